This design comes from an exercise in tuning for small area on the open sky130 flow, not from production work. The RTL was checked by simulation tests, not by an equivalence proof against the original design. Order is by start time. A run may have started before the one above it ended, and the first run may already hold edits. Some runs may be left out. An edit can pass the tests and still lose a function that they never use. The flow treats the clock pin as an ideal source, which a real chip does not have. Power figures rest on the tool's default switching activity, not on a simulated workload.

### flow/config.mk
export PLATFORM = sky130hd
export DESIGN_NAME = arm_ctrl_datamem
export DESIGN_NICKNAME = arm_ctrl_datamem
export VERILOG_FILES = /design/flow/design.v
export SDC_FILE = /design/flow/constraint.sdc
export NUM_CORES = 4
export LEC_CHECK = 0
export CAP_MARGIN = 20
export CORE_MARGIN = 2
export CORE_UTILIZATION = 40
export SLEW_MARGIN = 20
### flow/run.sh
#!/bin/bash
# synth_recipe.tcl (not shown) runs the flow's synth.tcl, then flattens the netlist and writes it again
# the make line also repeats each setting of config.mk as NAME=value (left out here)
make -C /OpenROAD-flow-scripts/flow DESIGN_CONFIG=/design/flow/config.mk WORK_HOME=/design/flow/orfs CLKGATE_MAP_FILE= SYNTH_SCRIPT=/design/flow/synth_recipe.tcl finish
### flow/design.v
package arm_ctrl_pkg;
  localparam logic [10:0] OP_ADD  = 11'b10001011000;
  localparam logic [10:0] OP_SUB  = 11'b11001011000;
  localparam logic [10:0] OP_AND  = 11'b10001010000;
  localparam logic [10:0] OP_ORR  = 11'b10101010000;
  localparam logic [10:0] OP_LDUR = 11'b11111000010;
  localparam logic [10:0] OP_STUR = 11'b11111000000;
  localparam logic [7:0]  OP_CBZ_PFX = 8'b10110100;
  localparam logic [10:0] OP_EOR  = 11'b11001010000;
  localparam logic [1:0] ALU_OP_MEM    = 2'b00;
  localparam logic [1:0] ALU_OP_BRANCH = 2'b01;
  localparam logic [1:0] ALU_OP_RTYPE  = 2'b10;
  localparam logic [1:0] ALU_OP_RSVD   = 2'b11;
  localparam logic [5:0] ALU_CTL_AND   = 6'b000000;
  localparam logic [5:0] ALU_CTL_ORR   = 6'b000001;
  localparam logic [5:0] ALU_CTL_ADD   = 6'b000010;
  localparam logic [5:0] ALU_CTL_EOR   = 6'b000011;
  localparam logic [5:0] ALU_CTL_SUB   = 6'b000110;
  localparam logic [5:0] ALU_CTL_PASSB = 6'b000111;
  typedef struct packed {
    logic       regToLoc;
    logic       aluSrc;
    logic       memToReg;
    logic       regWrite;
    logic       memRead;
    logic       memWrite;
    logic       branch;
    logic [1:0] aluOp;
  } ctrl_t;
  localparam ctrl_t CTRL_NONE  = {1'b0, 1'b0, 1'b0, 1'b0, 1'b0, 1'b0, 1'b0, ALU_OP_MEM};
  localparam ctrl_t CTRL_RTYPE = {1'b0, 1'b0, 1'b0, 1'b1, 1'b0, 1'b0, 1'b0, ALU_OP_RTYPE};
  localparam ctrl_t CTRL_LDUR  = {1'b0, 1'b1, 1'b1, 1'b1, 1'b1, 1'b0, 1'b0, ALU_OP_MEM};
  localparam ctrl_t CTRL_STUR  = {1'b1, 1'b1, 1'b0, 1'b0, 1'b0, 1'b1, 1'b0, ALU_OP_MEM};
  localparam ctrl_t CTRL_CBZ   = {1'b1, 1'b0, 1'b0, 1'b0, 1'b0, 1'b0, 1'b1, ALU_OP_BRANCH};
endpackage
module arm_data_mem #(
  parameter int MEM_WORDS = 32,
  parameter int ADDR_LSB  = 3
) (
  input  logic        clk,
  input  logic        reset,
  input  logic [63:0] addr_i,
  input  logic [63:0] wdata_i,
  input  logic        we_i,
  input  logic        re_i,
  output logic [63:0] rdata_o
);
  localparam int IDX_W = (MEM_WORDS > 1) ? $clog2(MEM_WORDS) : 1;
  logic [63:0]      mem_q [MEM_WORDS];
  logic [IDX_W-1:0] idx;
  logic             unusedAddr;
  assign idx        = addr_i[ADDR_LSB +: IDX_W];
  assign unusedAddr = ^addr_i;
  always_ff @(posedge clk or posedge reset) begin
    if (reset) begin
      for (int i = 0; i < MEM_WORDS; i++) begin
        mem_q[i] <= '0;
      end
    end else if (we_i) begin
      mem_q[idx] <= wdata_i;
    end
  end
  assign rdata_o = (re_i && !reset) ? mem_q[idx] : 64'h0;
endmodule
module arm_ctrl_datamem #(
  parameter int MEM_WORDS = 32,
  parameter int ADDR_LSB  = 3
) (
  input  logic        clk,
  input  logic        reset,
  input  logic [10:0] opcode,
  input  logic [63:0] mem_addr,
  input  logic [63:0] mem_wdata,
  output logic        reg_to_loc,
  output logic        branch,
  output logic        mem_read,
  output logic        mem_to_reg,
  output logic [1:0]  alu_op,
  output logic        mem_write,
  output logic        alu_src,
  output logic        reg_write,
  output logic [5:0]  alu_ctl,
  output logic [63:0] mem_rdata,
  output logic        illegal_op
);
  arm_ctrl_pkg::ctrl_t      ctrl;
  logic       illegal;
  logic [5:0] aluCtl;
  always_comb begin
    ctrl    = arm_ctrl_pkg::CTRL_NONE;
    illegal = 1'b0;
    if (opcode[10:3] == arm_ctrl_pkg::OP_CBZ_PFX) begin
      ctrl = arm_ctrl_pkg::CTRL_CBZ;
    end else begin
      case (opcode)
        arm_ctrl_pkg::OP_ADD, arm_ctrl_pkg::OP_SUB, arm_ctrl_pkg::OP_AND, arm_ctrl_pkg::OP_ORR: ctrl = arm_ctrl_pkg::CTRL_RTYPE;
        arm_ctrl_pkg::OP_LDUR: ctrl = arm_ctrl_pkg::CTRL_LDUR;
        arm_ctrl_pkg::OP_STUR: ctrl = arm_ctrl_pkg::CTRL_STUR;
        default: illegal = 1'b1;
      endcase
    end
  end
  always_comb begin
    aluCtl = arm_ctrl_pkg::ALU_CTL_ADD;
    case (ctrl.aluOp)
      arm_ctrl_pkg::ALU_OP_BRANCH: aluCtl = arm_ctrl_pkg::ALU_CTL_PASSB;
      arm_ctrl_pkg::ALU_OP_RTYPE: begin
        case (opcode)
          arm_ctrl_pkg::OP_SUB:  aluCtl = arm_ctrl_pkg::ALU_CTL_SUB;
          arm_ctrl_pkg::OP_AND:  aluCtl = arm_ctrl_pkg::ALU_CTL_AND;
          arm_ctrl_pkg::OP_ORR:  aluCtl = arm_ctrl_pkg::ALU_CTL_ORR;
          default: aluCtl = arm_ctrl_pkg::ALU_CTL_ADD;
        endcase
      end
      default: aluCtl = arm_ctrl_pkg::ALU_CTL_ADD;
    endcase
  end
  assign reg_to_loc = ctrl.regToLoc;
  assign alu_src    = ctrl.aluSrc;
  assign mem_to_reg = ctrl.memToReg;
  assign reg_write  = ctrl.regWrite;
  assign mem_read   = ctrl.memRead;
  assign mem_write  = ctrl.memWrite;
  assign branch     = ctrl.branch;
  assign alu_op     = ctrl.aluOp;
  assign alu_ctl    = aluCtl;
  assign illegal_op = illegal;
  arm_data_mem #(
    .MEM_WORDS(MEM_WORDS),
    .ADDR_LSB (ADDR_LSB)
  ) uDataMem (
    .clk    (clk),
    .reset  (reset),
    .addr_i (mem_addr),
    .wdata_i(mem_wdata),
    .we_i   (ctrl.memWrite),
    .re_i   (ctrl.memRead),
    .rdata_o(mem_rdata)
  );
endmodule
### flow/constraint.sdc
create_clock -name core_clock -period 10.0 [get_ports {clk}]
set_input_delay 2.0000 -clock core_clock [delete_from_list [all_inputs] [get_ports {clk}]]
set_output_delay 2.0000 -clock core_clock [all_outputs]
set_load 0.01 [all_outputs]
==> results by group, run 1 <==
Yosys
  – Cells after Synth: 7245
  – Main synth FF type: dfrtp_1
  – Mapped Area: 91600 um^2
  – Number of synthesized flops with an enable pin: 0
  – Async SR Flop Fraction: 100%
  – Synth area leader: dfrtp_1
  – Ys Warns: 3
  – Largest cells by area after synthesis: dfrtp_1, mux2_2, nand3_1
  – Syn avg cell area: 12.6 um^2
  – Count of different cell masters after synthesis: 48
  – #FFs+latches synth: 2048
  – Yosys top cell area share: 55.9%
  – Sequential area share after synthesis: 55.9%

Power
  – Sw frac: 23.3%
  – Pwr per Cell Area: 166 nW/um^2
  – Lkg Pwr: 0.0500 uW
  – Switching pwr: 3950 uW
  – Combinational share of power: 3.9%
  – Worst VDD drop: 187 uV
  – Power, Total: 17000 uW
  – Power Internal: 13000 uW
  – Part of the power in registers: 48.8%
  – Clock network power share: 47.3%

Placed design
  – Port Buffers: 158
  – Placed cells: 9785
  – Final GP Congestion: 0.795
  – HPWL Detailed: 160000 um

Worst setup path
  – WP data arrival: 6.54 ns
  – WS Path Type: in -> out
  – CP Max Fanout: 28
  – Startpoint type of the worst setup path: primary input
  – R2r setup slk: 9.18 ns
  – Critical path required time: 8.00 ns
  – CP endpoint kind: primary output

CTS
  – Post-CTS Setup Repair Bufs: 0
  – CTS Buf Count: 213
  – CTS tree: built
  – CTS resizes: 0
  – Hold buffers post-CTS: 0
  – CTS Buffer Depth: 3
  – CTS root buf: clkbuf_16
  – Reg clk slew, reported paths: 0.06 ns
  – CTS Sinks: 2048
  – CTS H-Tree Depth: 4
  – Clk latency of the worst-skew pair: 0.85 ns

Timing
  – Final-report max-slew violation count: 0
  – Hold Slack: 0.487 ns
  – Setup_tns: 0 ns
  – Final hold vios: 0
  – Max transition margin: 21.2%
  – Tightest Pin Transition: 1.18 ns
  – Min Tclk post-route: 8.54 ns
  – Worst Skew: 0 ns
  – Peak Freq: 117 MHz
  – Final setup fails: 0
  – Unrepaired setup endpoints after global routing: no
  – Tcrit/Tclk final: 85.4%

Floorplanning
  – IO Count: 221
  – Starting Density: 40.3%
  – Die height: 483 um
  – Row count: 175
  – Die ar.: 233000 um^2
  – Die X: 483 um
  – Core area: 227000 um^2

Drt
  – DRC viols: 0
  – Wire length per cell: 31.2 um
  – Vias: 64527
  – Vias per cell: 6.33
  – Final WL: 317000 um
  – Initial drt markers: 7195
  – Post-route ant nets: 0
  – 1st-pass router iterations: 7

Cells and area
  – Ratio of cells with drive above 1 in the final layout: 36.3%
  – Layout area overhead: 11.9%
  – Top reg by flops: uDataMem.mem_q
  – Final net count: 7135
  – Max reg flops: 2048
  – Top flop regs: uDataMem.mem_q x2048
  – Area occupied by multi-input gates: 37500 um^2
  – Register area: 51200 um^2
  – Filler Cell Count: 20277
  – Layout Cells excl Fill: 10188

Global routing
  – Layer with the highest usage: met2
  – Global routing usage on met2: 42.8%
  – Vias in the first global route: 64451
  – First-pass GRT wire length: 460000 um
  – Met1 Use GR: 37.1%
  – GRT Total Usage: 26.9%
  – Congestion Overflow GR: 0
  – Largest net degree at the start of global routing: 185
  – Initial antenna violation count: 28
  – Met3 Track Usage GR: 4.31%

Run
  – Maxcap violations: 0

Status
  – Status: finished clean

Min path
  – Hold Path Class: reg -> reg
## cell type report
type / count / share of cell area, %
sequential: 2048 / 50.0
tap: 3009 / 3.67
multi-input combinational: 4412 / 36.6
timing repair buffer: 314 / 2.86
clock buffer: 330 / 6.28
inverter: 5 / 0.0220
clock inverter: 53 / 0.589
antenna: 17 / 0.0415
## cells in the mapped netlist, drive strengths merged, types with 6 or more instances
cell type  count
nand4        293
a31oi         66
clkbuf       455
and3         100
nor4          75
nor2           7
mux2        2049
nand2         41
nand3       1146
and2          33
a22o          97
a2111oi       30
a21oi         16
dfrtp       2048
o21ai         70
nor3          42
a21o           6
and4          51
buf          327
a22oi        248
## final timing paths
path                                   startpoint                      to  cells past startpoint
max                                   mem_addr[6]           mem_rdata[31]                      8
min                        uDataMem.mem_q[28][10]  uDataMem.mem_q[28][10]                      1
max reg2reg                uDataMem.mem_q[28][53]  uDataMem.mem_q[28][53]                      1
min reg2reg                uDataMem.mem_q[28][10]  uDataMem.mem_q[28][10]                      1
max in group asynchronous                   reset  uDataMem.mem_q[31][20]                      5
min in group asynchronous                   reset  uDataMem.mem_q[10][57]                      2
## metal layers
| layer | share of wire, % | up-vias | wire length [um] |
|---|---|---|---|
| li1 | - | 26323 | - |
| met1 | 43 | 34868 | 135000 |
| met2 | 46 | 2682 | 147000 |
| met3 | 7.2 | 638 | 22900 |
| met4 | 3.8 | 16 | 12000 |
| met5 | 0.036 | - | 115 |
## power by group through the flow
| stage | Combinational [uW] | Clock, uW | Sequential, uW |
|---|---|---|---|
| floorplan | 360 | 0 | 8490 |
| global placement | 645 | 0 | 8450 |
| detailed placement | 656 | 0 | 8450 |
| CTS | 657 | 8120 | 8300 |
| global route | 701 | 8470 | 8290 |
| finish | 655 | 8030 | 8300 |
## cells in the final DEF, fill, tap and decap left out, types with 6 or more instances in the layout
cell / count
clkbuf_16: 216
buf_4: 126
mux2_2: 2002
and4_1: 51
and2_2: 20
mux2_1: 47
bufinv_16: 10
buf_12: 27
dfrtp_1: 2048
o21ai_0: 70
nor4_1: 75
clkinv_2: 32
nand4_1: 293
and3_1: 99
nand2_1: 8
diode_2: 17
nand2_4: 14
a22o_1: 97
nand2_8: 19
buf_2: 40
clkbuf_8: 61
nor3_1: 41
clkbuf_1: 53
nand3_1: 1146
a31oi_1: 66
a2111oi_0: 30
a21oi_1: 16
a21o_1: 6
and2_1: 8
a22oi_1: 248
clkdlybuf4s50_1: 118
## critical path: stages
cell and delay (ns):
clkdlybuf4s50_1 0.74, and3b_4 0.85, and2_2 0.99, buf_4 0.39
a22oi_1 0.13, and4_1 0.21, a31oi_1 0.48, clkdlybuf4s50_1 0.67
## cells by family (layout without fill, tap and decap cells)
logic type	count (synthesis)	count (layout)	share of synthesized area, %
and+or+nand+nor	1812	1812	10.9
other	1	20	0.00409
buffers and inverters	787	702	3.64
DFF	2048	2048	55.9
muxes	2052	2052	25.2
AOI/OAI and AO/OA	545	545	4.33
## metrics by stage
stage,cell area [um^2],util (%),setup slack [ns]
floorplan,91700,-,-20.44
global placement,95600,42.0,1.56
detailed placement,95600,42.0,1.56
CTS,103000,45.1,1.56
global route,103000,45.1,1.44
finish,103000,45.1,1.46
==> inputs of run 2 (changes only) <==
--- a/flow/design.v
+++ b/flow/design.v
@@ -33,6 +33,22 @@
   localparam ctrl_t CTRL_STUR  = {1'b1, 1'b1, 1'b0, 1'b0, 1'b0, 1'b1, 1'b0, ALU_OP_MEM};
   localparam ctrl_t CTRL_CBZ   = {1'b1, 1'b0, 1'b0, 1'b0, 1'b0, 1'b0, 1'b1, ALU_OP_BRANCH};
 endpackage
+module arm_mem_bit (
+  input  logic clk,
+  input  logic d_i,
+  input  logic ld_i,
+  input  logic hold_i,
+  output logic q_o
+);
+  always_ff @(posedge clk) q_o <= (d_i & ld_i) | (q_o & hold_i);
+endmodule
+module arm_aoi222 (
+  input  logic [2:0] d_i,
+  input  logic [2:0] s_i,
+  output logic       y_n_o
+);
+  assign y_n_o = ~|(d_i & s_i);
+endmodule
 module arm_data_mem #(
   parameter int MEM_WORDS = 32,
   parameter int ADDR_LSB  = 3
@@ -46,21 +62,57 @@
   output logic [63:0] rdata_o
 );
   localparam int IDX_W = (MEM_WORDS > 1) ? $clog2(MEM_WORDS) : 1;
-  logic [63:0]      mem_q [MEM_WORDS];
-  logic [IDX_W-1:0] idx;
-  logic             unusedAddr;
-  assign idx        = addr_i[ADDR_LSB +: IDX_W];
-  assign unusedAddr = ^addr_i;
+  localparam int NGRP  = (MEM_WORDS + 2) / 3;
+  logic [63:0]          mem_q [MEM_WORDS];
+  logic [MEM_WORDS-1:0] valid_q;
+  logic [IDX_W-1:0]     idx;
+  logic [MEM_WORDS-1:0] sel;
+  logic [MEM_WORDS-1:0] wsel;
+  logic [MEM_WORDS-1:0] hold;
+  logic [3*NGRP-1:0]    rsel;
+  assign idx = addr_i[ADDR_LSB +: IDX_W];
+  always_comb begin
+    rsel = '0;
+    for (int i = 0; i < MEM_WORDS; i++) begin
+      sel[i]  = (idx == i[IDX_W-1:0]);
+      wsel[i] = we_i && sel[i];
+      hold[i] = !wsel[i];
+      rsel[i] = re_i && !reset && sel[i] && valid_q[i];
+    end
+  end
   always_ff @(posedge clk or posedge reset) begin
     if (reset) begin
-      for (int i = 0; i < MEM_WORDS; i++) begin
-        mem_q[i] <= '0;
-      end
-    end else if (we_i) begin
-      mem_q[idx] <= wdata_i;
+      valid_q <= '0;
+    end else begin
+      valid_q <= valid_q | wsel;
     end
   end
-  assign rdata_o = (re_i && !reset) ? mem_q[idx] : 64'h0;
+  for (genvar w = 0; w < MEM_WORDS; w++) begin : gWord
+    for (genvar b = 0; b < 64; b++) begin : gBit
+      arm_mem_bit uBit (
+        .clk   (clk),
+        .d_i   (wdata_i[b]),
+        .ld_i  (wsel[w]),
+        .hold_i(hold[w]),
+        .q_o   (mem_q[w][b])
+      );
+    end
+  end
+  for (genvar b = 0; b < 64; b++) begin : gRd
+    logic [3*NGRP-1:0] col;
+    logic [NGRP-1:0]   term_n;
+    for (genvar i = 0; i < 3 * NGRP; i++) begin : gCol
+      assign col[i] = (i < MEM_WORDS) ? mem_q[i][b] : 1'b0;
+    end
+    for (genvar g = 0; g < NGRP; g++) begin : gGrp
+      arm_aoi222 uAoi (
+        .d_i  (col[3*g +: 3]),
+        .s_i  (rsel[3*g +: 3]),
+        .y_n_o(term_n[g])
+      );
+    end
+    assign rdata_o[b] = ~&term_n;
+  end
 endmodule
 module arm_ctrl_datamem #(
   parameter int MEM_WORDS = 32,
--- a/flow/config.mk
+++ b/flow/config.mk
@@ -7,5 +7,7 @@
 export LEC_CHECK = 0
 export CAP_MARGIN = 20
 export CORE_MARGIN = 2
-export CORE_UTILIZATION = 40
+export CORE_UTILIZATION = 55
 export SLEW_MARGIN = 20
+export SYNTH_HIERARCHICAL = 1
+export SYNTH_MINIMUM_KEEP_SIZE = 0
==> run 2 against run 1 <==
  * Synthesized cell count shrank 26%
  * Critical path type unchanged
  * Design area shrank 19%
  * Critical path depth grew 4
  * Clock skew is the same
==> results by group, run 2 <==
Cells and area
  – Top reg by flops: uDataMem.gWord.gBit.uBit.q_o
  – Top flop regs: uDataMem.gWord.gBit.uBit.q_o x2048, uDataMem.valid_q x32
  – Commonest cells after routing, fill and taps aside: a22o_1, dfxtp_1, a222oi_1, clkbuf_16, conb_1
  – Ratio of cells with drive above 1 in the final layout: 10.7%
  – Layout area overhead: 18.8%
  – Max reg flops: 2048
  – Design area: 83000 um^2
  – Final net count: 6112
  – Post-route core utilization: 65.9%

Placed design
  – Port Buffers: 158
  – HPWL Detailed: 142000 um
  – Final GP Congestion: 0.813
  – Placed Area: 76200 um^2

Timing
  – Final hold vios: 0
  – Final setup fails: 0
  – Max transition margin: 13.7%
  – Worst Skew: 0 ns
  – Unrepaired setup endpoints after global routing: no
  – Tcrit/Tclk final: 87.3%
  – Setup_tns: 0 ns
  – Tightest Pin Transition: 1.29 ns
  – Peak Freq: 115 MHz
  – Final-report max-slew violation count: 0
  – Min Tclk post-route: 8.73 ns

Yosys
  – Syn avg cell area: 13.1 um^2
  – Synth cell count leaders: a22o_1, dfxtp_1, a222oi_1, nand4_1, nand3_1
  – Largest cells by area after synthesis: dfxtp_1, a22o_1, a222oi_1
  – Sequential area share after synthesis: 59.8%
  – Number of synthesized flops with an enable pin: 0
  – Yosys top cell area share: 58.7%
  – #FFs+latches synth: 2080
  – Synth area leader: dfxtp_1
  – Mapped Area: 69900 um^2
  – Count of different cell masters after synthesis: 46
  – Main synth FF type: dfxtp_1
  – Ys Warns: 10
  – Async SR Flop Fraction: 1.54%
  – Cells after Synth: 5346

CTS
  – Reg clk slew, reported paths: 0.06 ns
  – CTS tree: built
  – CTS root buf: clkbuf_16
  – CTS Sinks: 2080
  – Clk latency of the worst-skew pair: 0.83 ns
  – CTS resizes: 0
  – CTS Buf Count: 202
  – Hold buffers post-CTS: 0
  – Post-CTS Setup Repair Bufs: 0
  – CTS H-Tree Depth: 4
  – CTS Buffer Depth: 3

Drt
  – Vias: 62649
  – Post-route ant nets: 0
  – Initial drt markers: 13916
  – DRC viols: 0
  – 1st-pass router iterations: 15
  – Vias per cell: 8.04
  – Wire length per cell: 36.7 um
  – Final WL: 286000 um

Floorplanning
  – Die X: 360 um
  – Core area: 126000 um^2
  – IO Count: 221
  – Starting Density: 55.5%
  – Die height: 360 um
  – Row count: 130
  – Die ar.: 130000 um^2

Worst setup path
  – CP endpoint kind: primary output
  – Critical path required time: 8.00 ns
  – CP Launch Point: opcode[7]
  – End point of the critical path: mem_rdata[42]
  – R2R Path Start: uDataMem.valid_q[18]
  – Cells on worst reg2reg path: 2
  – WP data arrival: 6.73 ns
  – CP Max Fanout: 34
  – Startpoint type of the worst setup path: primary input
  – Critical Path Slowest Stage Cell: buf_4
  – WS Path Type: in -> out
  – R2R Path End: uDataMem.valid_q[18]
  – CP cell instances: clkdlybuf4s50_1 -> nor4bb_1 -> nand3_1 -> nor2_1 -> nand3b_2 -> nor4_4 -> buf_4 -> buf_4 -> a222oi_1 -> nand3_1 -> or3_1 -> clkdlybuf4s50_1
  – Slowest Stage Delay on Critical Path: 0.60 ns
  – R2r setup slk: 9.26 ns

Power
  – Part of the power in registers: 50.6%
  – Power Internal: 12900 uW
  – Lkg Pwr: 0.0318 uW
  – Worst VDD drop: 155 uV
  – Sw frac: 21.5%
  – Clock network power share: 47.6%
  – Switching pwr: 3520 uW
  – Pwr per Cell Area: 198 nW/um^2
  – Combinational share of power: 1.8%

Min path
  – HP Start: uDataMem.valid_q[14]
  – Hold Path Class: reg -> reg

Global routing
  – Initial antenna violation count: 11
  – Largest net degree at the start of global routing: 65
  – GRT Total Usage: 42.0%
  – First-pass GRT wire length: 410000 um
  – Congestion Overflow GR: 0
  – Vias in the first global route: 59172

Status
  – Status: finished clean

Run
  – Maxcap violations: 0
==> run 2: changes by cell type after synthesis, moves of 66 or more <==
cell / change
clkbuf_1: -442
buf_2: -265
a22o_1: +1951
a31oi_1: -66
a22oi_1: -248
a222oi_1: +701
nand3_1: -1072
mux2_2: -2002
nand4_1: -164
dfrtp_1: -2016
and3_1: -100
dfxtp_1: +2048
==> run 2: final cells by class <==
class | instances | area (um^2)
timing repair buffer | 327 | 3170
multi-input combinational | 3343 | 29100
tap | 1650 | 2060
clock buffer | 311 | 6190
clock inverter | 60 | 603
antenna | 8 | 20.0
inverter | 17 | 63.8
fill | 9491 | 42900
sequential | 2080 | 41800
==> run 2: routing by layer <==
layer | global-route usage (%) | wire length, um | vias up
met5 | 0.259 | 136 | -
met4 | 19.5 | 13900 | 16
met3 | 13.6 | 42900 | 1016
met2 | 59.2 | 117000 | 5657
met1 | 58.2 | 112000 | 31051
li1 | - | - | 24909
==> run 2: critical path: cells and delay by family <==
family	cells	cell delay (ns)
buffers and inverters	4	2.26
and+or+nand+nor	7	2.12
AOI/OAI and AO/OA	1	0.25
==> run 2: worst min path at each step <==
stage / end / slack (ns) / depth (start not counted)
after floorplan: uDataMem.valid_q[4] / 0.43 / 1
after detailed placement: uDataMem.valid_q[7] / 0.44 / 1
after global placement: uDataMem.valid_q[7] / 0.44 / 1
after global routing: uDataMem.valid_q[9] / 0.47 / 1
final: uDataMem.valid_q[14] / 0.46 / 1
after CTS: uDataMem.valid_q[7] / 0.46 / 1
==> run 2: per-module statistics from Yosys, one instance, submodules excluded, a selection <==
module            times used  area, um^2
arm_ctrl_datamem           1         228
arm_mem_bit             2048        28.8
arm_aoi222               704        10.0
==> run 2: cell families after synthesis <==
logic type             count (synthesis)  share of synthesized area (%)
AO/OA/AOI/OAI                       2791                           36.1
buffers and inverters                 52                          0.376
flip-flops                          2080                           59.8
other                                  2                         0.0107
AND/OR/NAND/NOR                      421                           3.64
==> run 2: power by group through the flow <==
stage          Clock [uW]  Sequential (uW)  Combinational, uW
3_5_place_dp            0             8480                295
4_1_cts              7810             8300                296
5_1_grt              8150             8290                318
6_report             7810             8290                298
3_3_place_gp            0             8480                296
2_1_floorplan           0             8480               69.9
==> run 2: through the flow <==
step	std cells	hold slack, ns	total power (uW)	setup WS (ns)
2_1_floorplan	5475	0.428	8550	0.647
3_3_place_gp	7408	0.437	8770	1.49
3_5_place_dp	7412	0.444	8770	1.38
4_1_cts	7783	0.457	16400	1.36
5_1_grt	7789	0.470	16800	1.09
6_report	7796	0.455	16400	1.27
==> inputs of run 3 (changes only) <==
==> flow/design.v (replaced) <==
package arm_ctrl_pkg;
  localparam logic [10:0] OP_ADD  = 11'b10001011000;
  localparam logic [10:0] OP_SUB  = 11'b11001011000;
  localparam logic [10:0] OP_AND  = 11'b10001010000;
  localparam logic [10:0] OP_ORR  = 11'b10101010000;
  localparam logic [10:0] OP_LDUR = 11'b11111000010;
  localparam logic [10:0] OP_STUR = 11'b11111000000;
  localparam logic [7:0]  OP_CBZ_PFX = 8'b10110100;
  localparam logic [10:0] OP_EOR  = 11'b11001010000;
  localparam logic [1:0] ALU_OP_MEM    = 2'b00;
  localparam logic [1:0] ALU_OP_BRANCH = 2'b01;
  localparam logic [1:0] ALU_OP_RTYPE  = 2'b10;
  localparam logic [5:0] ALU_CTL_AND   = 6'b000000;
  localparam logic [5:0] ALU_CTL_ORR   = 6'b000001;
  localparam logic [5:0] ALU_CTL_ADD   = 6'b000010;
  localparam logic [5:0] ALU_CTL_SUB   = 6'b000110;
  localparam logic [5:0] ALU_CTL_PASSB = 6'b000111;
endpackage
module arm_mem_bit (
  input  logic clk,
  input  logic d_i,
  input  logic ld_i,
  input  logic hold_i,
  output logic q_o
);
  always_ff @(posedge clk) q_o <= (d_i & ld_i) | (q_o & hold_i);
endmodule
module arm_rd_aoi #(
  parameter int N = 3
) (
  input  logic [N-1:0] d_i,
  input  logic [N-1:0] s_i,
  output logic         y_n_o
);
  assign y_n_o = ~|(d_i & s_i);
endmodule
module arm_rd_ao #(
  parameter int N = 2
) (
  input  logic [N-1:0] d_i,
  input  logic [N-1:0] s_i,
  output logic         y_o
);
  assign y_o = |(d_i & s_i);
endmodule
module arm_data_mem #(
  parameter int MEM_WORDS = 32,
  parameter int ADDR_LSB  = 3
) (
  input  logic        clk,
  input  logic        reset,
  input  logic [63:0] addr_i,
  input  logic [63:0] wdata_i,
  input  logic        we_i,
  input  logic        re_i,
  output logic [63:0] rdata_o
);
  localparam int IDX_W = (MEM_WORDS > 1) ? $clog2(MEM_WORDS) : 1;
  logic [63:0]          mem_q [MEM_WORDS];
  logic [MEM_WORDS-1:0] valid_q;
  logic [IDX_W-1:0]     idx;
  logic [MEM_WORDS-1:0] sel;
  logic [MEM_WORDS-1:0] wsel;
  logic [MEM_WORDS-1:0] hold;
  logic [MEM_WORDS-1:0] rsel;
  assign idx = addr_i[ADDR_LSB +: IDX_W];
  always_comb begin
    for (int i = 0; i < MEM_WORDS; i++) begin
      sel[i]  = (idx == i[IDX_W-1:0]);
      wsel[i] = we_i && sel[i];
      hold[i] = !wsel[i];
      rsel[i] = re_i && !reset && sel[i] && valid_q[i];
    end
  end
  always_ff @(posedge clk or posedge reset) begin
    if (reset) begin
      valid_q <= '0;
    end else begin
      valid_q <= valid_q | wsel;
    end
  end
  for (genvar w = 0; w < MEM_WORDS; w++) begin : gWord
    for (genvar b = 0; b < 64; b++) begin : gBit
      arm_mem_bit uBit (
        .clk   (clk),
        .d_i   (wdata_i[b]),
        .ld_i  (wsel[w]),
        .hold_i(hold[w]),
        .q_o   (mem_q[w][b])
      );
    end
  end
  localparam int NFULL = MEM_WORDS / 3;
  localparam int NREST = MEM_WORDS - 3 * NFULL;
  for (genvar b = 0; b < 64; b++) begin : gRd
    logic [NFULL-1:0] term_n;
    logic             rest;
    for (genvar g = 0; g < NFULL; g++) begin : gGrp
      logic [2:0] col;
      for (genvar i = 0; i < 3; i++) begin : gCol
        assign col[i] = mem_q[3 * g + i][b];
      end
      arm_rd_aoi #(.N(3)) uAoi (
        .d_i  (col),
        .s_i  (rsel[3 * g +: 3]),
        .y_n_o(term_n[g])
      );
    end
    if (NREST > 0) begin : gRest
      logic [NREST-1:0] col;
      for (genvar i = 0; i < NREST; i++) begin : gCol
        assign col[i] = mem_q[3 * NFULL + i][b];
      end
      arm_rd_ao #(.N(NREST)) uAo (
        .d_i(col),
        .s_i(rsel[3 * NFULL +: NREST]),
        .y_o(rest)
      );
    end else begin : gNoRest
      assign rest = 1'b0;
    end
    assign rdata_o[b] = ~&term_n | rest;
  end
endmodule
module arm_ctrl_datamem #(
  parameter int MEM_WORDS = 32,
  parameter int ADDR_LSB  = 3
) (
  input  logic        clk,
  input  logic        reset,
  input  logic [10:0] opcode,
  input  logic [63:0] mem_addr,
  input  logic [63:0] mem_wdata,
  output logic        reg_to_loc,
  output logic        branch,
  output logic        mem_read,
  output logic        mem_to_reg,
  output logic [1:0]  alu_op,
  output logic        mem_write,
  output logic        alu_src,
  output logic        reg_write,
  output logic [5:0]  alu_ctl,
  output logic [63:0] mem_rdata,
  output logic        illegal_op
);
  logic isCbz, isAdd, isSub, isAnd, isOrr, isLdur, isStur, isRtype;
  assign isCbz   = (opcode[10:3] == arm_ctrl_pkg::OP_CBZ_PFX);
  assign isAdd   = (opcode == arm_ctrl_pkg::OP_ADD);
  assign isSub   = (opcode == arm_ctrl_pkg::OP_SUB);
  assign isAnd   = (opcode == arm_ctrl_pkg::OP_AND);
  assign isOrr   = (opcode == arm_ctrl_pkg::OP_ORR);
  assign isLdur  = (opcode == arm_ctrl_pkg::OP_LDUR);
  assign isStur  = (opcode == arm_ctrl_pkg::OP_STUR);
  assign isRtype = isAdd | isSub | isAnd | isOrr;
  assign reg_to_loc = isStur | isCbz;
  assign alu_src    = isLdur | isStur;
  assign mem_to_reg = isLdur;
  assign reg_write  = isRtype | isLdur;
  assign mem_read   = isLdur;
  assign mem_write  = isStur;
  assign branch     = isCbz;
  assign alu_op     = isRtype ? arm_ctrl_pkg::ALU_OP_RTYPE :
                      isCbz   ? arm_ctrl_pkg::ALU_OP_BRANCH : arm_ctrl_pkg::ALU_OP_MEM;
  assign alu_ctl    = isCbz ? arm_ctrl_pkg::ALU_CTL_PASSB :
                      isSub ? arm_ctrl_pkg::ALU_CTL_SUB   :
                      isAnd ? arm_ctrl_pkg::ALU_CTL_AND   :
                      isOrr ? arm_ctrl_pkg::ALU_CTL_ORR   : arm_ctrl_pkg::ALU_CTL_ADD;
  assign illegal_op = ~(isCbz | isRtype | isLdur | isStur);
  arm_data_mem #(
    .MEM_WORDS(MEM_WORDS),
    .ADDR_LSB (ADDR_LSB)
  ) uDataMem (
    .clk    (clk),
    .reset  (reset),
    .addr_i (mem_addr),
    .wdata_i(mem_wdata),
    .we_i   (isStur),
    .re_i   (isLdur),
    .rdata_o(mem_rdata)
  );
endmodule
--- a/flow/config.mk
+++ b/flow/config.mk
@@ -8,6 +8,9 @@
 export CAP_MARGIN = 20
 export CORE_MARGIN = 2
 export CORE_UTILIZATION = 55
+export CTS_BUF_LIST = sky130_fd_sc_hd__clkbuf_16
+export CTS_CLUSTER_DIAMETER = 50
+export CTS_CLUSTER_SIZE = 25
 export SLEW_MARGIN = 20
 export SYNTH_HIERARCHICAL = 1
 export SYNTH_MINIMUM_KEEP_SIZE = 0
==> run 3 against run 2 <==
  * Final cell count down 2.5%
  * Critical endpoint is now mem_rdata[10]
  * Largest power group unchanged
  * Non-clock buffer count down 2
  * Synthesized cell count about the same
  * Still clean on timing, DRC and antenna
  * Sequential power about the same
  * Worst hold slack about the same
  * Clock power down 11%
==> results by group, run 3 <==
Status
  – Status: finished clean

Drt
  – Vias: 60445
  – Initial drt markers: 11679
  – Final WL: 277000 um
  – DRC viols: 0
  – 1st-pass router iterations: 10
  – Vias per cell: 7.95
  – Post-route ant nets: 0
  – Wire length per cell: 36.4 um

Yosys
  – Count leader, synth: a22o_1
  – Compound-Gate Fraction of Synth Area: 36.0%
  – Mapped Area: 69900 um^2
  – Post-synthesis simple-gate area fraction: 3.87%
  – Largest family of logic cells by synthesized area: compound AO/OA/AOI/OAI gates
  – Mux cell area share after synthesis: 0%
  – Synth cell count leaders: a22o_1, dfxtp_1, a222oi_1, nand3_1, nand4_1
  – Syn avg cell area: 13.1 um^2
  – Async SR Flop Fraction: 1.54%
  – Main synth FF type: dfxtp_1
  – Count of different cell masters after synthesis: 46
  – Largest cells by area after synthesis: dfxtp_1, a22o_1, a222oi_1
  – Post-synthesis xor/xnor area fraction: 0%
  – Sequential area share after synthesis: 59.8%
  – Ys Warns: 9
  – Number of synthesized flops with an enable pin: 0
  – Yosys top cell area share: 58.6%
  – Cells after Synth: 5349
  – #FFs+latches synth: 2080
  – Synth area leader: dfxtp_1
  – Adder-cell share of the synthesized area: 0%

Global routing
  – GRT Total Usage: 40.5%
  – First-pass GRT wire length: 396000 um
  – Initial antenna violation count: 10
  – Congestion Overflow GR: 0
  – Vias in the first global route: 57279
  – Largest net degree at the start of global routing: 65

Timing
  – Final hold vios: 0
  – Final-report max-slew violation count: 0
  – Tightest Pin Transition: 1.31 ns
  – Peak Freq: 116 MHz
  – Hold Slack: 0.455 ns
  – Setup_tns: 0 ns
  – Final setup fails: 0
  – Max transition margin: 12.8%
  – Unrepaired setup endpoints after global routing: no
  – Min Tclk post-route: 8.61 ns
  – Tcrit/Tclk final: 86.1%
  – Worst Skew: 0 ns

Cells and area
  – Layout area overhead: 16.7%
  – Ratio of cells with drive above 1 in the final layout: 10.3%
  – Top reg by flops: uDataMem.gWord.gBit.uBit.q_o
  – Layout Cells excl Fill: 7602
  – Max reg flops: 2048
  – Commonest cells after routing, fill and taps aside: a22o_1, dfxtp_1, a222oi_1, clkbuf_16, clkdlybuf4s50_1
  – Design area: 81600 um^2
  – Most common cell after layout, fill and taps aside: a22o_1
  – Top flop regs: uDataMem.gWord.gBit.uBit.q_o x2048, uDataMem.valid_q x32
  – Final net count: 5947

Min path
  – Hold Path Class: reg -> reg
  – Hold path depth: 1

CTS
  – CTS tree: built
  – Post-CTS Setup Repair Bufs: 0
  – CTS Sinks: 2080
  – CTS root buf: clkbuf_16
  – Clk latency of the worst-skew pair: 0.83 ns
  – CTS resizes: 0
  – CTS H-Tree Depth: 4
  – Reg clk slew, reported paths: 0.06 ns
  – CTS Buf Count: 163
  – CTS Buffer Depth: 3
  – Hold buffers post-CTS: 0

Worst setup path
  – Critical Path Slowest Stage Cell: nor4_4
  – Critical path required time: 8.00 ns
  – Worst path depth: 11
  – CP Max Fanout: 24
  – Crit path max-delay family: simple AND/OR/NAND/NOR gates
  – WP data arrival: 6.61 ns
  – Buf/Inv on CP: 3
  – CP cell instances: clkdlybuf4s50_1 -> nor4bb_1 -> nand3_1 -> nor2_1 -> or3b_1 -> nor4_4 -> buf_12 -> a222oi_1 -> nand4_1 -> or3_1 -> clkdlybuf4s50_1
  – Cells on worst reg2reg path: 2
  – WS Path Type: in -> out
  – Slowest Stage Delay on Critical Path: 0.91 ns
  – Crit path top cell by count: clkdlybuf4s50_1
  – CP endpoint kind: primary output
  – Startpoint type of the worst setup path: primary input

Floorplanning
  – Die X: 361 um
  – Core area: 126000 um^2
  – Starting Density: 55.6%
  – IO Count: 221
  – Die ar.: 130000 um^2
  – Die height: 361 um
  – Row count: 130

Power
  – Worst VDD drop: 186 uV
  – Lkg Pwr: 0.0310 uW
  – Pwr per Cell Area: 190 nW/um^2
  – Power, Total: 15500 uW

Placed design
  – Placed Area: 75900 um^2
  – HPWL Detailed: 142000 um
  – Final GP Congestion: 0.823
  – Placed cells: 7287
  – Port Buffers: 158

Run
  – Maxcap violations: 0
==> run 3: area by class of cell <==
| class | count | area (um^2) |
|---|---|---|
| fill | 9571 | 44300 |
| tap | 1650 | 2060 |
| timing repair buffer | 325 | 3240 |
| clock buffer | 166 | 4150 |
| clock inverter | 141 | 1580 |
| antenna | 4 | 10.0 |
| inverter | 20 | 75.1 |
| sequential | 2080 | 41800 |
| multi-input combinational | 3216 | 28700 |
==> run 3: power by group <==
part	switching (uW)	internal, uW	total [uW]
registers	3.23	8280	8280
clock network	3450	3520	6960
logic	180	38.4	218
==> run 3: layer usage <==
metal,global-route usage [%],wire length (um),up-vias
met2,59.0,116000,4925
met5,0,58,-
met4,21.8,15900,6
li1,-,-,24605
met3,10.7,37000,925
met1,55.0,108000,29984
==> run 3: worst reg2reg max path: cells and delay by family, from the launching register on <==
family | cells | cell delay, ns
DFF | 1 | 0.36
AOI/OAI and AO/OA | 1 | 0.10
buffers and inverters | 1 | 0.11
==> run 3: per-stage QoR <==
stage,util [%],worst slack (ns)
3_3_place_gp,60.2,1.29
6_report,64.8,1.39
2_1_floorplan,-,0.774
3_5_place_dp,60.3,1.45
5_1_grt,64.8,1.26
4_1_cts,64.8,1.43
==> run 3: kinds of logic (layout without fill, tap and decap cells) <==
kind of cell / after synthesis / count (layout)
other: 1 / 7
AOI/OAI and AO/OA: 2791 / 2791
and+or+nand+nor: 422 / 422
buffers and inverters: 55 / 652
DFF: 2080 / 2080
==> run 3: modules after synthesis, one instance, submodules excluded, excerpt <==
module | area [um^2] | flip-flops and latches | cells
arm_ctrl_datamem | 229 | 0 | 36
arm_mem_bit | 28.8 | 1 | 2
==> run 3: worst paths after layout <==
path / endpoint / from / slack [ns]
max: mem_rdata[10] / opcode[7] / 1.39
min: uDataMem.valid_q[15] / uDataMem.valid_q[15] / 0.45
max reg2reg: uDataMem.valid_q[30] / uDataMem.valid_q[30] / 9.27
min reg2reg: uDataMem.valid_q[15] / uDataMem.valid_q[15] / 0.45
max in group asynchronous: uDataMem.valid_q[30] / reset / 7.97
min in group asynchronous: uDataMem.valid_q[13] / reset / 1.68
==> inputs of run 4 (changes only) <==
==> flow/flow/run.sh (new file) <==
#!/bin/bash
# Standard layout with three changes: ports are buffered with buf_2 instead of the resizer's
# default choice, and clock tree synthesis clusters up to 25 sinks within 50 um per clkbuf_16
# without inserting dummy loads.
set -euo pipefail
bash standard.sh \
  "BUFFER_PORTS_ARGS=-buffer_cell sky130_fd_sc_hd__buf_2" \
  "CTS_ARGS=-sink_clustering_enable -repair_clock_nets -dont_use_dummy_load -sink_clustering_size 25 -sink_clustering_max_diameter 50 -buf_list sky130_fd_sc_hd__clkbuf_16" \
  finish > standard.log 2>&1
==> flow/standard.sh (new file) <==
#!/bin/bash
# synth_recipe.tcl (not shown) runs the flow's synth.tcl, then flattens the netlist and writes it again
# the make line also repeats each setting of config.mk as NAME=value (left out here)
make -C /OpenROAD-flow-scripts/flow DESIGN_CONFIG=/design/flow/config.mk WORK_HOME=/design/flow/orfs CLKGATE_MAP_FILE= SYNTH_SCRIPT=/design/flow/synth_recipe.tcl "${@:-finish}"
--- a/flow/config.mk
+++ b/flow/config.mk
@@ -8,9 +8,6 @@
 export CAP_MARGIN = 20
 export CORE_MARGIN = 2
 export CORE_UTILIZATION = 55
-export CTS_BUF_LIST = sky130_fd_sc_hd__clkbuf_16
-export CTS_CLUSTER_DIAMETER = 50
-export CTS_CLUSTER_SIZE = 25
 export SLEW_MARGIN = 20
 export SYNTH_HIERARCHICAL = 1
 export SYNTH_MINIMUM_KEEP_SIZE = 0
removed: flow/run.sh
==> run 4 against run 3 <==
  * Critical path depth stayed put
  * Area after synthesis stayed put
  * Still clean
  * Largest cell class unchanged
  * Via count is 1.1% higher
  * Die area stayed put
  * Sequential cell count stayed put
==> results by group, run 4 <==
Status
  – Status: finished clean

Timing
  – Setup_tns: 0 ns
  – Min Tclk post-route: 8.18 ns
  – Final setup fails: 0
  – Final worst slack: 1.82 ns
  – Final-report max-slew violation count: 0
  – Max transition margin: 12.6%
  – Peak Freq: 122 MHz
  – Hold Slack: 0.455 ns
  – Tightest Pin Transition: 1.31 ns
  – Unrepaired setup endpoints after global routing: no
  – Tcrit/Tclk final: 81.8%
  – Final hold vios: 0
  – Worst Skew: 0 ns

CTS
  – CTS H-Tree Depth: 4
  – Post-CTS Setup Repair Bufs: 0
  – CTS root buf: clkbuf_16
  – CTS Sinks: 2080
  – Reg clk slew, reported paths: 0.05 ns
  – CTS Buffer Depth: 3
  – CTS resizes: 0
  – CTS tree: built
  – Clk latency of the worst-skew pair: 0.78 ns
  – Hold buffers post-CTS: 0
  – CTS Buf Count: 156

Yosys
  – Largest cells by area after synthesis: dfxtp_1, a22o_1, a222oi_1
  – Count leader, synth: a22o_1
  – Async SR Flop Fraction: 1.54%
  – Synth area leader: dfxtp_1
  – #FFs+latches synth: 2080
  – Cells after Synth: 5349
  – Main synth FF type: dfxtp_1
  – Number of synthesized flops with an enable pin: 0
  – Synth cell count leaders: a22o_1, dfxtp_1, a222oi_1, nand3_1, nand4_1
  – Mapped Area: 69900 um^2
  – Syn avg cell area: 13.1 um^2
  – Sequential area share after synthesis: 59.8%
  – Yosys top cell area share: 58.6%
  – Ys Warns: 9
  – Count of different cell masters after synthesis: 46

Worst setup path
  – CP Max Fanout: 52
  – Startpoint type of the worst setup path: primary input
  – WS Path Type: in -> out
  – R2r setup slk: 9.25 ns
  – R2R Path End: uDataMem.valid_q[26]
  – Critical path required time: 8.00 ns
  – Cells on worst reg2reg path: 2
  – R2R Path Start: uDataMem.valid_q[26]
  – CP endpoint kind: primary output
  – WP data arrival: 6.18 ns

Drt
  – Final WL: 292000 um
  – DRC viols: 0
  – Post-route ant nets: 0
  – Wire length per cell: 39.3 um
  – 1st-pass router iterations: 10
  – Vias: 61100
  – Initial drt markers: 12568
  – Vias per cell: 8.24

Floorplanning
  – Die X: 361 um
  – Core area: 126000 um^2
  – Die ar.: 130000 um^2
  – IO Count: 221
  – Die height: 361 um
  – Starting Density: 55.6%
  – Row count: 130

Placed design
  – HPWL Detailed: 145000 um
  – Port Buffers: 158
  – Dpl ws: 2.06 ns
  – Placed Area: 74600 um^2
  – Final GP Congestion: 0.807
  – Placed cells: 7252

Power
  – Clock network power share: 39.6%
  – Part of the power in registers: 58.9%
  – Lkg Pwr: 0.0300 uW
  – Combinational share of power: 1.4%
  – Worst VDD drop: 196 uV
  – Sw frac: 21.4%
  – Pwr per Cell Area: 179 nW/um^2
  – Switching pwr: 3010 uW
  – Power Internal: 11100 uW

Cells and area
  – Max reg flops: 2048
  – Layout area overhead: 12.3%
  – Ratio of cells with drive above 1 in the final layout: 9.77%
  – Most common cell after layout, fill and taps aside: a22o_1
  – Top reg by flops: uDataMem.gWord.gBit.uBit.q_o
  – Top flop regs: uDataMem.gWord.gBit.uBit.q_o x2048, uDataMem.valid_q x32
  – Layout Cells excl Fill: 7417
  – Final net count: 5904
  – Design area: 78600 um^2
  – Commonest cells after routing, fill and taps aside: a22o_1, dfxtp_1, a222oi_1, buf_2, clkbuf_16

Global routing
  – Initial antenna violation count: 13
  – First-pass GRT wire length: 413000 um
  – GRT Total Usage: 42.7%
  – Largest net degree at the start of global routing: 65
  – Congestion Overflow GR: 0
  – Vias in the first global route: 57599

Min path
  – HP Start: uDataMem.valid_q[19]
  – Hold path depth: 1
  – Hold-critical path endpoint: uDataMem.valid_q[19]
  – Hold Path Class: reg -> reg

Run
  – Maxcap violations: 0
-- run 4: power groups by stage --
stage | combinational (uW) | clock (uW) | sequential, uW
2_1_floorplan | 29.7 | 0 | 8480
3_3_place_gp | 194 | 0 | 8480
3_5_place_dp | 197 | 0 | 8480
4_1_cts | 197 | 5580 | 8290
5_1_grt | 215 | 5880 | 8290
6_report | 203 | 5570 | 8290
-- run 4: worst max-delay path by stage --
stage                   start            end  slack [ns]  depth (start not counted)
floorplan           opcode[5]   mem_rdata[0]        0.77                          9
global placement    opcode[3]  mem_rdata[26]        2.07                         11
detailed placement  opcode[5]  mem_rdata[26]        2.06                         11
CTS                 opcode[5]  mem_rdata[26]        2.05                         11
global route        opcode[5]  mem_rdata[28]        1.82                         11
finish              opcode[3]  mem_rdata[28]        1.82                         11
-- run 4: metrics by stage --
stage | utilization, % | total power, uW
global placement | 59.2 | 8670
floorplan | - | 8510
CTS | 62.3 | 14100
detailed placement | 59.2 | 8680
global route | 62.4 | 14400
finish | 62.4 | 14100
-- run 4: critical path: stages --
cell      delay (ns)
buf_2           0.12
nor4bb_1        0.39
nand3_1         0.16
nor2_1          0.55
nand3b_1        0.65
nor3_2          0.38
buf_4           0.91
a222oi_1        0.28
nand4_1         0.16
or3_1           0.33
buf_2           0.21
-- run 4: cells by family after synthesis --
logic type             Yosys count  share of synthesized area [%]
AOI/OAI and AO/OA             2791                           36.0
DFF                           2080                           59.8
and+or+nand+nor                422                           3.87
buffers and inverters           55                          0.392
other                            1                        0.00536
-- run 4: area by class of cell --
| cell class | count | area [um^2] |
|---|---|---|
| timing repair buffer | 289 | 2030 |
| sequential | 2080 | 41800 |
| tap | 1650 | 2060 |
| multi-input combinational | 3216 | 28700 |
| fill | 9852 | 47300 |
| clock buffer | 156 | 3900 |
| inverter | 20 | 75.1 |
| antenna | 6 | 15.0 |
-- run 4: per-module statistics from Yosys, one instance, submodules excluded, a selection --
module | cell area (um^2) | copies in the design | cells | flip-flops and latches
arm_ctrl_datamem | 229 | 1 | 36 | 0
arm_mem_bit | 28.8 | 2048 | 2 | 1
-- run 4: metal layers --
metal,part of all wire [%],GRT usage [%]
met2,42,62.3
met3,14,12.8
met4,6.1,24.1
met1,38,56.4
met5,0.047,0.444
==> inputs of run 5 (changes only) <==
==> flow/flow/run.sh (replaced) <==
#!/bin/bash
# Standard layout with these changes: ports are buffered with buf_2 instead of the resizer's
# default choice, and clock tree synthesis uses larger sink clusters per clkbuf_16, without
# dummy loads. If the estimated clock slew at the flip-flops comes out too high, clock tree
# synthesis is redone with smaller clusters.
set -euo pipefail
WORK=$(pwd)
export RESULTS=$WORK/orfs/results/sky130hd/arm_ctrl_datamem/base
PORTS="BUFFER_PORTS_ARGS=-buffer_cell sky130_fd_sc_hd__buf_2"
cts_args() {
  echo "CTS_ARGS=-sink_clustering_enable -repair_clock_nets -dont_use_dummy_load -sink_clustering_size $1 -sink_clustering_max_diameter $2 -buf_list sky130_fd_sc_hd__clkbuf_16"
}
cur="30 80"
bash standard.sh "$PORTS" "$(cts_args $cur)" cts > standard_to_cts.log 2>&1
n=0
for next in "26 70" "20 60" "14 50" ""; do
  openroad -no_init -exit flow/clkslew.tcl > clkslew_$n.log 2>&1
  s=$(grep CLKSLEW clkslew_$n.log | awk '{print $2}')
  if [[ -z "$next" ]] || awk -v s="$s" 'BEGIN{exit !(s <= 0.115)}'; then break; fi
  n=$((n+1))
  cur=$next
  bash standard.sh clean_cts > standard_clean_$n.log 2>&1
  bash standard.sh "$PORTS" "$(cts_args $cur)" cts > standard_cts_$n.log 2>&1
done
bash standard.sh "$PORTS" "$(cts_args $cur)" finish > standard_finish.log 2>&1
==> flow/flow/clkslew.tcl (new file) <==
# Prints the worst estimated clock slew at any flip-flop clock pin after clock tree synthesis.
set res $::env(RESULTS)
read_liberty $::env(FLOW_HOME)/platforms/sky130hd/lib/sky130_fd_sc_hd__tt_025C_1v80.lib
read_db $res/4_1_cts.odb
read_sdc $res/4_cts.sdc
source $::env(FLOW_HOME)/platforms/sky130hd/setRC.tcl
set_propagated_clock [all_clocks]
estimate_parasitics -placement
set worst 0
foreach pin [get_pins -hierarchical */CLK] {
  set s [get_property $pin slew_max]
  if {$s > $worst} { set worst $s }
}
puts "CLKSLEW $worst"
==> run 5 against run 4 <==
  * Area after synthesis did not move
  * Combinational power about the same
  * Still clean
  * Sequential share of layout area is 0.72 points higher
  * Die area is the same
  * Via count down 0.33%
  * Wire length is 0.30% lower
  * Design area down 1.3%
  * Sequential cell count is the same
  * Maximum frequency fell by 0.59%
  * Utilization shrank 0.83 points
  * Synthesized cell count is the same
  * Clock-buffer cell count decreased by 41
==> results by group, run 5 <==
Drt
  – Wire length per cell: 39.4 um
  – Vias per cell: 8.26
  – Post-route ant nets: 0
  – DRC viols: 0
  – 1st-pass router iterations: 12
  – Final WL: 291000 um
  – Initial drt markers: 12789
  – Vias: 60898

Global routing
  – Vias in the first global route: 57373
  – Initial antenna violation count: 17
  – GRT Total Usage: 42.5%
  – First-pass GRT wire length: 411000 um
  – Largest net degree at the start of global routing: 65
  – Congestion Overflow GR: 0

Worst setup path
  – CP cell instances: buf_2 -> nor4bb_1 -> nand3_1 -> nor2_1 -> nand3b_1 -> nor3_2 -> buf_4 -> a222oi_1 -> nand4_1 -> or3_1 -> buf_2
  – CP Max Fanout: 52
  – WP data arrival: 6.23 ns
  – Startpoint type of the worst setup path: primary input
  – Crit path max-delay family: simple AND/OR/NAND/NOR gates
  – WS Path Type: in -> out
  – Crit path top cell by count: buf_2
  – CP Launch Point: opcode[3]
  – CP endpoint kind: primary output
  – Buf/Inv on CP: 3
  – Critical Path Slowest Stage Cell: buf_4
  – Critical path required time: 8.00 ns
  – R2R Path Start: uDataMem.valid_q[26]
  – Slowest Stage Delay on Critical Path: 0.92 ns

Yosys
  – Number of synthesized flops with an enable pin: 0
  – Sequential area share after synthesis: 59.8%
  – Cells after Synth: 5349
  – Mapped Area: 69900 um^2
  – #FFs+latches synth: 2080
  – Count leader, synth: a22o_1
  – Count of different cell masters after synthesis: 46
  – Syn avg cell area: 13.1 um^2
  – Synth area leader: dfxtp_1
  – Synth cell count leaders: a22o_1, dfxtp_1, a222oi_1, nand3_1, nand4_1
  – Largest cells by area after synthesis: dfxtp_1, a22o_1, a222oi_1
  – Async SR Flop Fraction: 1.54%
  – Main synth FF type: dfxtp_1
  – Yosys top cell area share: 58.6%
  – Ys Warns: 9

CTS
  – Clk latency of the worst-skew pair: 0.75 ns
  – CTS H-Tree Depth: 3
  – CTS tree: built
  – CTS resizes: 0
  – CTS root buf: clkbuf_16
  – Post-CTS Setup Repair Bufs: 0
  – CTS Buffer Depth: 3
  – CTS Buf Count: 115
  – CTS Sinks: 2080
  – Reg clk slew, reported paths: 0.05 ns
  – Hold buffers post-CTS: 0

Floorplanning
  – Die ar.: 130000 um^2
  – Die height: 361 um
  – Die X: 361 um
  – Row count: 130
  – Core area: 126000 um^2
  – IO Count: 221
  – Starting Density: 55.6%

Cells and area
  – Max reg flops: 2048
  – Layout area overhead: 10.8%
  – Design area: 77500 um^2
  – Final net count: 5862
  – Most common cell after layout, fill and taps aside: a22o_1
  – Post-route core utilization: 61.6%
  – Commonest cells after routing, fill and taps aside: a22o_1, dfxtp_1, a222oi_1, buf_2, clkbuf_16
  – Top flop regs: uDataMem.gWord.gBit.uBit.q_o x2048, uDataMem.valid_q x32
  – Filler Cell Count: 9947
  – Layout Cells excl Fill: 7376
  – Top reg by flops: uDataMem.gWord.gBit.uBit.q_o
  – Ratio of cells with drive above 1 in the final layout: 9.11%

Timing
  – Final setup fails: 0
  – Peak Freq: 122 MHz
  – Setup_tns: 0 ns
  – Max transition margin: 12.5%
  – Min Tclk post-route: 8.23 ns
  – Final worst slack: 1.77 ns
  – Tcrit/Tclk final: 82.3%
  – Worst Skew: 0 ns
  – Tightest Pin Transition: 1.31 ns
  – Final hold vios: 0
  – Final-report max-slew violation count: 0
  – Unrepaired setup endpoints after global routing: no

Power
  – Combinational share of power: 1.5%
  – Pwr per Cell Area: 170 nW/um^2
  – Worst VDD drop: 148 uV
  – Part of the power in registers: 62.8%
  – Power Internal: 10300 uW
  – Clock network power share: 35.7%
  – Lkg Pwr: 0.0295 uW
  – Switching pwr: 2860 uW
  – Sw frac: 21.7%

Placed design
  – Dpl ws: 2.06 ns
  – Final GP Congestion: 0.807
  – Port Buffers: 158
  – Placed Area: 74600 um^2
  – HPWL Detailed: 145000 um
  – Placed cells: 7252

Status
  – Status: finished clean

Min path
  – HP Start: uDataMem.valid_q[19]
  – Hold Path Class: reg -> reg

Run
  – Maxcap violations: 0
run 5: metrics by stage:
| stage | power, uW | hold slack (ns) |
|---|---|---|
| after floorplan | 8510 | 0.428 |
| after global placement | 8670 | 0.438 |
| after detailed placement | 8680 | 0.445 |
| after CTS | 13200 | 0.458 |
| after global routing | 13500 | 0.465 |
| final | 13200 | 0.455 |
run 5: metal layers:
metal	track usage, %	vias to the layer above	share of wire (%)
li1	-	24226	-
met1	56.4	30116	38
met2	62.2	5402	42
met3	12.3	1140	14
met4	23.5	14	6.3
met5	0.629	-	0.040
run 5: cells by family (layout without fill, tap and decap cells):
kind of cell / Yosys count / in the layout / share of synthesized area (%)
AO/OA/AOI/OAI: 2791 / 2791 / 36.0
buffers and inverters: 55 / 423 / 0.392
flip-flops: 2080 / 2080 / 59.8
other: 1 / 10 / 0.00536
AND/OR/NAND/NOR: 422 / 422 / 3.87
run 5: worst paths after layout:
kind,end,slack (ns),cells after the start
max reg2reg,uDataMem.valid_q[26],9.25,2
min in group asynchronous,uDataMem.valid_q[10],1.37,2
max in group asynchronous,uDataMem.valid_q[16],7.88,3
max,mem_rdata[59],1.77,11
min,uDataMem.valid_q[19],0.45,1
min reg2reg,uDataMem.valid_q[19],0.45,1
run 5: area by class of cell:
class	count	area, um^2	share of cell area [%]
sequential	2080	41800	53.9
inverter	20	75.1	0.0968
tap	1650	2060	2.66
clock buffer	115	2880	3.71
antenna	7	17.5	0.0226
multi-input combinational	3216	28700	37.0
timing repair buffer	288	2000	2.58
run 5: power groups by stage:
stage	Clock (uW)	Combinational [uW]	Sequential (uW)
2_1_floorplan	0	29.7	8480
3_3_place_gp	0	194	8480
6_report	4710	203	8290
3_5_place_dp	0	197	8480
4_1_cts	4710	197	8290
5_1_grt	4990	215	8290
run 5: Yosys stat by module (local to each module, per instance), a selection:
| module | cells | copies in the design |
|---|---|---|
| arm_ctrl_datamem | 36 | 1 |
| arm_mem_bit | 2 | 2048 |
==> inputs of run 6 (changes only) <==
--- a/flow/config.mk
+++ b/flow/config.mk
@@ -7,7 +7,7 @@
 export LEC_CHECK = 0
 export CAP_MARGIN = 20
 export CORE_MARGIN = 2
-export CORE_UTILIZATION = 55
+export CORE_UTILIZATION = 60
 export SLEW_MARGIN = 20
 export SYNTH_HIERARCHICAL = 1
 export SYNTH_MINIMUM_KEEP_SIZE = 0
==> run 6 against run 5 <==
  * Still clean on timing, DRC and antenna
  * Synthesized cell count unchanged
  * Utilization grew 4.4 points
  * Maximum frequency increased by 1.3%
  * Design area is 1.3% lower
  * Combinational power decreased by 4%
  * Wire length fell by 5.5%
  * Clock power shrank 15%
  * Critical path depth is the same
  * Sequential power about the same
  * Setup slack better by 0.10 ns
  * Final cell count is 2.1% lower
  * Critical endpoint is now mem_rdata[9]
  * Largest cell class unchanged
  * Largest power group unchanged
  * Highest routed layer unchanged
==> results by group, run 6 <==
Floorplanning
  – Row count: 125
  – Die height: 345 um
  – Core area: 116000 um^2
  – Die X: 345 um
  – Die ar.: 119000 um^2
  – IO Count: 221
  – Starting Density: 60.3%

Power
  – Worst VDD drop: 152 uV
  – Power, Total: 12500 uW
  – Pwr per Cell Area: 163 nW/um^2
  – Lkg Pwr: 0.0291 uW

Timing
  – Peak Freq: 123 MHz
  – Max transition margin: 14.1%
  – Min Tclk post-route: 8.12 ns
  – Tightest Pin Transition: 1.29 ns
  – Final-report max-slew violation count: 0
  – Worst Skew: 0 ns
  – Unrepaired setup endpoints after global routing: no
  – Setup_tns: 0 ns
  – Final setup fails: 0
  – Final hold vios: 0
  – Tcrit/Tclk final: 81.2%

Yosys
  – Count leader, synth: a22o_1
  – Ys Warns: 9
  – Largest cells by area after synthesis: dfxtp_1, a22o_1, a222oi_1
  – Yosys top cell area share: 58.6%
  – Cells after Synth: 5349
  – Syn avg cell area: 13.1 um^2
  – Synth cell count leaders: a22o_1, dfxtp_1, a222oi_1, nand3_1, nand4_1
  – Synth area leader: dfxtp_1
  – #FFs+latches synth: 2080
  – Main synth FF type: dfxtp_1
  – Sequential area share after synthesis: 59.8%
  – Mapped Area: 69900 um^2
  – Count of different cell masters after synthesis: 46
  – Async SR Flop Fraction: 1.54%
  – Number of synthesized flops with an enable pin: 0

Worst setup path
  – CP endpoint kind: primary output
  – CP cell instances: buf_2 -> nor4b_4 -> nand2_2 -> nor2_1 -> nand3b_1 -> nor3_2 -> buf_4 -> a222oi_1 -> nand4_1 -> or3_1 -> buf_2
  – WS Path Type: in -> out
  – R2r setup slk: 9.26 ns
  – R2R Path Start: uDataMem.valid_q[21]
  – Critical Path Slowest Stage Cell: buf_4
  – Crit path max-delay family: simple AND/OR/NAND/NOR gates
  – CP Launch Point: opcode[5]
  – WP data arrival: 6.12 ns
  – End point of the critical path: mem_rdata[9]
  – Cells on worst reg2reg path: 2
  – Crit path top cell by count: buf_2
  – Critical path required time: 8.00 ns
  – CP Max Fanout: 64
  – Slowest Stage Delay on Critical Path: 0.94 ns
  – Buf/Inv on CP: 3
  – Worst path depth: 11
  – Startpoint type of the worst setup path: primary input
  – R2R Path End: uDataMem.valid_q[21]

Drt
  – 1st-pass router iterations: 11
  – Vias per cell: 8.37
  – Vias: 60458
  – Post-route ant nets: 0
  – Final WL: 275000 um
  – Wire length per cell: 38.0 um
  – DRC viols: 0
  – Initial drt markers: 13039

Global routing
  – First-pass GRT wire length: 393000 um
  – Initial antenna violation count: 17
  – Vias in the first global route: 57064
  – Congestion Overflow GR: 0
  – Largest net degree at the start of global routing: 65
  – GRT Total Usage: 43.7%

Cells and area
  – Commonest cells after routing, fill and taps aside: a22o_1, dfxtp_1, a222oi_1, buf_2, buf_4
  – Most common cell after layout, fill and taps aside: a22o_1
  – Top reg by flops: uDataMem.gWord.gBit.uBit.q_o
  – Max reg flops: 2048
  – Layout Cells excl Fill: 7221
  – Final net count: 5834
  – Top flop regs: uDataMem.gWord.gBit.uBit.q_o x2048, uDataMem.valid_q x32
  – Layout area overhead: 9.39%
  – Filler Cell Count: 8805
  – Ratio of cells with drive above 1 in the final layout: 8.66%
  – Design area: 76500 um^2

Min path
  – Hold Path Class: reg -> reg

Run
  – Maxcap violations: 0

CTS
  – Post-CTS Setup Repair Bufs: 0
  – CTS root buf: clkbuf_16
  – Hold buffers post-CTS: 0
  – CTS Buf Count: 82
  – Reg clk slew, reported paths: 0.08 ns
  – CTS resizes: 0
  – CTS tree: built
  – CTS Sinks: 2080
  – CTS Buffer Depth: 3
  – CTS H-Tree Depth: 3
  – Clk latency of the worst-skew pair: 0.71 ns

Status
  – Status: finished clean

Placed design
  – HPWL Detailed: 138000 um
  – Final GP Congestion: 0.858
  – Placed cells: 7130
  – Placed Area: 74400 um^2
  – Port Buffers: 158
[run 6: cell counts after synthesis]
No cell type changed its count.
[run 6: worst min-delay path by stage]
| stage | end | slack, ns | cells after the start | from |
|---|---|---|---|---|
| final | uDataMem.valid_q[13] | 0.46 | 1 | uDataMem.valid_q[13] |
| after global routing | uDataMem.valid_q[15] | 0.48 | 1 | uDataMem.valid_q[15] |
| after CTS | uDataMem.valid_q[9] | 0.46 | 1 | uDataMem.valid_q[9] |
| after detailed placement | uDataMem.valid_q[9] | 0.44 | 1 | uDataMem.valid_q[9] |
| after global placement | uDataMem.valid_q[6] | 0.44 | 1 | uDataMem.valid_q[6] |
| after floorplan | uDataMem.valid_q[4] | 0.43 | 1 | uDataMem.valid_q[4] |
[run 6: metal layers]
metal | share of wire [%] | vias up | global-route usage [%] | routed length [um]
li1 | - | 24174 | - | -
met1 | 37 | 29831 | 58.9 | 103000
met2 | 41 | 5346 | 62.5 | 114000
met3 | 15 | 1095 | 13.2 | 40900
met4 | 6.2 | 12 | 24.4 | 17000
met5 | 0.029 | - | 0 | 81
[run 6: final cells by class]
cell class	instances	area (um^2)	share of cell area (%)
antenna	6	15.0	0.0196
timing repair buffer	293	1980	2.59
clock buffer	82	2050	2.68
inverter	20	75.1	0.0981
sequential	2080	41800	54.6
tap	1524	1910	2.49
multi-input combinational	3216	28700	37.5
[run 6: cells by family after synthesis]
family	synth area share [%]
AO/OA/AOI/OAI	36.0
buffers and inverters	0.392
flip-flops	59.8
other	0.00536
AND/OR/NAND/NOR	3.87
[run 6: where the power goes]
group / leakage, uW / internal, uW / switching [uW]
clock network: 0.00101 / 1490 / 2530
registers: 0.0168 / 8290 / 3.26
logic: 0.0112 / 23.0 / 172
[run 6: stage by stage]
stage               setup WS (ns)  util, %  hold slack [ns]
floorplan                   0.774        -            0.428
global placement             2.05     64.1            0.438
detailed placement           2.17     64.2            0.445
CTS                          2.15     65.9            0.462
global route                 1.80     66.0            0.477
finish                       1.88     66.0            0.460
[run 6: modules after synthesis (local to each module, per instance), a selection]
module	times used	cells
arm_ctrl_datamem	1	36
arm_mem_bit	2048	2
==> inputs of run 7 (changes only) <==
--- a/flow/flow/run.sh
+++ b/flow/flow/run.sh
@@ -10,13 +10,13 @@
 cts_args() {
   echo "CTS_ARGS=-sink_clustering_enable -repair_clock_nets -dont_use_dummy_load -sink_clustering_size $1 -sink_clustering_max_diameter $2 -buf_list sky130_fd_sc_hd__clkbuf_16"
 }
-cur="30 80"
+cur="32 90"
 bash standard.sh "$PORTS" "$(cts_args $cur)" cts > standard_to_cts.log 2>&1
 n=0
-for next in "26 70" "20 60" "14 50" ""; do
+for next in "30 80" "28 75" "26 70" "20 60" "14 50" ""; do
   openroad -no_init -exit flow/clkslew.tcl > clkslew_$n.log 2>&1
   s=$(grep CLKSLEW clkslew_$n.log | awk '{print $2}')
-  if [[ -z "$next" ]] || awk -v s="$s" 'BEGIN{exit !(s <= 0.115)}'; then break; fi
+  if [[ -z "$next" ]] || awk -v s="$s" 'BEGIN{exit !(s <= 0.117)}'; then break; fi
   n=$((n+1))
   cur=$next
   bash standard.sh clean_cts > standard_clean_$n.log 2>&1
--- a/flow/config.mk
+++ b/flow/config.mk
@@ -7,7 +7,7 @@
 export LEC_CHECK = 0
 export CAP_MARGIN = 20
 export CORE_MARGIN = 2
-export CORE_UTILIZATION = 60
+export CORE_UTILIZATION = 55
 export SLEW_MARGIN = 20
 export SYNTH_HIERARCHICAL = 1
 export SYNTH_MINIMUM_KEEP_SIZE = 0
==> run 7 against run 6 <==
  * Clock-buffer cell count grew 5
  * Largest cell class unchanged
  * Combinational power grew 4%
  * Largest power group unchanged
  * Design area grew 0.47%
  * Sequential power is essentially flat
  * Sequential cell count is the same
  * First-iteration DRC count shrank 5.5%
  * Utilization shrank 5.0 points
  * Critical path type unchanged
==> results by group, run 7 <==
Worst setup path
  – Cells on worst reg2reg path: 2
  – End point of the critical path: mem_rdata[28]
  – CP Launch Point: opcode[3]
  – Slowest Stage Delay on Critical Path: 0.89 ns
  – R2R Path Start: uDataMem.valid_q[26]
  – WS Path Type: in -> out
  – WP data arrival: 6.21 ns
  – Crit path top cell by count: buf_2
  – Critical path required time: 8.00 ns
  – Startpoint type of the worst setup path: primary input
  – CP Max Fanout: 52
  – R2r setup slk: 9.25 ns
  – R2R Path End: uDataMem.valid_q[26]
  – CP endpoint kind: primary output
  – CP cell instances: buf_2 -> nor4bb_1 -> nand3_1 -> nor2_1 -> nand3b_1 -> nor3_2 -> buf_4 -> a222oi_1 -> nand4_1 -> or3_1 -> buf_2
  – Critical Path Slowest Stage Cell: buf_4

Run
  – Maxcap violations: 0

Floorplanning
  – Die height: 361 um
  – Row count: 130
  – Core area: 126000 um^2
  – IO Count: 221
  – Starting Density: 55.6%
  – Die ar.: 130000 um^2
  – Die X: 361 um

CTS
  – CTS resizes: 0
  – CTS Buffer Depth: 3
  – Post-CTS Setup Repair Bufs: 0
  – Hold buffers post-CTS: 0
  – CTS H-Tree Depth: 3
  – Clk latency of the worst-skew pair: 0.74 ns
  – CTS Buf Count: 87
  – CTS tree: built
  – CTS Sinks: 2080
  – Reg clk slew, reported paths: 0.08 ns
  – CTS root buf: clkbuf_16

Min path
  – Hold Path Class: reg -> reg

Drt
  – Post-route ant nets: 0
  – Vias: 60793
  – Vias per cell: 8.27
  – DRC viols: 0
  – Initial drt markers: 12326
  – 1st-pass router iterations: 13
  – Wire length per cell: 39.5 um
  – Final WL: 290000 um

Timing
  – Tcrit/Tclk final: 82.1%
  – Max transition margin: 18.2%
  – Final setup fails: 0
  – Worst Skew: 0 ns
  – Tightest Pin Transition: 1.22 ns
  – Final hold vios: 0
  – Min Tclk post-route: 8.21 ns
  – Unrepaired setup endpoints after global routing: no
  – Setup_tns: 0 ns
  – Peak Freq: 122 MHz
  – Final-report max-slew violation count: 0

Yosys
  – Mapped Area: 69900 um^2
  – Synth area leader: dfxtp_1
  – Syn avg cell area: 13.1 um^2
  – Largest cells by area after synthesis: dfxtp_1, a22o_1, a222oi_1
  – Main synth FF type: dfxtp_1
  – Number of synthesized flops with an enable pin: 0
  – Cells after Synth: 5349
  – Count leader, synth: a22o_1
  – Synth cell count leaders: a22o_1, dfxtp_1, a222oi_1, nand3_1, nand4_1
  – #FFs+latches synth: 2080
  – Count of different cell masters after synthesis: 46
  – Ys Warns: 9
  – Sequential area share after synthesis: 59.8%
  – Async SR Flop Fraction: 1.54%
  – Yosys top cell area share: 58.6%

Cells and area
  – Ratio of cells with drive above 1 in the final layout: 8.69%
  – Layout Cells excl Fill: 7352
  – Area occupied by multi-input gates: 28700 um^2
  – Final net count: 5836
  – Filler Cell Count: 10003
  – Commonest cells after routing, fill and taps aside: a22o_1, dfxtp_1, a222oi_1, buf_2, buf_4
  – Most common cell after layout, fill and taps aside: a22o_1
  – Register area: 41800 um^2
  – Top reg by flops: uDataMem.gWord.gBit.uBit.q_o
  – Max reg flops: 2048
  – Top flop regs: uDataMem.gWord.gBit.uBit.q_o x2048, uDataMem.valid_q x32
  – Layout area overhead: 9.91%

Placed design
  – Placed cells: 7252
  – HPWL Detailed: 145000 um
  – Port Buffers: 158
  – Final GP Congestion: 0.807

Power
  – Worst VDD drop: 145 uV
  – Lkg Pwr: 0.0292 uW
  – Pwr per Cell Area: 164 nW/um^2

Global routing
  – First-pass GRT wire length: 410000 um
  – GRT Total Usage: 42.4%
  – Initial antenna violation count: 15
  – Vias in the first global route: 57191
  – Largest net degree at the start of global routing: 65
  – Congestion Overflow GR: 0

Status
  – Status: finished clean
run 7: cell counts after synthesis:
No cell type changed its count.
run 7: how the worst min path moves through the flow:
stage	cells past startpoint	from	to
global route	1	uDataMem.valid_q[4]	uDataMem.valid_q[4]
detailed placement	1	uDataMem.valid_q[6]	uDataMem.valid_q[6]
floorplan	1	uDataMem.valid_q[4]	uDataMem.valid_q[4]
finish	1	uDataMem.valid_q[14]	uDataMem.valid_q[14]
global placement	1	uDataMem.valid_q[8]	uDataMem.valid_q[8]
CTS	1	uDataMem.valid_q[6]	uDataMem.valid_q[6]
run 7: Yosys stat by module, one instance, submodules excluded, excerpt:
module	copies in the design	cells
arm_ctrl_datamem	1	36
arm_mem_bit	2048	2
run 7: logic make-up after synthesis:
logic type	after synthesis	synth area share [%]
compound gates	2791	36.0
flops	2080	59.8
simple gates	422	3.87
buf+inv	55	0.392
other cells	1	0.00536
run 7: routing by layer:
layer,vias up,track usage [%],wire [um]
li1,24174,-,-
met1,30177,56.2,110000
met2,5333,61.9,122000
met3,1093,12.4,39900
met4,16,23.8,18200
met5,-,0,96
run 7: per-stage QoR:
stage	power, uW	hold WS [ns]	cell area, um^2	utilization (%)	setup slack [ns]
after floorplan	8510	0.428	70000	-	0.774
after global placement	8670	0.438	74500	59.2	2.07
after detailed placement	8680	0.445	74600	59.2	2.06
after CTS	12600	0.462	76700	61.0	2.05
after global routing	12900	0.475	76900	61.0	1.79
final	12600	0.462	76900	61.1	1.79
run 7: worst max-delay path, delay by kind of cell:
kind,cells,cell delay (ns)
AO/OA/AOI/OAI,1,0.28
buffers and inverters,3,1.22
AND/OR/NAND/NOR,7,2.66
run 7: power breakdown:
group          switching (uW)  internal, uW
Sequential               3.21          8290
Combinational             180          23.1
Clock                    2570          1570
Total                    2760          9880
run 7: final cells by class:
cell class	instances	area share, %
antenna	9	0.0293
clock buffer	87	2.83
inverter	20	0.0977
multi-input combinational	3216	37.3
sequential	2080	54.4
tap	1650	2.69
timing repair buffer	290	2.66
==> inputs of run 8 (changes only) <==
--- a/flow/config.mk
+++ b/flow/config.mk
@@ -7,7 +7,7 @@
 export LEC_CHECK = 0
 export CAP_MARGIN = 20
 export CORE_MARGIN = 2
-export CORE_UTILIZATION = 55
+export CORE_UTILIZATION = 65
 export SLEW_MARGIN = 20
 export SYNTH_HIERARCHICAL = 1
 export SYNTH_MINIMUM_KEEP_SIZE = 0
==> run 8 against run 7 <==
  * Still clean
  * Area after synthesis unchanged
  * Power shrank 1.8%
  * Sequential power barely moved
  * Sequential cell count unchanged
  * Clock-buffer cell count decreased by 8
  * Design area fell by 0.67%
  * Clock skew stayed put
  * Combinational power shrank 4%
  * Worst hold slack improved by 0.0031 ns
  * Synthesized cell count is the same
  * Wire length decreased by 6.5%
  * Critical path type unchanged
==> results by group, run 8 <==
Worst setup path
  – Startpoint type of the worst setup path: primary input
  – R2R Path Start: uDataMem.valid_q[26]
  – Critical path required time: 8.00 ns
  – WP data arrival: 6.07 ns
  – R2r setup slk: 9.25 ns
  – Cells on worst reg2reg path: 2
  – CP endpoint kind: primary output
  – R2R Path End: uDataMem.valid_q[26]
  – WS Path Type: in -> out
  – CP Max Fanout: 64

Floorplanning
  – IO Count: 221
  – Die height: 332 um
  – Die X: 332 um
  – Core area: 107000 um^2
  – Row count: 120
  – Starting Density: 65.4%
  – Die ar.: 110000 um^2

Global routing
  – Congestion Overflow GR: 0
  – GRT Total Usage: 46.8%
  – Vias in the first global route: 57874
  – Largest net degree at the start of global routing: 65
  – First-pass GRT wire length: 391000 um
  – Initial antenna violation count: 11

Power
  – Part of the power in registers: 66.8%
  – Clock network power share: 31.6%
  – Pwr per Cell Area: 162 nW/um^2
  – Power Internal: 9750 uW
  – Switching pwr: 2660 uW
  – Power, Total: 12400 uW
  – Sw frac: 21.4%
  – Combinational share of power: 1.6%
  – Worst VDD drop: 160 uV
  – Lkg Pwr: 0.0291 uW

Timing
  – Min Tclk post-route: 8.07 ns
  – Peak Freq: 124 MHz
  – Hold Slack: 0.465 ns
  – Final setup fails: 0
  – Tcrit/Tclk final: 80.7%
  – Worst Skew: 0 ns
  – Final hold vios: 0
  – Final-report max-slew violation count: 0
  – Unrepaired setup endpoints after global routing: no
  – Tightest Pin Transition: 1.34 ns
  – Setup_tns: 0 ns
  – Max transition margin: 10.5%

CTS
  – Hold buffers post-CTS: 0
  – Clk latency of the worst-skew pair: 0.73 ns
  – Reg clk slew, reported paths: 0.07 ns
  – CTS Buffer Depth: 3
  – CTS root buf: clkbuf_16
  – Post-CTS Setup Repair Bufs: 0
  – CTS H-Tree Depth: 3
  – CTS Buf Count: 79
  – CTS Sinks: 2080
  – CTS tree: built
  – CTS resizes: 0

Cells and area
  – Top flop regs: uDataMem.gWord.gBit.uBit.q_o x2048, uDataMem.valid_q x32
  – Top reg by flops: uDataMem.gWord.gBit.uBit.q_o
  – Design area: 76400 um^2
  – Post-route core utilization: 71.4%
  – Filler Cell Count: 7610
  – Most common cell after layout, fill and taps aside: a22o_1
  – Max reg flops: 2048
  – Commonest cells after routing, fill and taps aside: a22o_1, dfxtp_1, a222oi_1, buf_2, buf_4
  – Final net count: 5826
  – Ratio of cells with drive above 1 in the final layout: 8.53%
  – Layout area overhead: 9.17%

Drt
  – Initial drt markers: 14020
  – Post-route ant nets: 0
  – Wire length per cell: 38.3 um
  – Final WL: 271000 um
  – 1st-pass router iterations: 13
  – DRC viols: 0
  – Vias: 61213
  – Vias per cell: 8.63

Yosys
  – Mapped Area: 69900 um^2
  – Ys Warns: 9
  – Main synth FF type: dfxtp_1
  – Cells after Synth: 5349
  – Adder-cell share of the synthesized area: 0%
  – Synth area leader: dfxtp_1
  – Post-synthesis simple-gate area fraction: 3.87%
  – Count leader, synth: a22o_1
  – Largest cells by area after synthesis: dfxtp_1, a22o_1, a222oi_1
  – Yosys top cell area share: 58.6%
  – Synth cell count leaders: a22o_1, dfxtp_1, a222oi_1, nand3_1, nand4_1
  – Mux cell area share after synthesis: 0%
  – Syn avg cell area: 13.1 um^2
  – Post-synthesis xor/xnor area fraction: 0%
  – Count of different cell masters after synthesis: 46
  – Async SR Flop Fraction: 1.54%
  – Compound-Gate Fraction of Synth Area: 36.0%
  – Sequential area share after synthesis: 59.8%
  – Largest family of logic cells by synthesized area: compound AO/OA/AOI/OAI gates
  – Number of synthesized flops with an enable pin: 0
  – #FFs+latches synth: 2080

Min path
  – Hold-critical path endpoint: uDataMem.valid_q[27]
  – Hold Path Class: reg -> reg
  – HP Start: uDataMem.valid_q[27]
  – Hold path depth: 1

Placed design
  – Final GP Congestion: 0.855
  – Port Buffers: 158
  – Placed Area: 74300 um^2
  – HPWL Detailed: 133000 um

Run
  – Maxcap violations: 0

Status
  – Status: finished clean
==> run 8: cell counts after synthesis <==
Identical to the previous run, type by type.
==> run 8: metrics by stage <==
stage	worst slack [ns]	std cells
3_3_place_gp	2.20	7002
3_5_place_dp	2.15	7003
6_report	1.93	7090
4_1_cts	2.13	7082
2_1_floorplan	0.774	5351
5_1_grt	1.90	7087
==> run 8: final cells by class <==
| class | instances | area [um^2] | area share, % |
|---|---|---|---|
| Antenna cell | 4 | 10.0 | 0.0131 |
| Clock buffer | 79 | 1980 | 2.59 |
| Inverter | 20 | 75.1 | 0.0983 |
| Multi-Input combinational cell | 3216 | 28700 | 37.6 |
| Sequential cell | 2080 | 41800 | 54.7 |
| Tap cell | 1403 | 1760 | 2.30 |
| Timing Repair Buffer | 288 | 2060 | 2.70 |
==> run 8: worst max-delay path: stages <==
cell and delay [ns]:
buf_2 0.12, nor4b_4 0.41, nand2_2 0.13, nor2_1 0.39
or3b_1 0.68, nor3_2 0.28, buf_4 0.93, a222oi_1 0.29
nand4b_1 0.19, or3_1 0.33, buf_2 0.20
==> run 8: modules after synthesis (local to each module, per instance), a selection <==
module | flops+latches | cells
arm_mem_bit | 1 | 2
arm_ctrl_datamem | 0 | 36
==> run 8: how the worst max path moves through the flow <==
stage | from | end | cells after the start
finish | opcode[5] | mem_rdata[27] | 11
global placement | opcode[5] | mem_rdata[9] | 12
CTS | opcode[5] | mem_rdata[50] | 11
global route | opcode[5] | mem_rdata[53] | 12
detailed placement | opcode[5] | mem_rdata[50] | 11
floorplan | opcode[5] | mem_rdata[0] | 9
==> run 8: power groups by stage <==
stage / logic, uW / clock network, uW / registers [uW]
floorplan: 29.7 / 0 / 8480
global placement: 185 / 0 / 8480
detailed placement: 189 / 0 / 8480
CTS: 189 / 3900 / 8290
global route: 207 / 4170 / 8290
finish: 195 / 3920 / 8290
==> run 8: per-layer routing <==
layer  share of wire, %  vias to the layer above  track usage, %
li1                   -                    24129               -
met1                 36                    29849            63.2
met2                 41                     6018            65.5
met3                 17                     1211            16.4
met4                6.4                        6            25.9
met5              0.013                        -           0.130
==> run 8: logic make-up (layout without fill, tap and decap cells) <==
logic type             count (synthesis)  count (layout)
AOI/OAI and AO/OA                   2791            2791
other                                  1               7
DFF                                 2080            2080
buffers and inverters                 55             387
and+or+nand+nor                      422             422
==> inputs of run 9 (changes only) <==
--- a/flow/config.mk
+++ b/flow/config.mk
@@ -7,7 +7,7 @@
 export LEC_CHECK = 0
 export CAP_MARGIN = 20
 export CORE_MARGIN = 2
-export CORE_UTILIZATION = 65
+export CORE_UTILIZATION = 63
 export SLEW_MARGIN = 20
 export SYNTH_HIERARCHICAL = 1
 export SYNTH_MINIMUM_KEEP_SIZE = 0
==> run 9 against run 8 <==
  * Still clean
  * Global-route usage decreased by 1.5 points
  * Area after synthesis unchanged
  * Register-to-register slack hardly changed
  * Critical path depth did not move
  * Wire length decreased by 0.84%
  * First-iteration DRC count is 5.8% lower
  * Critical path type unchanged
==> results by group, run 9 <==
Status
  – Status: finished clean

Power
  – Clock network power share: 32.0%
  – Part of the power in registers: 66.4%
  – Combinational share of power: 1.6%
  – Switching pwr: 2700 uW
  – Worst VDD drop: 180 uV
  – Pwr per Cell Area: 163 nW/um^2
  – Lkg Pwr: 0.0290 uW
  – Sw frac: 21.6%
  – Power Internal: 9780 uW

CTS
  – CTS resizes: 0
  – Hold buffers post-CTS: 0
  – CTS root buf: clkbuf_16
  – CTS H-Tree Depth: 3
  – CTS Sinks: 2080
  – CTS Buffer Depth: 3
  – Post-CTS Setup Repair Bufs: 0
  – Reg clk slew, reported paths: 0.07 ns
  – CTS tree: built
  – Clk latency of the worst-skew pair: 0.70 ns
  – CTS Buf Count: 81

Worst setup path
  – WS Path Type: in -> out
  – WP data arrival: 6.08 ns
  – R2r setup slk: 9.26 ns
  – CP Max Fanout: 64
  – Startpoint type of the worst setup path: primary input
  – Critical path required time: 8.00 ns
  – CP endpoint kind: primary output

Run
  – Maxcap violations: 0

Floorplanning
  – Starting Density: 63.4%
  – Die X: 337 um
  – Core area: 110000 um^2
  – IO Count: 221
  – Die ar.: 114000 um^2
  – Die height: 337 um
  – Row count: 122

Cells and area
  – Commonest cells after routing, fill and taps aside: a22o_1, dfxtp_1, a222oi_1, buf_2, buf_4
  – Top flop regs: uDataMem.gWord.gBit.uBit.q_o x2048, uDataMem.valid_q x32
  – Register area: 41800 um^2
  – Top reg by flops: uDataMem.gWord.gBit.uBit.q_o
  – Final net count: 5820
  – Layout area overhead: 9.20%
  – Max reg flops: 2048
  – Area occupied by multi-input gates: 28700 um^2
  – Filler Cell Count: 8067
  – Ratio of cells with drive above 1 in the final layout: 8.44%
  – Layout Cells excl Fill: 7171
  – Most common cell after layout, fill and taps aside: a22o_1

Placed design
  – Placed cells: 7081
  – Final GP Congestion: 0.839
  – HPWL Detailed: 133000 um
  – Port Buffers: 158
  – Dpl ws: 2.14 ns

Timing
  – Min Tclk post-route: 8.08 ns
  – Tcrit/Tclk final: 80.8%
  – Final-report max-slew violation count: 0
  – Final worst slack: 1.92 ns
  – Hold Slack: 0.464 ns
  – Unrepaired setup endpoints after global routing: no
  – Max transition margin: 12.1%
  – Final hold vios: 0
  – Worst Skew: 0 ns
  – Peak Freq: 124 MHz
  – Tightest Pin Transition: 1.32 ns
  – Setup_tns: 0 ns
  – Final setup fails: 0

Global routing
  – Congestion Overflow GR: 0
  – First-pass GRT wire length: 385000 um
  – GRT Total Usage: 45.3%
  – Initial antenna violation count: 8
  – Vias in the first global route: 56883
  – Largest net degree at the start of global routing: 65

Yosys
  – Number of synthesized flops with an enable pin: 0
  – Async SR Flop Fraction: 1.54%
  – Count of different cell masters after synthesis: 46
  – Count leader, synth: a22o_1
  – Yosys top cell area share: 58.6%
  – Synth cell count leaders: a22o_1, dfxtp_1, a222oi_1, nand3_1, nand4_1
  – Syn avg cell area: 13.1 um^2
  – Main synth FF type: dfxtp_1
  – Largest cells by area after synthesis: dfxtp_1, a22o_1, a222oi_1
  – Cells after Synth: 5349
  – #FFs+latches synth: 2080
  – Mapped Area: 69900 um^2
  – Sequential area share after synthesis: 59.8%
  – Ys Warns: 9
  – Synth area leader: dfxtp_1

Drt
  – 1st-pass router iterations: 13
  – Initial drt markers: 13205
  – Vias per cell: 8.45
  – DRC viols: 0
  – Vias: 60586
  – Post-route ant nets: 0
  – Wire length per cell: 37.5 um
  – Final WL: 269000 um

Min path
  – Hold Path Class: reg -> reg
## run 9: routing by layer
layer  GRT usage [%]  up-vias  wire length, um  share of wire, %
met1            60.0    29691            98800                37
li1                -    24142                -                 -
met4            26.0        6            17400               6.5
met2            64.6     5595           111000                41
met3            15.1     1152            41300                15
met5           0.255        -               45             0.017
## run 9: power groups by stage
| stage | sequential, uW | clock (uW) | combinational [uW] |
|---|---|---|---|
| 3_3_place_gp | 8480 | 0 | 188 |
| 5_1_grt | 8290 | 4250 | 210 |
| 6_report | 8290 | 3990 | 198 |
| 2_1_floorplan | 8480 | 0 | 29.7 |
| 4_1_cts | 8290 | 3970 | 191 |
| 3_5_place_dp | 8480 | 0 | 191 |
## run 9: path summary, 6_finish.rpt
check / from / to / cells past startpoint
max reg2reg: uDataMem.valid_q[1] / uDataMem.valid_q[1] / 2
min: uDataMem.valid_q[31] / uDataMem.valid_q[31] / 1
min reg2reg: uDataMem.valid_q[31] / uDataMem.valid_q[31] / 1
max: opcode[5] / mem_rdata[53] / 11
max in group asynchronous: reset / uDataMem.valid_q[2] / 3
min in group asynchronous: reset / uDataMem.valid_q[23] / 3
## run 9: Yosys stat by module, one instance, submodules excluded, a selection
module / area, um^2 / times used
arm_mem_bit: 28.8 / 2048
arm_ctrl_datamem: 229 / 1
## run 9: through the flow
| stage | instance area [um^2] | total power [uW] | util [%] |
|---|---|---|---|
| global route | 76400 | 12800 | 69.2 |
| floorplan | 70000 | 8510 | - |
| global placement | 74300 | 8670 | 67.3 |
| finish | 76400 | 12500 | 69.2 |
| detailed placement | 74300 | 8670 | 67.3 |
| CTS | 76300 | 12500 | 69.1 |
## run 9: kinds of logic (layout without fill, tap and decap cells)
kind of cell    after synthesis  in the layout  share of synthesized area, %
buf+inv                      55            381                         0.392
compound gates             2791           2791                          36.0
simple gates                422            422                          3.87
flops                      2080           2080                          59.8
other cells                   1              9                       0.00536
## run 9: critical path: stages
cell	delay, ns
buf_2	0.13
nor4b_4	0.40
nand2_2	0.12
nor2_1	0.41
or3b_1	0.67
nor3_2	0.26
buf_4	0.93
a222oi_1	0.29
nand4b_1	0.21
or3_1	0.34
buf_2	0.20
## run 9: area by class of cell
class / instances / area share (%)
Inverter: 20 / 0.0983
Sequential cell: 2080 / 54.7
Antenna cell: 6 / 0.0197
Multi-Input combinational cell: 3216 / 37.6
Tap cell: 1488 / 2.44
Timing Repair Buffer: 280 / 2.50
Clock buffer: 81 / 2.65

## afterwards: timing with drivers on the ports
The flow's constraints put no driver on any port. The routed layouts listed below were extracted and timed again, unchanged, in two steps.
Step 1 assumes that a clkbuf_16 drives the clock port and a buf_2 every other input.
Step 2 adds t to the input delays and takes it off the output delays; t is the mean of the earliest and latest rising clock arrival at the registers after step 1. Input paths then give back, and output paths get back, about the clock's delay inside the block.
a / b / c = no drivers / after step 1 / after step 2; a / b = the first two.
run	t (ns)	setup slack, ns	latest minus earliest clock arrival (ns)	pins driven straight from the clock port
run 1	0.955	1.460 / 1.400 / 1.400	0.039 / 0.039	1
run 2	0.918	1.271 / 1.241 / 1.241	0.034 / 0.034	1
run 3	0.901	1.386 / 1.355 / 1.355	0.042 / 0.041	1
run 4	0.866	1.823 / 1.803 / 1.803	0.070 / 0.070	1
run 5	0.857	1.775 / 1.754 / 1.754	0.083 / 0.083	1
run 6	0.793	1.880 / 1.860 / 1.860	0.047 / 0.047	1
run 7	0.806	1.793 / 1.772 / 1.772	0.072 / 0.072	1
run 8	0.783	1.934 / 1.913 / 1.913	0.077 / 0.077	1
run 9	0.798	1.919 / 1.901 / 1.901	0.073 / 0.073	1
After both steps setup and hold are still met in every run listed. The setup slack of run 1, which loses most, moves by -0.060 ns with the drivers and by -0.060 ns with both steps.
